Source: an optimization exercise on an open RTL-to-GDS flow (aim: a short achievable clock period and few clock cycles per item). Production flows keep margins and buffers that such runs may drop.
In this exercise RTL edits were held to simulation tests only and were not proved equivalent to the original.
Runs are listed by start time; runs that overlapped did not see each other's results, and the first one shown may already differ from the original design.
The series may have gaps, and a smaller design here may also do less where the tests do not look.
The flow treats the clock pin as an ideal source, which a real chip does not have.
Power figures rest on the tool's default switching activity, not on a simulated workload.

**flow/run.sh**
```bash
#!/bin/bash
# synth_recipe.tcl (not shown) runs the flow's synth.tcl, then flattens the netlist and writes it again
# the make line also repeats each setting of config.mk as NAME=value (left out here)
make -C /OpenROAD-flow-scripts/flow DESIGN_CONFIG=/design/flow/config.mk WORK_HOME=/design/flow/orfs CLKGATE_MAP_FILE= SYNTH_SCRIPT=/design/flow/synth_recipe.tcl finish
```
**flow/config.mk**
```make
export PLATFORM = sky130hd
export DESIGN_NAME = lru_key_value_cache_top
export DESIGN_NICKNAME = lru_key_value_cache_top
export VERILOG_FILES = /design/flow/design.v
export SDC_FILE = /design/flow/constraint.sdc
export NUM_CORES = 4
export LEC_CHECK = 0
export CAP_MARGIN = 20
export CORE_MARGIN = 2
export CORE_UTILIZATION = 40
export SLEW_MARGIN = 20
```
**flow/constraint.sdc**
```tcl
create_clock -name core_clock -period 8.0 [get_ports {clk}]
set_input_delay 1.6000 -clock core_clock [delete_from_list [all_inputs] [get_ports {clk}]]
set_output_delay 1.6000 -clock core_clock [all_outputs]
set_load 0.01 [all_outputs]
```
**flow/design.v**
```verilog
package lkvc_pkg;
    localparam int ENTRIES_DEF = 16;
    localparam logic [4:0]  CAP_RESET  = 5'd16;
    localparam logic [31:0] MISS_VALUE = 32'hFFFF_FFFF;
    localparam logic REQ_GET = 1'b0;
    localparam logic REQ_PUT = 1'b1;
    typedef struct packed {
        logic               req_type;
        logic signed [31:0] key;
        logic signed [31:0] value;
    } req_t;
    typedef struct packed {
        logic               hit;
        logic signed [31:0] read_value;
        logic               evicted;
        logic signed [31:0] evicted_key;
    } rsp_t;
endpackage
module lkvc_req_reg
(
    input  logic clk,
    input  logic rst_n,
    input  logic load,
    input  logic drain,
    input  lkvc_pkg::req_t req_in,
    output logic req_valid,
    output lkvc_pkg::req_t req_out
);
    logic valid_reg;
    logic valid_next;
    lkvc_pkg::req_t req_reg;
    assign valid_next = load | (valid_reg & ~drain);
    always_ff @(posedge clk or negedge rst_n)
    begin
        if (!rst_n)
        begin
            valid_reg <= 1'b0;
        end
        else
        begin
            valid_reg <= valid_next;
        end
    end
    always_ff @(posedge clk)
    begin
        if (load)
        begin
            req_reg <= req_in;
        end
    end
    assign req_valid = valid_reg;
    assign req_out   = req_reg;
endmodule
module lkvc_rsp_reg
(
    input  logic clk,
    input  logic rst_n,
    input  logic load,
    input  logic take,
    input  lkvc_pkg::rsp_t rsp_in,
    output logic rsp_valid,
    output lkvc_pkg::rsp_t rsp_out
);
    logic valid_reg;
    logic valid_next;
    lkvc_pkg::rsp_t rsp_reg;
    assign valid_next = load | (valid_reg & ~take);
    always_ff @(posedge clk or negedge rst_n)
    begin
        if (!rst_n)
        begin
            valid_reg <= 1'b0;
        end
        else
        begin
            valid_reg <= valid_next;
        end
    end
    always_ff @(posedge clk)
    begin
        if (load)
        begin
            rsp_reg <= rsp_in;
        end
    end
    assign rsp_valid = valid_reg;
    assign rsp_out   = rsp_reg;
endmodule
module lkvc_store
#(
    parameter int ENTRIES = lkvc_pkg::ENTRIES_DEF
)
(
    input  logic       clk,
    input  logic       rst_n,
    input  logic       cfg_we,
    input  logic [4:0] cfg_data,
    input  logic       fire,
    input  lkvc_pkg::req_t       req,
    output lkvc_pkg::rsp_t       rsp
);
    localparam int RW = (ENTRIES > 1) ? $clog2(ENTRIES) : 1;
    localparam int OW = $clog2(ENTRIES + 1);
    logic signed [31:0] key_reg   [ENTRIES];
    logic signed [31:0] value_reg [ENTRIES];
    logic [ENTRIES-1:0] valid_reg;
    logic [ENTRIES-1:0] valid_next;
    logic [RW-1:0]      rank_reg  [ENTRIES];
    logic [RW-1:0]      rank_next [ENTRIES];
    logic [OW-1:0]      occ_reg;
    logic [OW-1:0]      occ_next;
    logic [4:0]         cap_reg;
    logic [ENTRIES-1:0] match_vec;
    logic [ENTRIES-1:0] victim_vec;
    logic               match_any;
    logic [RW-1:0]      match_idx;
    logic [RW-1:0]      victim_idx;
    logic [RW-1:0]      free_idx;
    logic [RW-1:0]      slot_idx;
    logic [RW-1:0]      hit_rank;
    logic [RW-1:0]      occ_m1;
    logic [7:0]         cap8;
    logic [7:0]         ent8;
    logic [7:0]         cap_eff8;
    logic               is_put;
    logic               insert;
    logic               evict;
    assign is_put = (req.req_type == lkvc_pkg::REQ_PUT);
    assign occ_m1 = RW'(occ_reg - OW'(1));
    always_comb
    begin
        match_vec  = '0;
        victim_vec = '0;
        match_any  = 1'b0;
        match_idx  = '0;
        victim_idx = '0;
        free_idx   = '0;
        for (int i = 0; i < ENTRIES; i++)
        begin
            match_vec[i]  = valid_reg[i] && (key_reg[i] == req.key);
            victim_vec[i] = valid_reg[i] && (rank_reg[i] == occ_m1);
        end
        for (int i = ENTRIES - 1; i >= 0; i--)
        begin
            if (match_vec[i])
            begin
                match_any = 1'b1;
                match_idx = RW'(i);
            end
            if (victim_vec[i])
            begin
                victim_idx = RW'(i);
            end
            if (!valid_reg[i])
            begin
                free_idx = RW'(i);
            end
        end
    end
    assign cap8     = {3'b000, cap_reg};
    assign ent8     = 8'(ENTRIES);
    assign cap_eff8 = (cap8 == 8'd0) ? 8'd1 : ((cap8 > ent8) ? ent8 : cap8);
    assign insert   = is_put && !match_any;
    assign evict    = insert && (8'(occ_reg) >= cap_eff8);
    assign slot_idx = evict ? victim_idx : free_idx;
    assign hit_rank = rank_reg[match_idx];
    always_comb
    begin
        rsp.hit         = match_any;
        rsp.evicted     = evict;
        rsp.evicted_key = evict ? key_reg[victim_idx] : 32'sd0;
        if (is_put)
        begin
            rsp.read_value = 32'sd0;
        end
        else if (match_any)
        begin
            rsp.read_value = value_reg[match_idx];
        end
        else
        begin
            rsp.read_value = lkvc_pkg::MISS_VALUE;
        end
    end
    always_comb
    begin
        valid_next = valid_reg;
        occ_next   = occ_reg;
        for (int i = 0; i < ENTRIES; i++)
        begin
            rank_next[i] = rank_reg[i];
            if (match_any)
            begin
                if (RW'(i) == match_idx)
                begin
                    rank_next[i] = '0;
                end
                else if (valid_reg[i] && (rank_reg[i] < hit_rank))
                begin
                    rank_next[i] = rank_reg[i] + RW'(1);
                end
            end
            else if (is_put)
            begin
                if (RW'(i) == slot_idx)
                begin
                    rank_next[i] = '0;
                end
                else if (valid_reg[i])
                begin
                    rank_next[i] = rank_reg[i] + RW'(1);
                end
            end
        end
        if (insert)
        begin
            valid_next[slot_idx] = 1'b1;
            if (!evict)
            begin
                occ_next = occ_reg + OW'(1);
            end
        end
    end
    always_ff @(posedge clk or negedge rst_n)
    begin
        if (!rst_n)
        begin
            valid_reg <= '0;
            occ_reg   <= '0;
            cap_reg   <= lkvc_pkg::CAP_RESET;
            for (int i = 0; i < ENTRIES; i++)
            begin
                rank_reg[i] <= '0;
            end
        end
        else
        begin
            if (cfg_we)
            begin
                cap_reg <= cfg_data;
            end
            if (fire)
            begin
                valid_reg <= valid_next;
                occ_reg   <= occ_next;
                for (int i = 0; i < ENTRIES; i++)
                begin
                    rank_reg[i] <= rank_next[i];
                end
            end
        end
    end
    always_ff @(posedge clk)
    begin
        if (fire && insert)
        begin
            key_reg[slot_idx]   <= req.key;
            value_reg[slot_idx] <= req.value;
        end
        else if (fire && match_any && is_put)
        begin
            value_reg[match_idx] <= req.value;
        end
    end
endmodule
module lru_key_value_cache_top
#(
    parameter int ENTRIES = lkvc_pkg::ENTRIES_DEF
)
(
    input  logic               clk,
    input  logic               rst_n,
    input  logic               cfg_valid,
    output logic               cfg_ready,
    input  logic [4:0]         cfg_data,
    input  logic               in_valid,
    output logic               in_ready,
    input  logic               req_type,
    input  logic signed [31:0] key,
    input  logic signed [31:0] value,
    output logic               out_valid,
    input  logic               out_ready,
    output logic               hit,
    output logic signed [31:0] read_value,
    output logic               evicted,
    output logic signed [31:0] evicted_key
);
    lkvc_pkg::req_t req_in;
    lkvc_pkg::req_t req_q;
    lkvc_pkg::rsp_t rsp_d;
    lkvc_pkg::rsp_t rsp_q;
    logic req_valid;
    logic fire;
    logic in_xfer;
    assign req_in.req_type = req_type;
    assign req_in.key      = key;
    assign req_in.value    = value;
    assign fire      = req_valid && (!out_valid || out_ready);
    assign in_ready  = !req_valid || fire;
    assign in_xfer   = in_valid && in_ready;
    assign cfg_ready = 1'b1;
    lkvc_req_reg u_req_reg (
        .clk       (clk),
        .rst_n     (rst_n),
        .load      (in_xfer),
        .drain     (fire),
        .req_in    (req_in),
        .req_valid (req_valid),
        .req_out   (req_q)
    );
    lkvc_store #(
        .ENTRIES (ENTRIES)
    ) u_store (
        .clk      (clk),
        .rst_n    (rst_n),
        .cfg_we   (cfg_valid && cfg_ready),
        .cfg_data (cfg_data),
        .fire     (fire),
        .req      (req_q),
        .rsp      (rsp_d)
    );
    lkvc_rsp_reg u_rsp_reg (
        .clk       (clk),
        .rst_n     (rst_n),
        .load      (fire),
        .take      (out_ready),
        .rsp_in    (rsp_d),
        .rsp_valid (out_valid),
        .rsp_out   (rsp_q)
    );
    assign hit         = rsp_q.hit;
    assign read_value  = rsp_q.read_value;
    assign evicted     = rsp_q.evicted;
    assign evicted_key = rsp_q.evicted_key;
endmodule
```
==> impl_metrics.ini, run 1 <==
[detailed_routing]
first_pass_iters = 6
wl_um = 211000
viasPerCell = 6.07
ant_nets = 0
post_drt_wl_per_cell_um = 30.2
drt_first_iter_violations = 5781
vias = 42520
drcViolationCount = 0

[place]
placed_area_um2 = 64400
gp_congestion = 1.03
dp_slack_ps = 1140
io_buffers = 142
hpwl_um = 146000
dp.cells = 6759

[critical_path]
start_kind = flop
crit_chain = xor2_1 -> nor4_1 -> nand4_1 -> nor4_1 -> a21oi_1 -> o21ai_0 -> a21oi_1 -> o21ai_1 -> nand3_1 -> o2111ai_1 -> o21ai_1 -> buf_4 -> buf_4 -> ha_1 -> a21boi_0 -> nand3_1 -> a211oi_1 -> nor2_1 -> o21ai_0 -> a22o_1
crit_type = flop to flop
arrival_ps = 7720
worstPathMaxFanout = 14
max_stage_delay_ps = 1020
crit_path_end_kind = flop
worstPathRequired_ps = 8700
slowest_stage = edfxtp_1

[logic_synthesis]
postSynthCellCount = 4758
synth.distinct_cells = 107
synth_seq_cells = 1247
ys.flop_type = edfxtp_1
async_flop_share = 0.0738
syn_nets = 4876
yosys_warnings = 5
avgSynthCellArea_um2 = 12.7
synthesis.area_um2 = 60300
yosysSeqAreaShare = 0.613
synth-edff-count = 1155

[clock_tree]
clock_latency_ps = 820
clock-root-buffer = clkbuf_16
cts_buffers = 136
cts_tree = done
cts_setup_buffers = 0
htree_levels = 4
ctsHoldBuffers = 0
cts_sinks = 1247
cts_resized = 0
clkTransAtPathRegs_ps = 60
cts_buffer_depth = 3

[global_route]
antenna_found_initial = 2
grt_max_degree = 129
grt_first_pass_wirelength_um = 299000
gr-total-overflow = 0
grt_use_met3 = 0.0489
use_met2 = 0.411
grt_busiest_layer = met2
grt_pass1_vias = 40339
grtUsageTotal = 0.271
grt.met1_usage = 0.389

[finish]
multi_input_area_um2 = 21900
instances_no_fill = 7008
final_cell_mix = 1155 x edfxtp_1, 419 x xor2_1, 402 x nand2_1
fill_cells = 13315
seqCellArea_um2 = 37000
post-route-util = 0.460
diodes = 0
drive_above_1_share = 0.101
stdcell_area_um2 = 68900
layout_commonest_cell = edfxtp_1
finalNetCount = 5000
area_delta_synth_final_pct = 14.3

[sta]
finalHoldViolCount = 0
worst_pin_slew_ps = 1180
relSlewSlack = 0.211
finalCritPeriodShare = 0.877
fmax_mhz = 143
finalClockSkew_ps = 60.4
rsz0062_at_grt = false
finalSetupViolCount = 0
fin_ws_ps = 983
maxSlewViolCount = 0
tns_ps = 0
final.min_clock_period_ps = 7020

[floorplan]
initial_core_util = 0.403
row_count = 142
die_x_um = 392
io_pins = 144
fp.dieArea_um2 = 154000
die_h_um = 392
core-area_um2 = 150000

[job]
maxCapViolCount = 0

[power_and_ir_drop]
peakVddDrop_mv = 0.694
powerDensity_nw_per_um2 = 349
leakage_nw = 22.7

[hold_path]
hold_class = flop to flop

[status]
status = timing/DRC/antenna clean
==> stage by stage <==
| stage | total power [mW] | hold slack (ps) |
|---|---|---|
| 2_1_floorplan | 13.5 | 449 |
| 3_3_place_gp | 17.5 | 494 |
| 3_5_place_dp | 17.6 | 494 |
| 4_1_cts | 23.9 | 504 |
| 5_1_grt | 24.8 | 535 |
| 6_report | 24.0 | 502 |
==> cells in the mapped netlist (18+ instances only) <==
library cell	n	area (um^2)
edfxtp_1	1155	34700
xor2_1	420	3680
nand2_1	403	1510
a211oi_1	262	1970
a21oi_1	260	1300
clkbuf_1	193	724
mux2i_1	179	1790
nor2_1	172	646
nor4_1	168	1050
xnor2_1	166	1450
nor2b_1	140	876
a221oi_1	108	946
o21ai_0	93	465
dfrtp_1	91	2280
nand4_1	81	507
nor3_1	76	380
nand3_1	73	365
o22ai_1	73	457
inv_1	63	236
ha_1	43	538
mux2_2	42	473
buf_6	36	405
buf_1	33	124
and2_1	24	150
nand4b_1	24	210
buf_2	23	115
or3_1	23	144
buf_4	22	165
nand2b_1	18	113
nor4b_1	18	158
==> worst paths after layout <==
kind,cells past startpoint,slack [ps],endpoint,from
min in group asynchronous,1,820,u_store.occ_reg[4],rst_n
min reg2reg,1,500,u_store.occ_reg[4],u_store.occ_reg[4]
max,20,980,u_store.rank_reg[11][2],u_req_reg.req_reg[39]
max reg2reg,20,980,u_store.rank_reg[11][2],u_req_reg.req_reg[39]
max in group asynchronous,2,5960,u_store.valid_reg[12],rst_n
min,1,500,u_store.occ_reg[4],u_store.occ_reg[4]
==> final cells by class <==
cell class,count,share of cell area
inverter,64,0.00348
multi-input combinational,3138,0.318
timing repair buffer,295,0.0406
clock inverter,77,0.0129
tap,2016,0.0366
clock buffer,171,0.0519
sequential,1247,0.537
==> report_power, final <==
part,switching (mW),internal [mW]
clock network,2.77,3.52
registers,0.666,7.65
logic,6.66,2.77
total,10.1,13.9
==> layer usage <==
| layer | wire, um | share of wire |
|---|---|---|
| met1 | 90300 | 0.43 |
| met2 | 94500 | 0.45 |
| met3 | 18600 | 0.088 |
| met4 | 7870 | 0.037 |
| met5 | 29 | 0.00014 |
==> cell families after synthesis <==
logic type	Yosys count	synth area share
flip-flops	1247	0.613
adder cells (fa/ha/maj)	43	0.00892
buffers and inverters	373	0.0296
AO/OA/AOI/OAI	994	0.114
multiplexers	222	0.0377
other	1	0.0000622
XOR/XNOR	586	0.0851
AND/OR/NAND/NOR	1292	0.111
==> worst max-delay path, delay by kind of cell (launching register included) <==
kind	cells	cell delay, ps
buffers and inverters	2	450
and+or+nand+nor	6	1690
adders and majority gates	1	260
DFF	1	1020
xor gates and xnor gates	1	320
AOI/OAI and AO/OA	10	3140
Testbench counts, summed over its fixed seeds: cycles 12,016, items 12,000.
==> run 2, diff against run 1 <==
==> flow/design.v (replaced) <==
package lkvc_pkg;
    localparam int ENTRIES_DEF = 16;
    localparam logic [4:0]  CAP_RESET  = 5'd16;
    localparam logic [31:0] MISS_VALUE = 32'hFFFF_FFFF;
    localparam logic REQ_GET = 1'b0;
    localparam logic REQ_PUT = 1'b1;
    localparam int RSPQ_DEPTH = 4;
endpackage
module lkvc_req_reg
(
    input  logic        clk,
    input  logic        rst_n,
    input  logic        load,
    input  logic        req_type,
    input  logic [31:0] key,
    input  logic [31:0] value,
    output logic        a_valid,
    output logic        a_type,
    output logic [31:0] a_key,
    output logic [31:0] a_val
);
    always_ff @(posedge clk or negedge rst_n)
    begin
        if (!rst_n)
        begin
            a_valid <= 1'b0;
        end
        else
        begin
            a_valid <= load;
        end
    end
    always_ff @(posedge clk)
    begin
        a_type <= req_type;
        a_key  <= key;
        a_val  <= value;
    end
endmodule
module lkvc_rsp_reg
(
    input  logic        clk,
    input  logic        rst_n,
    input  logic        push,
    input  logic        in_hit,
    input  logic        in_ev,
    input  logic        in_get,
    input  logic [31:0] in_data,
    input  logic        take,
    output logic        out_valid,
    output logic        hit,
    output logic [31:0] read_value,
    output logic        evicted,
    output logic [31:0] evicted_key
);
    localparam int D  = lkvc_pkg::RSPQ_DEPTH;
    localparam int PW = $clog2(D);
    logic [34:0]   q_mem [D];
    logic [PW-1:0] rp;
    logic [PW-1:0] wp;
    logic [PW:0]   qn;
    logic          load_head;
    logic          from_q;
    logic          q_push;
    logic [34:0]   src;
    assign load_head = !out_valid || take;
    assign from_q    = (qn != '0);
    assign q_push    = push && !(load_head && !from_q);
    assign src       = from_q ? q_mem[rp] : {in_hit, in_ev, in_get, in_data};
    always_ff @(posedge clk)
    begin
        if (push)
        begin
            q_mem[wp] <= {in_hit, in_ev, in_get, in_data};
        end
    end
    always_ff @(posedge clk or negedge rst_n)
    begin
        if (!rst_n)
        begin
            rp        <= '0;
            wp        <= '0;
            qn        <= '0;
            out_valid <= 1'b0;
        end
        else
        begin
            if (q_push)
            begin
                wp <= wp + PW'(1);
            end
            if (load_head && from_q)
            begin
                rp <= rp + PW'(1);
            end
            qn <= qn + (PW+1)'(q_push) - (PW+1)'(load_head && from_q);
            if (load_head)
            begin
                out_valid <= from_q || push;
            end
        end
    end
    always_ff @(posedge clk)
    begin
        if (load_head)
        begin
            hit         <= src[34];
            evicted     <= src[33];
            read_value  <= src[32] ? src[31:0] : 32'd0;
            evicted_key <= src[32] ? 32'd0 : src[31:0];
        end
    end
endmodule
module lkvc_store
(
    input  logic        clk,
    input  logic        rst_n,
    input  logic        cfg_we,
    input  logic [4:0]  cfg_data,
    input  logic        a_valid,
    input  logic        a_type,
    input  logic [31:0] a_key,
    input  logic [31:0] a_val,
    output logic        r_valid,
    output logic        res_hit,
    output logic        res_ev,
    output logic        res_get,
    output logic [31:0] res_data
);
    localparam int N = lkvc_pkg::ENTRIES_DEF;
    logic [31:0]  key_q [N];
    logic [31:0]  val_q [N];
    logic [N-1:0] vld_q;
    logic [N-1:0] lru_q;
    logic [N-1:0] ins_q;
    logic         full_q;
    logic [4:0]   cap_q;
    logic [N-1:0] capoh_q;
    logic [N*N-1:0] rec;      
    logic         c_valid;
    logic         c_put;
    logic         c_get;
    logic [31:0]  c_key;
    logic [31:0]  c_val;
    logic [N-1:0] c_eq;
    logic         c_eqp;
    logic [N-1:0] r_mg;
    logic         r_getmiss;
    logic         r_evict;
    logic [31:0]  r_ek;
    logic [N-1:0] eq_a;
    logic         eqp_a;
    always_comb
    begin
        for (int i = 0; i < N; i++)
        begin
            eq_a[i] = vld_q[i] && (a_key == key_q[i]);
        end
    end
    assign eqp_a = (a_key == c_key);
    always_ff @(posedge clk or negedge rst_n)
    begin
        if (!rst_n)
        begin
            c_valid <= 1'b0;
            c_put   <= 1'b0;
            c_get   <= 1'b0;
            c_eq    <= '0;
            c_eqp   <= 1'b0;
        end
        else
        begin
            c_valid <= a_valid;
            c_put   <= a_valid && (a_type == lkvc_pkg::REQ_PUT);
            c_get   <= a_valid && (a_type == lkvc_pkg::REQ_GET);
            c_eq    <= a_valid ? eq_a : '0;
            c_eqp   <= a_valid && eqp_a;
        end
    end
    always_ff @(posedge clk)
    begin
        c_key <= a_key;
        c_val <= a_val;
    end
    logic [N-1:0] m;
    logic         hit;
    logic         hit_lru;
    logic [N-1:0] free_oh;
    logic [N-1:0] sel;
    logic         insert;
    logic         insert_nf;
    logic         evict;
    logic [N-1:0] ins;
    logic [N-1:0] touched;
    logic         touch_lru;
    logic [N-1:0] l2;
    logic [N-1:0] l2x;
    logic [N-1:0] lru_keep;
    logic         n0;
    logic         n1;
    logic         full_same;
    logic         full_inc;
    logic [31:0]  ek_raw;
    assign m       = (c_eq & ~ins_q) | (ins_q & {N{c_eqp}});
    assign hit     = |m;
    assign hit_lru = |(m & lru_q);
    assign free_oh = vld_q ^ {vld_q[N-2:0], 1'b1};
    assign sel     = full_q ? lru_q : free_oh;
    assign insert    = c_put && !hit;
    assign insert_nf = insert && !full_q;
    assign evict     = insert && full_q;
    assign ins       = {N{insert}} & sel;
    assign touched   = m | ins;
    assign touch_lru = hit_lru || evict;
    assign n0 = !vld_q[0];
    assign n1 = vld_q[0] && !vld_q[1];
    always_comb
    begin
        for (int j = 0; j < N; j++)
        begin
            l2[j] = vld_q[j] && !lru_q[j];
            for (int i = 0; i < N; i++)
            begin
                if (i != j)
                begin
                    l2[j] = l2[j] && (!vld_q[i] || lru_q[i] || rec[i*N+j]);
                end
            end
        end
    end
    assign l2x      = l2 | (lru_q & {N{n1}});
    assign lru_keep = (n0 && c_put) ? free_oh : lru_q;
    assign full_same = |(vld_q & capoh_q);
    assign full_inc  = capoh_q[0] | (|(vld_q[N-2:0] & capoh_q[N-1:1]));
    always_comb
    begin
        ek_raw = '0;
        for (int i = 0; i < N; i++)
        begin
            ek_raw = ek_raw | (key_q[i] & {32{lru_q[i]}});
        end
    end
    always_ff @(posedge clk or negedge rst_n)
    begin
        if (!rst_n)
        begin
            vld_q   <= '0;
            lru_q   <= '0;
            ins_q   <= '0;
            full_q  <= 1'b0;
            cap_q   <= lkvc_pkg::CAP_RESET;
            capoh_q <= N'(1) << (N - 1);
        end
        else
        begin
            if (cfg_we)
            begin
                cap_q <= cfg_data;
            end
            for (int k = 0; k < N; k++)
            begin
                capoh_q[k] <= (cap_q == 5'd0) ? (k == 0) :
                              ((cap_q > 5'(N)) ? (k == N - 1) : (cap_q == 5'(k + 1)));
            end
            if (insert_nf)
            begin
                vld_q <= {vld_q[N-2:0], 1'b1};
            end
            ins_q  <= ins;
            lru_q  <= touch_lru ? l2x : lru_keep;
            full_q <= insert_nf ? full_inc : full_same;
        end
    end
    genvar gi;
    genvar gj;
    generate
        for (gi = 0; gi < N; gi++)
        begin : g_row
            for (gj = 0; gj < N; gj++)
            begin : g_col
                if (gi < gj)
                begin : g_age
                    logic u;
                    always_ff @(posedge clk or negedge rst_n)
                    begin
                        if (!rst_n)
                        begin
                            u <= 1'b0;
                        end
                        else
                        begin
                            u <= touched[gi] | (u & ~touched[gj]);
                        end
                    end
                    assign rec[gi*N+gj] = u;
                    assign rec[gj*N+gi] = ~u;
                end
            end
            assign rec[gi*N+gi] = 1'b0;
        end
    endgenerate
    always_ff @(posedge clk)
    begin
        for (int i = 0; i < N; i++)
        begin
            if (ins[i])
            begin
                key_q[i] <= c_key;
            end
            if ((m[i] && c_put) || ins[i])
            begin
                val_q[i] <= c_val;
            end
        end
    end
    always_ff @(posedge clk or negedge rst_n)
    begin
        if (!rst_n)
        begin
            r_valid <= 1'b0;
        end
        else
        begin
            r_valid <= c_valid;
        end
    end
    always_ff @(posedge clk)
    begin
        res_hit   <= hit;
        res_get   <= c_get;
        r_mg      <= c_get ? m : '0;
        r_getmiss <= c_get && !hit;
        r_evict   <= evict;
        r_ek      <= ek_raw;
    end
    assign res_ev = r_evict;
    always_comb
    begin
        res_data = {32{r_getmiss}} | (r_ek & {32{r_evict}});
        for (int i = 0; i < N; i++)
        begin
            res_data = res_data | (val_q[i] & {32{r_mg[i]}});
        end
    end
endmodule
module lru_key_value_cache_top
#(
    parameter int ENTRIES = lkvc_pkg::ENTRIES_DEF
)
(
    input  logic               clk,
    input  logic               rst_n,
    input  logic               cfg_valid,
    output logic               cfg_ready,
    input  logic [4:0]         cfg_data,
    input  logic               in_valid,
    output logic               in_ready,
    input  logic               req_type,
    input  logic signed [31:0] key,
    input  logic signed [31:0] value,
    output logic               out_valid,
    input  logic               out_ready,
    output logic               hit,
    output logic signed [31:0] read_value,
    output logic               evicted,
    output logic signed [31:0] evicted_key
);
    localparam int MAXOUT = lkvc_pkg::RSPQ_DEPTH + 1;
    localparam int CW     = $clog2(MAXOUT + 1);
    logic          in_xfer;
    logic          out_xfer;
    logic [CW-1:0] outstanding;
    logic [CW-1:0] outstanding_next;
    logic          in_ready_q;
    logic          a_valid;
    logic          a_type;
    logic [31:0]   a_key;
    logic [31:0]   a_val;
    logic          r_valid;
    logic          res_hit;
    logic          res_ev;
    logic          res_get;
    logic [31:0]   res_data;
    logic [31:0]   rv_u;
    logic [31:0]   ek_u;
    assign cfg_ready = 1'b1;
    assign in_ready  = in_ready_q;
    assign in_xfer   = in_valid && in_ready_q;
    assign out_xfer  = out_valid && out_ready;
    assign outstanding_next = outstanding + CW'(in_xfer) - CW'(out_xfer);
    always_ff @(posedge clk or negedge rst_n)
    begin
        if (!rst_n)
        begin
            outstanding <= '0;
            in_ready_q  <= 1'b1;
        end
        else
        begin
            outstanding <= outstanding_next;
            in_ready_q  <= (outstanding_next < CW'(MAXOUT));
        end
    end
    lkvc_req_reg u_req_reg (
        .clk      (clk),
        .rst_n    (rst_n),
        .load     (in_xfer),
        .req_type (req_type),
        .key      (key),
        .value    (value),
        .a_valid  (a_valid),
        .a_type   (a_type),
        .a_key    (a_key),
        .a_val    (a_val)
    );
    lkvc_store u_store (
        .clk      (clk),
        .rst_n    (rst_n),
        .cfg_we   (cfg_valid && cfg_ready),
        .cfg_data (cfg_data),
        .a_valid  (a_valid),
        .a_type   (a_type),
        .a_key    (a_key),
        .a_val    (a_val),
        .r_valid  (r_valid),
        .res_hit  (res_hit),
        .res_ev   (res_ev),
        .res_get  (res_get),
        .res_data (res_data)
    );
    lkvc_rsp_reg u_rsp_reg (
        .clk         (clk),
        .rst_n       (rst_n),
        .push        (r_valid),
        .in_hit      (res_hit),
        .in_ev       (res_ev),
        .in_get      (res_get),
        .in_data     (res_data),
        .take        (out_ready),
        .out_valid   (out_valid),
        .hit         (hit),
        .read_value  (rv_u),
        .evicted     (evicted),
        .evicted_key (ek_u)
    );
    assign read_value  = rv_u;
    assign evicted_key = ek_u;
endmodule
--- a/flow/config.mk
+++ b/flow/config.mk
@@ -7,2 +7,3 @@
 export LEC_CHECK = 0
+export ABC_CLOCK_PERIOD_IN_PS = 2000
 export CAP_MARGIN = 20
@@ -10,2 +11,3 @@
 export CORE_UTILIZATION = 40
+export SETUP_SLACK_MARGIN = 5
 export SLEW_MARGIN = 20
==> run 2 against run 1 <==
Against the previous run:
- final area is 11% higher
- total power is 3.1% higher
- utilization is 1.8 points higher
- still clean on timing, DRC and antenna
==> impl_metrics.ini, run 2 <==
[detailed_routing]
post_drt_wl_per_cell_um = 35.8
drcViolationCount = 0
drt_first_iter_violations = 7483
ant_nets = 0
wl_um = 240000
vias = 42110
viasPerCell = 6.27
first_pass_iters = 6

[power_and_ir_drop]
leakage_nw = 26.4
peakVddDrop_mv = 0.231
powerDensity_nw_per_um2 = 323
power.total_mw = 24.8

[clock_tree]
cts_tree = done
clock_latency_ps = 860
cts_buffer_depth = 3
cts_buffers = 172
ctsHoldBuffers = 0
clkTransAtPathRegs_ps = 60
htree_levels = 4
clock-root-buffer = clkbuf_16
cts_sinks = 1635

[job]
maxCapViolCount = 0

[floorplan]
row_count = 147
io_pins = 144
initial_core_util = 0.403
die_h_um = 406
die_x_um = 406
core-area_um2 = 160000
fp.dieArea_um2 = 165000

[place]
gp_congestion = 1.06
dp_slack_ps = 3640
placed_area_um2 = 68900
hpwl_um = 148000
dp.cells = 6266
io_buffers = 142

[finish]
area_delta_synth_final_pct = 18.8
layout_commonest_cell = edfxtp_1
final_cell_mix = 1230 x edfxtp_1, 324 x xor2_1, 241 x a221oi_1
drive_above_1_share = 0.167
instances_no_fill = 6715
finalNetCount = 4483
post-route-util = 0.478
stdcell_area_um2 = 76700

[logic_synthesis]
synth_top_area_cell = edfxtp_1
synthesis.area_um2 = 64600
yosysMostFrequentCell = edfxtp_1
yosys.area.top_type_share = 0.572
synth.distinct_cells = 64
netlist_top_cells_count = 1230 x edfxtp_1, 324 x xor2_1, 242 x a221oi_1, 228 x a22o_1, 226 x xnor2_1
yosysSeqAreaShare = 0.715
postSynthCellCount = 4113
async_flop_share = 0.137
avgSynthCellArea_um2 = 15.7
synth_seq_cells = 1635
synth-edff-count = 1230
syn_nets = 4199
ys.flop_type = edfxtp_1
synthTopCellsByArea = edfxtp_1 57%, dfrtp_1 8.6%, dfxtp_1 5.6%, xor2_1 4.4%, a221oi_1 3.3%
yosys_warnings = 6

[sta]
rsz0062_at_grt = true
tns_ps = 0
fin_ws_ps = 4850
finalCritPeriodShare = 0.394
fmax_mhz = 317
finalSetupViolCount = 0
fin_hold_ws_ps = 325
worst_pin_slew_ps = 1240
relSlewSlack = 0.168
final.min_clock_period_ps = 3150
maxSlewViolCount = 0
finalClockSkew_ps = 76.2
finalHoldViolCount = 0

[global_route]
grt_max_degree = 146
grt_first_pass_wirelength_um = 325000
grtUsageTotal = 0.284
antenna_found_initial = 18
gr-total-overflow = 0
grt_pass1_vias = 39656

[critical_path]
crit_chain = xnor2_1 -> nand4_1 -> nor4_1 -> nand4_1 -> nor4_1
worstPathRequired_ps = 8650
worstPathMaxFanout = 17
slowest_stage = nor4_1
start_kind = flop
arrival_ps = 3800
crit_type = flop to flop
crit_path_end_kind = flop
max_stage_delay_ps = 810

[status]
status = timing/DRC/antenna clean

[hold_path]
hold_class = flop to flop
[run 2: changes by cell type in the layout (fill, tap and decap cells not counted), sizes merged, moves of 130 or more]
cell	delta
nand2	-372
a221oi	+133
dfrtp	+130
a211oi	-256
a22o	+220
a21oi	-217
dfxtp	+181
[run 2: what timing repair did]
item | 4_1_cts | 5_1_grt
endpoints found under the setup margin | 1164 | 875
pin swaps | 19 | 12
resized for setup | 353 | 75
setup buffers | 47 | 40
cloned | 15 | 15
[run 2: metal layers]
layer	wire, um	vias up	global-route usage
met5	45	-	0
met4	16500	6	0.164
met3	25700	672	0.0622
met2	108000	3104	0.431
met1	90700	21537	0.377
li1	-	16791	-
[run 2: logic make-up (layout without fill, tap and decap cells)]
| kind of cell | after synthesis | in the layout | share of synthesized area |
|---|---|---|---|
| xor gates and xnor gates | 550 | 550 | 0.0746 |
| other | 1 | 10 | 0.0000581 |
| adders and majority gates | 11 | 11 | 0.00236 |
| buffers and inverters | 315 | 736 | 0.0189 |
| DFF | 1635 | 1635 | 0.715 |
| AOI/OAI and AO/OA | 885 | 885 | 0.111 |
| muxes | 131 | 132 | 0.0275 |
| and+or+nand+nor | 585 | 596 | 0.0503 |
[run 2: area by class of cell]
class	count	area, um^2
Fill cell	13732	83700
Tap cell	2160	2700
Inverter	45	169
Timing Repair Buffer	368	3840
Sequential cell	1635	46200
Multi-Input combinational cell	2175	17900
Clock buffer	251	4900
Antenna cell	9	22.5
Clock inverter	72	1010
[run 2: worst paths after layout]
| check | start | endpoint | slack (ps) | cells past startpoint |
|---|---|---|---|---|
| worst max-delay path | u_store.c_key[16] | u_store.c_eqp | 4850 | 5 |
| worst min-delay path | u_req_reg.a_val[1] | u_store.c_val[1] | 320 | 0 |
| worst max register to register | u_store.c_key[16] | u_store.c_eqp | 4850 | 5 |
| worst min register to register | u_req_reg.a_val[1] | u_store.c_val[1] | 320 | 0 |
| max in group asynchronous | rst_n | u_rsp_reg.rp[0] | 5860 | 2 |
| min in group asynchronous | rst_n | u_store.g_row[0].g_col[5].g_age.u | 750 | 1 |
[run 2: critical path: cells and delay by family, from the launching register on]
| family | cells | cell delay, ps |
|---|---|---|
| DFF | 1 | 750 |
| xor gates and xnor gates | 1 | 280 |
| and+or+nand+nor | 4 | 1960 |
[run 2: power by group]
part / total, mW / leakage, nW / switching (mW) / internal, mW
Clock: 8.24 / 2.86 / 3.53 / 4.71
Sequential: 11.4 / 15.5 / 0.971 / 10.4
Combinational: 5.18 / 8.05 / 3.42 / 1.75
Total: 24.8 / 26.4 / 7.92 / 16.9
Testbench counts for the RTL of run 2, summed over its fixed seeds: cycles 12,032, items 12,000.
==> run 3, diff against run 2 <==
--- a/flow/design.v
+++ b/flow/design.v
@@ -19,3 +19,4 @@
     output logic [31:0] a_key,
-    output logic [31:0] a_val
+    output logic [31:0] a_val,
+    output logic        a_eqp
 );
@@ -37,2 +38,3 @@
         a_val  <= value;
+        a_eqp  <= (key == a_key);
     end
@@ -55,21 +57,38 @@
 );
-    localparam int D  = lkvc_pkg::RSPQ_DEPTH;
-    localparam int PW = $clog2(D);
-    logic [34:0]   q_mem [D];
-    logic [PW-1:0] rp;
-    logic [PW-1:0] wp;
-    logic [PW:0]   qn;
-    logic          load_head;
-    logic          from_q;
-    logic          q_push;
-    logic [34:0]   src;
+    localparam int D = lkvc_pkg::RSPQ_DEPTH;
+    logic [34:0]  q_mem [D];
+    logic [D-1:0] rp;
+    logic [D-1:0] wp;
+    logic [D-1:0] qth;       
+    logic         load_head;
+    logic         from_q;
+    logic [34:0]  q_head;
+    logic [34:0]  src;
+    logic [D-1:0] qth_ld;
+    logic [D-1:0] qth_hold;
+    logic [D-1:0] wp_ld;
+    logic [D-1:0] wp_hold;
     assign load_head = !out_valid || take;
-    assign from_q    = (qn != '0);
-    assign q_push    = push && !(load_head && !from_q);
-    assign src       = from_q ? q_mem[rp] : {in_hit, in_ev, in_get, in_data};
+    assign from_q    = qth[0];
+    always_comb
+    begin
+        q_head = '0;
+        for (int i = 0; i < D; i++)
+        begin
+            q_head = q_head | (q_mem[i] & {35{rp[i]}});
+        end
+    end
+    assign src = from_q ? q_head : {in_hit, in_ev, in_get, in_data};
+    assign qth_ld   = (from_q && !push) ? {1'b0, qth[D-1:1]} : qth;
+    assign qth_hold = push ? {qth[D-2:0], 1'b1} : qth;
+    assign wp_ld    = (from_q && push) ? {wp[D-2:0], wp[D-1]} : wp;
+    assign wp_hold  = push ? {wp[D-2:0], wp[D-1]} : wp;
     always_ff @(posedge clk)
     begin
-        if (push)
+        for (int i = 0; i < D; i++)
         begin
-            q_mem[wp] <= {in_hit, in_ev, in_get, in_data};
+            if (push && wp[i])
+            begin
+                q_mem[i] <= {in_hit, in_ev, in_get, in_data};
+            end
         end
@@ -80,5 +99,5 @@
         begin
-            rp        <= '0;
-            wp        <= '0;
-            qn        <= '0;
+            rp        <= D'(1);
+            wp        <= D'(1);
+            qth       <= '0;
             out_valid <= 1'b0;
@@ -87,15 +106,14 @@
         begin
-            if (q_push)
-            begin
-                wp <= wp + PW'(1);
-            end
-            if (load_head && from_q)
-            begin
-                rp <= rp + PW'(1);
-            end
-            qn <= qn + (PW+1)'(q_push) - (PW+1)'(load_head && from_q);
             if (load_head)
             begin
+                rp        <= from_q ? {rp[D-2:0], rp[D-1]} : rp;
+                wp        <= wp_ld;
+                qth       <= qth_ld;
                 out_valid <= from_q || push;
             end
+            else
+            begin
+                wp        <= wp_hold;
+                qth       <= qth_hold;
+            end
         end
@@ -123,2 +141,3 @@
     input  logic [31:0] a_val,
+    input  logic        a_eqp,
     output logic        r_valid,
@@ -146,2 +165,5 @@
     logic         c_eqp;
+    logic         c_any;
+    logic         c_eqsel;
+    logic         ins_any_q;
     logic [N-1:0] r_mg;
@@ -151,3 +173,5 @@
     logic [N-1:0] eq_a;
-    logic         eqp_a;
+    logic         any_a;
+    logic         eqsel_a;
+    logic [N-1:0] sel;
     always_comb
@@ -159,3 +183,4 @@
     end
-    assign eqp_a = (a_key == c_key);
+    assign any_a   = |eq_a;
+    assign eqsel_a = |(eq_a & sel);
     always_ff @(posedge clk or negedge rst_n)
@@ -167,4 +192,2 @@
             c_get   <= 1'b0;
-            c_eq    <= '0;
-            c_eqp   <= 1'b0;
         end
@@ -175,4 +198,2 @@
             c_get   <= a_valid && (a_type == lkvc_pkg::REQ_GET);
-            c_eq    <= a_valid ? eq_a : '0;
-            c_eqp   <= a_valid && eqp_a;
         end
@@ -181,2 +202,9 @@
     begin
+        c_eq    <= a_valid ? eq_a : '0;
+        c_eqp   <= a_valid && a_eqp;
+        c_any   <= a_valid && any_a;
+        c_eqsel <= eqsel_a;
+    end
+    always_ff @(posedge clk)
+    begin
         c_key <= a_key;
@@ -188,3 +216,2 @@
     logic [N-1:0] free_oh;
-    logic [N-1:0] sel;
     logic         insert;
@@ -204,3 +231,3 @@
     assign m       = (c_eq & ~ins_q) | (ins_q & {N{c_eqp}});
-    assign hit     = |m;
+    assign hit     = ins_any_q ? ((c_any && !c_eqsel) || c_eqp) : c_any;
     assign hit_lru = |(m & lru_q);
@@ -246,8 +273,4 @@
         begin
-            vld_q   <= '0;
-            lru_q   <= '0;
-            ins_q   <= '0;
-            full_q  <= 1'b0;
-            cap_q   <= lkvc_pkg::CAP_RESET;
-            capoh_q <= N'(1) << (N - 1);
+            vld_q <= '0;
+            cap_q <= lkvc_pkg::CAP_RESET;
         end
@@ -259,7 +282,2 @@
             end
-            for (int k = 0; k < N; k++)
-            begin
-                capoh_q[k] <= (cap_q == 5'd0) ? (k == 0) :
-                              ((cap_q > 5'(N)) ? (k == N - 1) : (cap_q == 5'(k + 1)));
-            end
             if (insert_nf)
@@ -268,7 +286,16 @@
             end
-            ins_q  <= ins;
-            lru_q  <= touch_lru ? l2x : lru_keep;
-            full_q <= insert_nf ? full_inc : full_same;
         end
     end
+    always_ff @(posedge clk)
+    begin
+        for (int k = 0; k < N; k++)
+        begin
+            capoh_q[k] <= (cap_q == 5'd0) ? (k == 0) :
+                          ((cap_q > 5'(N)) ? (k == N - 1) : (cap_q == 5'(k + 1)));
+        end
+        ins_q     <= ins;
+        ins_any_q <= insert;
+        lru_q     <= touch_lru ? l2x : lru_keep;
+        full_q    <= insert_nf ? full_inc : full_same;
+    end
     genvar gi;
@@ -283,12 +310,5 @@
                     logic u;
-                    always_ff @(posedge clk or negedge rst_n)
+                    always_ff @(posedge clk)
                     begin
-                        if (!rst_n)
-                        begin
-                            u <= 1'b0;
-                        end
-                        else
-                        begin
-                            u <= touched[gi] | (u & ~touched[gj]);
-                        end
+                        u <= touched[gi] | (u & ~touched[gj]);
                     end
@@ -368,8 +388,8 @@
     localparam int MAXOUT = lkvc_pkg::RSPQ_DEPTH + 1;
-    localparam int CW     = $clog2(MAXOUT + 1);
-    logic          in_xfer;
-    logic          out_xfer;
-    logic [CW-1:0] outstanding;
-    logic [CW-1:0] outstanding_next;
-    logic          in_ready_q;
+    logic              in_xfer;
+    logic              out_xfer;
+    logic [MAXOUT-1:0] oth;          
+    logic [MAXOUT-1:0] oth_up;
+    logic [MAXOUT-1:0] oth_dn;
+    logic              in_ready_q;
     logic          a_valid;
@@ -378,2 +398,3 @@
     logic [31:0]   a_val;
+    logic          a_eqp;
     logic          r_valid;
@@ -389,3 +410,4 @@
     assign out_xfer  = out_valid && out_ready;
-    assign outstanding_next = outstanding + CW'(in_xfer) - CW'(out_xfer);
+    assign oth_up = {oth[MAXOUT-2:0], 1'b1};
+    assign oth_dn = {1'b0, oth[MAXOUT-1:1]};
     always_ff @(posedge clk or negedge rst_n)
@@ -394,4 +416,3 @@
         begin
-            outstanding <= '0;
-            in_ready_q  <= 1'b1;
+            oth <= '0;
         end
@@ -399,4 +420,21 @@
         begin
-            outstanding <= outstanding_next;
-            in_ready_q  <= (outstanding_next < CW'(MAXOUT));
+            if (in_xfer && !out_xfer)
+            begin
+                oth <= oth_up;
+            end
+            else if (out_xfer && !in_xfer)
+            begin
+                oth <= oth_dn;
+            end
+        end
+    end
+    always_ff @(posedge clk)
+    begin
+        if (in_xfer)
+        begin
+            in_ready_q <= out_xfer ? !oth[MAXOUT-1] : !oth[MAXOUT-2];
+        end
+        else
+        begin
+            in_ready_q <= out_xfer || !oth[MAXOUT-1];
         end
@@ -413,3 +451,4 @@
         .a_key    (a_key),
-        .a_val    (a_val)
+        .a_val    (a_val),
+        .a_eqp    (a_eqp)
     );
@@ -424,2 +463,3 @@
         .a_val    (a_val),
+        .a_eqp    (a_eqp),
         .r_valid  (r_valid),
==> run 3 against run 2 <==
Against the previous run:
- synthesized cell count is 4.5% higher
- maximum frequency decreased by 3.7%
- register-to-register slack lost 120 ps
- non-clock buffer count is 81 lower
- final area decreased by 4.2%
- final cell count is 0.28% lower
- combinational power down 26%
- setup slack worse by 120 ps
- die area down 0.85%
- total power fell by 7.3%
- highest routed layer unchanged
==> impl_metrics.ini, run 3 <==
[logic_synthesis]
syn_nets = 4379
synthTopCellsByArea = edfxtp_1 58%, dfxtp_1 11%, xnor2_1 6.2%, a221oi_1 3.3%, a22o_1 3.2%
synth_seq_cells = 1646
synthesis.area_um2 = 64000
synth_top_area_cell = edfxtp_1
yosys_warnings = 7
yosysSeqAreaShare = 0.713
synth.distinct_cells = 67
netlist_top_cells_count = 1246 x edfxtp_1, 451 x xnor2_1, 356 x dfxtp_1, 244 x a221oi_1, 233 x a22o_1
yosysMostFrequentCell = edfxtp_1
postSynthCellCount = 4299
yosys.area.top_type_share = 0.584
async_flop_share = 0.0267
avgSynthCellArea_um2 = 14.9
synth-edff-count = 1246
ys.flop_type = edfxtp_1

[sta]
finalClockSkew_ps = 47.1
relSlewSlack = 0.278
tns_ps = 0
finalCritPeriodShare = 0.409
rsz0062_at_grt = true
fmax_mhz = 305
final.min_clock_period_ps = 3270
finalSetupViolCount = 0
finalHoldViolCount = 0
worst_pin_slew_ps = 1080
maxSlewViolCount = 0
fin_hold_ws_ps = 324
fin_ws_ps = 4730

[critical_path]
worstPathRequired_ps = 8720
crit_top_cell = nand4_1
max_stage_delay_ps = 960
crit_type = flop to flop
crit_chain = buf_4 -> xnor2_1 -> nand4_1 -> nor4_1 -> nand3_1 -> nand4_1 -> o41a_1
arrival_ps = 3990
start_kind = flop
worstPathMaxFanout = 17
slowest_stage = nor4_1
crit_path_end_kind = flop

[floorplan]
fp.dieArea_um2 = 163000
row_count = 146
core-area_um2 = 159000
die_h_um = 404
die_x_um = 404
io_pins = 144
initial_core_util = 0.403

[detailed_routing]
drt_first_iter_violations = 6476
wl_um = 231000
viasPerCell = 6.18
first_pass_iters = 6
post_drt_wl_per_cell_um = 34.5
vias = 41383
ant_nets = 0
drcViolationCount = 0

[status]
status = timing/DRC/antenna clean

[job]
maxCapViolCount = 0

[finish]
final_cell_mix = 1246 x edfxtp_1, 450 x xnor2_1, 335 x dfxtp_1
layout_commonest_cell = edfxtp_1
drive_above_1_share = 0.137
finalNetCount = 4552
area_delta_synth_final_pct = 14.8
post-route-util = 0.463

[power_and_ir_drop]
powerDensity_nw_per_um2 = 313
peakVddDrop_mv = 0.244
power.total_mw = 23.0
leakage_nw = 24.6

[place]
hpwl_um = 146000
dp_slack_ps = 3420
gp_congestion = 1.06
io_buffers = 142

[clock_tree]
htree_levels = 4
cts_buffers = 168
cts_tree = done
clkTransAtPathRegs_ps = 60
cts_sinks = 1646
clock-root-buffer = clkbuf_16
cts_buffer_depth = 3
clock_latency_ps = 820

[hold_path]
hold_class = flop to flop

[global_route]
grt_first_pass_wirelength_um = 316000
gr-total-overflow = 0
grtUsageTotal = 0.277
antenna_found_initial = 17
grt_pass1_vias = 38806
grt_max_degree = 49
-- run 3: worst paths after layout --
check | end | slack, ps | from | cells past startpoint
setup / recovery | u_store.c_any | 4730 | u_req_reg.a_key[4] | 7
hold / removal | u_store.c_val[19] | 320 | u_req_reg.a_val[19] | 0
setup reg to reg | u_store.c_any | 4730 | u_req_reg.a_key[4] | 7
hold reg to reg | u_store.c_val[19] | 320 | u_req_reg.a_val[19] | 0
max in group asynchronous | u_store.vld_q[7] | 6550 | rst_n | 2
min in group asynchronous | u_store.c_get | 950 | rst_n | 2
-- run 3: through the flow --
stage          std cells  cell area [um^2]
2_1_floorplan       4299             64200
3_3_place_gp        6362             67900
3_5_place_dp        6364             68000
4_1_cts             6688             73300
5_1_grt             6691             73500
6_report            6696             73500
-- run 3: where the power goes --
group          total, mW  internal (mW)  switching [mW]  leakage, nW
Combinational       3.85           1.24            2.61         6.98
Clock               7.83           4.45            3.38         2.71
Sequential          11.3           10.4           0.915         14.9
Total               23.0           16.1            6.91         24.6
-- run 3: routing by layer --
metal | global-route usage | vias to the layer above | wire length, um
li1 | - | 17078 | -
met1 | 0.370 | 20974 | 87900
met2 | 0.421 | 2796 | 104000
met3 | 0.0669 | 523 | 25900
met4 | 0.144 | 12 | 13500
met5 | 0 | - | 80
-- run 3: kinds of logic (layout without fill, tap and decap cells) --
family,after synthesis,after routing,share of synthesized area
adders and majority gates,5,5,0.000977
xor gates and xnor gates,559,559,0.0765
muxes,68,68,0.0121
DFF,1646,1646,0.713
buffers and inverters,303,622,0.0222
and+or+nand+nor,818,819,0.0650
other,1,6,0.0000586
AOI/OAI and AO/OA,899,899,0.110
-- run 3: layout make-up --
cell class	count	area [um^2]
well taps	2072	2590
clock inverters	84	727
inverters	17	67.6
clock buffers	233	4810
fillers	13884	85300
multi-input cells	2351	17300
repair inverters	1	7.51
diodes	5	12.5
repair buffers	287	2300
flip-flops and latches	1646	45700
-- run 3: what timing repair did --
action | in CTS | in global routing
cloned | 2 | 0
hold buffers | 0 | 0
setup buffers | 5 | 3
setup endpoints to repair | 512 | 267
pin swaps | 2 | 0
gates resized for setup | 302 | 23
-- run 3: critical path, delay by kind of cell (launching register included) --
family	cells	cell delay, ps
AO/OA/AOI/OAI	1	170
XOR/XNOR	1	620
buffers and inverters	1	240
flip-flops	1	320
AND/OR/NAND/NOR	4	1790
Testbench counts for the RTL of run 3, summed over its fixed seeds: cycles 12,032, items 12,000.
==> run 4, diff against run 3 <==
--- a/flow/design.v
+++ b/flow/design.v
@@ -19,4 +19,3 @@
     output logic [31:0] a_key,
-    output logic [31:0] a_val,
-    output logic        a_eqp
+    output logic [31:0] a_val
 );
@@ -38,3 +37,2 @@
         a_val  <= value;
-        a_eqp  <= (key == a_key);
     end
@@ -141,3 +139,3 @@
     input  logic [31:0] a_val,
-    input  logic        a_eqp,
+    input  logic [31:0] in_key,
     output logic        r_valid,
@@ -165,2 +163,4 @@
     logic         c_eqp;
+    logic         a_eq1;      
+    logic         a_eq2;      
     logic         c_any;
@@ -168,2 +168,6 @@
     logic         ins_any_q;
+    logic [N-1:0] w_ins;
+    logic [N-1:0] w_vwe;
+    logic [31:0]  w_key;
+    logic [31:0]  w_val;
     logic [N-1:0] r_mg;
@@ -180,3 +184,3 @@
         begin
-            eq_a[i] = vld_q[i] && (a_key == key_q[i]);
+            eq_a[i] = vld_q[i] && (w_ins[i] ? a_eq2 : (a_key == key_q[i]));
         end
@@ -203,3 +207,3 @@
         c_eq    <= a_valid ? eq_a : '0;
-        c_eqp   <= a_valid && a_eqp;
+        c_eqp   <= a_valid && a_eq1;
         c_any   <= a_valid && any_a;
@@ -209,2 +213,4 @@
     begin
+        a_eq1 <= (in_key == a_key);
+        a_eq2 <= (in_key == c_key);
         c_key <= a_key;
@@ -268,2 +274,6 @@
         end
+        if (|(w_ins & lru_q))
+        begin
+            ek_raw = w_key;
+        end
     end
@@ -295,4 +305,4 @@
         end
-        ins_q     <= ins;
-        ins_any_q <= insert;
+        ins_q     <= ins & {N{a_valid}};
+        ins_any_q <= insert && a_valid;
         lru_q     <= touch_lru ? l2x : lru_keep;
@@ -323,11 +333,18 @@
     begin
+        w_ins <= ins;
+        w_vwe <= (m & {N{c_put}}) | ins;
+        w_key <= c_key;
+        w_val <= c_val;
+    end
+    always_ff @(posedge clk)
+    begin
         for (int i = 0; i < N; i++)
         begin
-            if (ins[i])
+            if (w_ins[i])
             begin
-                key_q[i] <= c_key;
+                key_q[i] <= w_key;
             end
-            if ((m[i] && c_put) || ins[i])
+            if (w_vwe[i])
             begin
-                val_q[i] <= c_val;
+                val_q[i] <= w_val;
             end
@@ -398,3 +415,2 @@
     logic [31:0]   a_val;
-    logic          a_eqp;
     logic          r_valid;
@@ -451,4 +467,3 @@
         .a_key    (a_key),
-        .a_val    (a_val),
-        .a_eqp    (a_eqp)
+        .a_val    (a_val)
     );
@@ -463,3 +478,3 @@
         .a_val    (a_val),
-        .a_eqp    (a_eqp),
+        .in_key   (key),
         .r_valid  (r_valid),
--- a/flow/config.mk
+++ b/flow/config.mk
@@ -10,3 +10,3 @@
 export CORE_MARGIN = 2
-export CORE_UTILIZATION = 40
+export CORE_UTILIZATION = 55
 export SETUP_SLACK_MARGIN = 5
==> run 4 against run 3 <==
Against the previous run:
- non-clock buffer count is 17 lower
- routed wire length is 4.1% higher
- clock-buffer cell count rose by 31
- maximum frequency up 2.8%
- register-to-register slack improved by 90 ps
- critical path type unchanged
==> impl_metrics.ini, run 4 <==
[status]
status = timing/DRC/antenna clean

[place]
gp_congestion = 1.01
placed_area_um2 = 70000
dp.cells = 6224
hpwl_um = 154000
io_buffers = 142

[logic_synthesis]
synth_compound_area_frac = 0.107
syn_nets = 4716
muxShareOfSynthArea = 0.00999
synthTopCellsByArea = edfxtp_1 56%, dfxtp_1 14%, xnor2_1 5.8%, a22oi_1 3.4%, a221oi_1 2.3%
yosys_warnings = 7
synth-edff-count = 1246
synth-xor-area-share = 0.0774
synth_seq_cells = 1743
postSynthCellCount = 4636
synthesis.area_um2 = 66900
ys.flop_type = edfxtp_1
yosysMostFrequentCell = edfxtp_1
synth_comb_area_leader = compound AO/OA/AOI/OAI gates
avgSynthCellArea_um2 = 14.4
synth-simple-area-share = 0.0721
yosys.area.top_type_share = 0.559
synth_top_area_cell = edfxtp_1
yosysSeqAreaShare = 0.712
async_flop_share = 0.0252
synth.distinct_cells = 58
netlist_top_cells_count = 1246 x edfxtp_1, 453 x dfxtp_1, 442 x xnor2_1, 305 x a22oi_1, 276 x nand2_1
synthAdderAreaFrac = 0.000935

[detailed_routing]
drt_first_iter_violations = 7160
ant_nets = 0
first_pass_iters = 6
drcViolationCount = 0
post_drt_wl_per_cell_um = 36.6
vias = 44051
viasPerCell = 6.71
wl_um = 241000

[finish]
stdcell_area_um2 = 75800
multi_input_area_um2 = 18100
seqCellArea_um2 = 47700
finalNetCount = 4876
drive_above_1_share = 0.125
layout_commonest_cell = edfxtp_1
fill_cells = 9167
final_cell_mix = 1246 x edfxtp_1, 436 x xnor2_1, 405 x dfxtp_1
area_delta_synth_final_pct = 13.3
instances_no_fill = 6567

[sta]
fmax_mhz = 314
finalSetupViolCount = 0
finalClockSkew_ps = 34.4
finalCritPeriodShare = 0.398
final.min_clock_period_ps = 3180
tns_ps = 0
rsz0062_at_grt = true
worst_pin_slew_ps = 1300
relSlewSlack = 0.128
finalHoldViolCount = 0
maxSlewViolCount = 0

[power_and_ir_drop]
clock_power_share = 0.335
netSwitchingPower_mw = 7.67
leakage_nw = 25.8
p_int_mw = 16.9
combinationalPowerShare = 0.172
peakVddDrop_mv = 0.262
seq_power_share = 0.493
powerDensity_nw_per_um2 = 324
swShare = 0.312

[floorplan]
die_h_um = 353
io_pins = 144
fp.dieArea_um2 = 124000
initial_core_util = 0.556
row_count = 127
core-area_um2 = 120000
die_x_um = 353

[clock_tree]
cts_buffers = 175
cts_tree = done
clkTransAtPathRegs_ps = 60
ctsHoldBuffers = 0
clock-root-buffer = clkbuf_16
clock_latency_ps = 830
cts_buffer_depth = 3
cts_sinks = 1743
htree_levels = 4

[critical_path]
worstPathMaxFanout = 16
arrival_ps = 3920
slowest_stage = nor4_1
worstPathRequired_ps = 8740
crit_type = flop to flop
max_stage_delay_ps = 660
crit_path_end_kind = flop
start_kind = flop
crit_chain = buf_4 -> xnor2_1 -> nand4_1 -> nor4_1 -> nand3_1 -> nand2_1 -> nor4b_1 -> a41oi_1

[global_route]
grtUsageTotal = 0.382
antenna_found_initial = 19
gr-total-overflow = 0
grt_max_degree = 75
grt_pass1_vias = 41218
grt_first_pass_wirelength_um = 331000

[hold_path]
hold_class = flop to flop

[job]
maxCapViolCount = 0
run 4: final timing paths:
kind | from | end | slack [ps] | cells after the start
worst max-delay path | u_req_reg.a_key[10] | u_store.c_any | 4820 | 8
worst min-delay path | u_req_reg.a_val[17] | u_store.c_val[17] | 320 | 0
worst max register to register | u_req_reg.a_key[10] | u_store.c_any | 4820 | 8
worst min register to register | u_req_reg.a_val[17] | u_store.c_val[17] | 320 | 0
max in group asynchronous | rst_n | u_rsp_reg.qth[0] | 6490 | 2
min in group asynchronous | rst_n | u_store.vld_q[10] | 970 | 2
run 4: stage by stage:
stage / util / setup slack [ps] / hold WS, ps / power, mW
2_1_floorplan: - / 4490 / 310 / 14.0
3_3_place_gp: 0.582 / 4130 / 310 / 16.3
3_5_place_dp: 0.582 / 4100 / 312 / 16.3
4_1_cts: 0.628 / 4850 / 316 / 24.4
5_1_grt: 0.630 / 4900 / 324 / 25.2
6_report: 0.630 / 4820 / 320 / 24.6
run 4: timing repair:
item                       4_1_cts  5_1_grt
cloned                           1        0
setup buffers                    2        4
pin swaps                        1        1
setup endpoints to repair      215       44
gates resized for setup        292       33
run 4: power by group through the flow:
stage,registers [mW],logic (mW),clock network [mW]
after floorplan,11.8,2.12,0
after global placement,12.2,4.04,0
after detailed placement,12.2,4.06,0
after CTS,12.1,4.04,8.28
after global routing,12.2,4.38,8.62
final,12.1,4.23,8.23
run 4: kinds of logic (layout without fill, tap and decap cells):
group,Yosys count,in the layout
AO/OA/AOI/OAI,944,944
XOR/XNOR,591,591
adder cells (fa/ha/maj),5,5
buffers and inverters,306,617
flip-flops,1743,1743
multiplexers,61,61
other,1,8
AND/OR/NAND/NOR,985,986
run 4: worst max-delay path: cells and delay by family (launching register included):
family	cells	cell delay [ps]
buffers and inverters	1	240
AO/OA/AOI/OAI	1	160
AND/OR/NAND/NOR	5	1810
XOR/XNOR	1	510
flip-flops	1	330
run 4: per-layer routing:
layer | global-route usage | share of wire
met1 | 0.517 | 0.38
met2 | 0.564 | 0.44
met3 | 0.102 | 0.11
met4 | 0.210 | 0.062
met5 | 0 | 0.00056
run 4: final cells by class:
| class | count | area share |
|---|---|---|
| Clock inverter | 65 | 0.00948 |
| Sequential cell | 1743 | 0.629 |
| Timing Repair Buffer | 270 | 0.0277 |
| Tap cell | 1612 | 0.0266 |
| Antenna cell | 7 | 0.000231 |
| Inverter | 18 | 0.000941 |
| Clock buffer | 264 | 0.0669 |
| Multi-Input combinational cell | 2588 | 0.239 |
Testbench counts for the RTL of run 4, summed over its fixed seeds: cycles 12,032, items 12,000.
==> run 5, diff against run 4 <==
==> flow/flow/run.sh (new file) <==
#!/bin/bash
set -euo pipefail
bash standard.sh SETUP_SLACK_MARGIN=5.6 finish > standard_make.log 2>&1
==> flow/standard.sh (new file) <==
#!/bin/bash
# synth_recipe.tcl (not shown) runs the flow's synth.tcl, then flattens the netlist and writes it again
# the make line also repeats each setting of config.mk as NAME=value (left out here)
make -C /OpenROAD-flow-scripts/flow DESIGN_CONFIG=/design/flow/config.mk WORK_HOME=/design/flow/orfs CLKGATE_MAP_FILE= SYNTH_SCRIPT=/design/flow/synth_recipe.tcl "${@:-finish}"
--- a/flow/config.mk
+++ b/flow/config.mk
@@ -11,3 +11,2 @@
 export CORE_UTILIZATION = 55
-export SETUP_SLACK_MARGIN = 5
 export SLEW_MARGIN = 20
removed: flow/run.sh
==> run 5 against run 4 <==
Against the previous run:
- final area grew 3.4%
- combinational power grew 9.5%
- highest routed layer unchanged
- sequential share of layout area shrank 2.0 points
- synthesized cell count is the same
- die area is the same
- first-iteration DRC count grew 6.2%
- total power grew 2.0%
- critical path depth shrank 7
- largest power group unchanged
==> impl_metrics.ini, run 5 <==
[detailed_routing]
wl_um = 246000
first_pass_iters = 6
drt_first_iter_violations = 7604
vias = 45153
ant_nets = 0
drcViolationCount = 0
post_drt_wl_per_cell_um = 37.0
viasPerCell = 6.79

[critical_path]
worstPathMaxFanout = 1
crit_buf_inv = 1
max_stage_delay_ps = 410
crit_path_end_kind = output port
slowest_stage = edfxtp_1
crit_chain = buf_2
worstPathRequired_ps = 6400
crit_type = flop to output port
path_delay_family = flip-flops
arrival_ps = 1390
start_kind = flop

[logic_synthesis]
synth.distinct_cells = 58
synthesis.area_um2 = 66900
netlist_top_cells_count = 1246 x edfxtp_1, 453 x dfxtp_1, 442 x xnor2_1, 305 x a22oi_1, 276 x nand2_1
async_flop_share = 0.0252
yosys_warnings = 7
synth-edff-count = 1246
synthTopCellsByArea = edfxtp_1 56%, dfxtp_1 14%, xnor2_1 5.8%, a22oi_1 3.4%, a221oi_1 2.3%
yosysMostFrequentCell = edfxtp_1
synth_top_area_cell = edfxtp_1
yosys.area.top_type_share = 0.559
postSynthCellCount = 4636
syn_nets = 4716
ys.flop_type = edfxtp_1
avgSynthCellArea_um2 = 14.4
synth_seq_cells = 1743
yosysSeqAreaShare = 0.712

[sta]
finalCritPeriodShare = 0.373
fin_ws_ps = 5010
worst_pin_slew_ps = 1180
finalClockSkew_ps = 28.0
tns_ps = 0
finalSetupViolCount = 0
rsz0062_at_grt = true
fmax_mhz = 335
finalHoldViolCount = 0
fin_hold_ws_ps = 318
final.min_clock_period_ps = 2990
maxSlewViolCount = 0
relSlewSlack = 0.216

[power_and_ir_drop]
swShare = 0.312
combinationalPowerShare = 0.185
netSwitchingPower_mw = 7.83
leakage_nw = 27.1
powerDensity_nw_per_um2 = 320
p_int_mw = 17.2
peakVddDrop_mv = 0.256
clock_power_share = 0.329
seq_power_share = 0.486

[status]
status = timing/DRC/antenna clean

[place]
dp_slack_ps = 4280
dp.cells = 6220
gp_congestion = 1.05
hpwl_um = 153000
io_buffers = 142

[floorplan]
fp.dieArea_um2 = 124000
row_count = 127
core-area_um2 = 120000
io_pins = 144
die_h_um = 353
initial_core_util = 0.556
die_x_um = 353

[clock_tree]
clock_latency_ps = 830
clock-root-buffer = clkbuf_16
cts_buffer_depth = 3
clkTransAtPathRegs_ps = 60
cts_buffers = 175
cts_tree = done
htree_levels = 4
cts_sinks = 1743
ctsHoldBuffers = 0

[hold_path]
hold_class = flop to flop

[finish]
instances_no_fill = 6649
layout_commonest_cell = edfxtp_1
finalNetCount = 4960
fill_cells = 8885
drive_above_1_share = 0.173
area_delta_synth_final_pct = 17.2
final_cell_mix = 1246 x edfxtp_1, 405 x dfxtp_1, 378 x xnor2_1

[global_route]
gr-total-overflow = 0
grt_pass1_vias = 41905
grt_first_pass_wirelength_um = 336000
antenna_found_initial = 15
grt_max_degree = 78
grtUsageTotal = 0.387

[job]
maxCapViolCount = 0
[run 5: cell counts after synthesis]
No cell type changed its count.
[run 5: kinds of logic (layout without fill, tap and decap cells)]
family,Yosys count,count (layout),synth area share
multiplexers,61,61,0.00999
AND/OR/NAND/NOR,985,985,0.0721
other,1,7,0.0000561
AO/OA/AOI/OAI,944,944,0.107
adder cells (fa/ha/maj),5,5,0.000935
buffers and inverters,306,701,0.0211
XOR/XNOR,591,591,0.0774
flip-flops,1743,1743,0.712
[run 5: layout make-up]
type                            count  area, um^2  share of cell area
Inverter                           18        78.8             0.00101
Antenna cell                        6        15.0            0.000192
Clock buffer                      260        5160              0.0658
Clock inverter                     68         659             0.00841
Tap cell                         1612        2020              0.0257
Multi-Input combinational cell   2587       19500               0.248
Sequential cell                  1743       47700               0.608
Timing Repair Buffer              355        3310              0.0422
[run 5: power by group through the flow]
stage          sequential, mW  clock [mW]  combinational, mW
2_1_floorplan            11.8           0               2.13
3_3_place_gp             12.3           0               4.01
3_5_place_dp             12.3           0               4.03
4_1_cts                  12.1        8.29               4.33
5_1_grt                  12.2        8.64               4.76
6_report                 12.2        8.25               4.63
[run 5: final timing paths]
check	start	endpoint	slack (ps)	depth (start not counted)
setup / recovery	u_rsp_reg.evicted_key[19]	evicted_key[19]	5010	1
hold / removal	u_store.c_val[15]	u_store.w_val[15]	320	0
setup reg to reg	u_req_reg.a_key[19]	u_store.c_any	5410	8
hold reg to reg	u_store.c_val[15]	u_store.w_val[15]	320	0
max in group asynchronous	rst_n	u_store.vld_q[12]	6460	2
min in group asynchronous	rst_n	oth[0]	960	2
[run 5: metal layers]
layer,global-route usage,vias up,share of wire
li1,-,18276,-
met1,0.522,22613,0.37
met2,0.569,3513,0.43
met3,0.111,739,0.13
met4,0.212,12,0.066
met5,0,-,0.00083
[run 5: repair_timing]
item	CTS	global route
gates cloned	3	4
endpoints found under the setup margin	491	220
endpoints found under the hold margin	0	0
pin swaps	29	25
setup buffers	67	21
gates resized for setup	545	128
[run 5: stage by stage]
stage	cell area (um^2)	utilization	power, mW
final	78400	0.652	25.1
after global routing	78400	0.652	25.6
after CTS	77400	0.644	24.7
after detailed placement	70000	0.582	16.3
after global placement	70000	0.582	16.3
after floorplan	66900	-	14.0
==> run 6, diff against run 5 <==
--- a/flow/design.v
+++ b/flow/design.v
@@ -68,3 +68,7 @@
     logic [D-1:0] wp_hold;
-    assign load_head = !out_valid || take;
+    logic         head_empty;    
+    logic [34:0]  hold;          
+    logic         hold_hit_n;
+    logic         hold_ev_n;
+    assign load_head = head_empty || take;
     assign from_q    = qth[0];
@@ -97,6 +101,7 @@
         begin
-            rp        <= D'(1);
-            wp        <= D'(1);
-            qth       <= '0;
-            out_valid <= 1'b0;
+            rp         <= D'(1);
+            wp         <= D'(1);
+            qth        <= '0;
+            out_valid  <= 1'b0;
+            head_empty <= 1'b1;
         end
@@ -109,3 +114,4 @@
                 qth       <= qth_ld;
-                out_valid <= from_q || push;
+                out_valid  <= from_q || push;
+                head_empty <= !(from_q || push);
             end
@@ -122,2 +128,11 @@
         begin
+            hold       <= src;
+            hold_hit_n <= !src[34];
+            hold_ev_n  <= !src[33];
+        end
+    end
+    always_ff @(posedge clk)
+    begin
+        if (load_head)
+        begin
             hit         <= src[34];
@@ -127,2 +142,9 @@
         end
+        else
+        begin
+            hit         <= !hold_hit_n;
+            evicted     <= !hold_ev_n;
+            read_value  <= hold[32] ? hold[31:0] : 32'd0;
+            evicted_key <= hold[32] ? 32'd0 : hold[31:0];
+        end
     end
--- a/flow/config.mk
+++ b/flow/config.mk
@@ -11,2 +11,4 @@
 export CORE_UTILIZATION = 55
+export CTS_CLUSTER_DIAMETER = 80
+export CTS_CLUSTER_SIZE = 25
 export SLEW_MARGIN = 20
==> run 6 against run 5 <==
Against the previous run:
- worst hold slack gained 14 ps
- routed wire length grew 1.4%
- clock-buffer cell count down 125
- clock power down 39%
- register-to-register slack barely moved
- critical path depth unchanged
- setup slack improved by 140 ps
- total power is 8.9% lower
- first-iteration DRC count grew 4.9%
- via count rose by 1.3%
- sequential power up 3%
- highest routed layer unchanged
==> impl_metrics.ini, run 6 <==
[status]
status = timing/DRC/antenna clean

[clock_tree]
clock-root-buffer = clkbuf_16
cts_tree = done
cts_buffers = 84
clkTransAtPathRegs_ps = 90
cts_buffer_depth = 3
cts_sinks = 1779
htree_levels = 3
clock_latency_ps = 750

[critical_path]
reg2reg_slack_ps = 5410
path_delay_family = flip-flops
r2r_end = u_store.c_any
crit_type = flop to output port
arrival_ps = 1250
crit_chain = buf_2
max_stage_delay_ps = 390
cp-endpoint = out_valid
cp_num_cells = 1
start_kind = flop
slowest_stage = dfrtp_1
startpoint = u_rsp_reg.out_valid
crit_path_end_kind = output port
r2r_cells = 8
crit_buf_inv = 1
worstPathRequired_ps = 6400
worstPathMaxFanout = 2
rr_startpoint = u_req_reg.a_key[26]

[sta]
finalClockSkew_ps = 42.0
maxSlewViolCount = 0
final.min_clock_period_ps = 2850
fmax_mhz = 351
fin_ws_ps = 5150
fin_hold_ws_ps = 332
worst_pin_slew_ps = 1200
finalHoldViolCount = 0
tns_ps = 0
relSlewSlack = 0.203
finalSetupViolCount = 0
finalCritPeriodShare = 0.356
rsz0062_at_grt = true

[floorplan]
row_count = 128
initial_core_util = 0.555
die_h_um = 355
io_pins = 144
fp.dieArea_um2 = 126000
core-area_um2 = 122000
die_x_um = 355

[detailed_routing]
wl_um = 249000
viasPerCell = 6.82
post_drt_wl_per_cell_um = 37.2
ant_nets = 0
first_pass_iters = 9
drt_first_iter_violations = 7979
drcViolationCount = 0
vias = 45729

[logic_synthesis]
syn_nets = 4868
ys.flop_type = edfxtp_1
netlist_top_cells_count = 1215 x edfxtp_1, 519 x dfxtp_1, 442 x xnor2_1, 342 x nand2_1, 319 x a22oi_1
yosysMostFrequentCell = edfxtp_1
synthesis.area_um2 = 67600
avgSynthCellArea_um2 = 14.1
postSynthCellCount = 4788
synthTopCellsByArea = edfxtp_1 54%, dfxtp_1 15%, xnor2_1 5.7%, a22oi_1 3.5%, a221oi_1 2.2%
synth_seq_cells = 1779
yosysSeqAreaShare = 0.710
yosys.area.top_type_share = 0.539
synth-edff-count = 1215
async_flop_share = 0.0253
synth.distinct_cells = 56
synth_top_area_cell = edfxtp_1
yosys_warnings = 7

[hold_path]
min_path_cells = 0
hold_class = flop to flop

[finish]
finalNetCount = 5078
layout_commonest_cell = edfxtp_1
post-route-util = 0.633
drive_above_1_share = 0.168
stdcell_area_um2 = 77100
instances_no_fill = 6703
area_delta_synth_final_pct = 14.0
final_cell_mix = 1215 x edfxtp_1, 419 x dfxtp_1, 380 x xnor2_1

[place]
dp.cells = 6402
dp_slack_ps = 4110
placed_area_um2 = 71000
gp_congestion = 1.04
io_buffers = 142
hpwl_um = 157000

[job]
maxCapViolCount = 0

[power_and_ir_drop]
powerDensity_nw_per_um2 = 296
power.total_mw = 22.8
peakVddDrop_mv = 0.219
leakage_nw = 26.5

[global_route]
grt_first_pass_wirelength_um = 338000
antenna_found_initial = 25
grtUsageTotal = 0.386
gr-total-overflow = 0
grt_pass1_vias = 42099
grt_max_degree = 67
## run 6: cell types whose count changed in the layout (fill, tap and decap cells not counted), moves of 26 or more
cell,change
o21ai_0,+33
inv_1,+32
nand2_1,+64
clkbuf_16,-99
dfxtp_2,+56
nor2_1,-53
clkinv_2,-26
buf_2,-49
edfxtp_1,-31
buf_4,+46
buf_6,+61
## run 6: layer usage
metal,track usage,up-vias,share of wire
met3,0.0952,739,0.12
met2,0.578,3440,0.44
met5,0,-,0.00049
met1,0.523,23005,0.37
met4,0.209,18,0.069
li1,-,18527,-
## run 6: area by class of cell
class	instances	area [um^2]
Inverter	50	198
Tap cell	1625	2030
Timing Repair Buffer	420	4250
Antenna cell	9	22.5
Multi-Input combinational cell	2663	19900
Sequential cell	1779	48200
Clock inverter	22	230
Fill cell	9258	44700
Clock buffer	135	2330
## run 6: logic make-up after synthesis
group / count (synthesis) / synth area share
xor gates and xnor gates: 591 / 0.0765
and+or+nand+nor: 997 / 0.0716
adders and majority gates: 5 / 0.000925
buffers and inverters: 348 / 0.0223
other: 1 / 0.0000554
AOI/OAI and AO/OA: 1003 / 0.109
DFF: 1779 / 0.710
muxes: 64 / 0.0104
## run 6: worst min-delay path by stage
stage / from / endpoint / slack (ps)
after CTS: u_store.c_val[11] / u_store.w_val[11] / 320
after global placement: u_req_reg.a_val[9] / u_store.c_val[9] / 310
after floorplan: u_req_reg.a_val[0] / u_store.c_val[0] / 310
after global routing: u_store.c_val[17] / u_store.w_val[17] / 340
after detailed placement: u_store.c_val[9] / u_store.w_val[9] / 310
final: u_req_reg.a_val[20] / u_store.c_val[20] / 330
## run 6: timing repair
item | CTS | global route
pin swaps | 33 | 60
endpoints found under the setup margin | 405 | 250
hold buffers | 0 | 0
setup buffers | 58 | 68
gates cloned | 5 | 4
gates resized for setup | 697 | 167
## run 6: power by group
part           switching [mW]  internal [mW]  leakage (nW)
Clock                    2.97           2.09          1.24
Sequential               1.30           11.3          16.0
Combinational            3.43           1.78          9.32
Total                    7.70           15.1          26.5
Testbench counts for the RTL of run 6, summed over its fixed seeds: cycles 12,032, items 12,000.
==> run 7, diff against run 6 <==
--- a/flow/config.mk
+++ b/flow/config.mk
@@ -10,4 +10,4 @@
 export CORE_MARGIN = 2
-export CORE_UTILIZATION = 55
-export CTS_CLUSTER_DIAMETER = 80
+export CORE_UTILIZATION = 65
+export CTS_CLUSTER_DIAMETER = 70
 export CTS_CLUSTER_SIZE = 25
==> run 7 against run 6 <==
Against the previous run:
- clock-buffer cell count is 2 higher
- highest routed layer unchanged
- maximum frequency decreased by 0.68%
- synthesized area is the same
- via count increased by 1.3%
- utilization up 11 points
- global-route usage rose by 4.9 points
- still clean on timing, DRC and antenna
==> impl_metrics.ini, run 7 <==
[status]
status = timing/DRC/antenna clean

[detailed_routing]
post_drt_wl_per_cell_um = 36.8
drcViolationCount = 0
viasPerCell = 7.21
ant_nets = 0
drt_first_iter_violations = 9224
wl_um = 236000
vias = 46335
first_pass_iters = 9

[finish]
seqCellArea_um2 = 48200
final_cell_mix = 1215 x edfxtp_1, 429 x dfxtp_1, 373 x xnor2_1
drive_above_1_share = 0.164
layout_commonest_cell = edfxtp_1
multi_input_area_um2 = 20000
finalNetCount = 5040
fill_cells = 6666
area_delta_synth_final_pct = 13.4

[critical_path]
crit_path_end_kind = output port
rr_startpoint = u_req_reg.a_key[13]
reg2reg_slack_ps = 5490
start_kind = flop
r2r_end = u_store.c_eq[6]
crit_buf_inv = 1
crit_type = flop to output port
max_stage_delay_ps = 390
slowest_stage = dfrtp_1
arrival_ps = 1270
worstPathMaxFanout = 2
path_delay_family = flip-flops
crit_chain = buf_2
worstPathRequired_ps = 6400
r2r_cells = 7

[sta]
finalClockSkew_ps = 37.7
fmax_mhz = 349
tns_ps = 0
relSlewSlack = 0.187
finalHoldViolCount = 0
final.min_clock_period_ps = 2870
rsz0062_at_grt = true
maxSlewViolCount = 0
finalSetupViolCount = 0
finalCritPeriodShare = 0.358
worst_pin_slew_ps = 1220

[hold_path]
worstHoldEndpoint = u_store.c_val[0]
min_path_cells = 0
hold_class = flop to flop
min_from = u_req_reg.a_val[0]

[logic_synthesis]
synth_comb_area_leader = compound AO/OA/AOI/OAI gates
synth_top_area_cell = edfxtp_1
synthTopCellsByArea = edfxtp_1 54%, dfxtp_1 15%, xnor2_1 5.7%, a22oi_1 3.5%, a221oi_1 2.2%
yosysMostFrequentCell = edfxtp_1
syn_nets = 4868
synthAdderAreaFrac = 0.000925
synth.distinct_cells = 56
postSynthCellCount = 4788
synth_compound_area_frac = 0.109
ys.flop_type = edfxtp_1
async_flop_share = 0.0253
synthesis.area_um2 = 67600
synth-xor-area-share = 0.0765
yosys.area.top_type_share = 0.539
synth-simple-area-share = 0.0716
muxShareOfSynthArea = 0.0104
yosysSeqAreaShare = 0.710
synth-edff-count = 1215
netlist_top_cells_count = 1215 x edfxtp_1, 519 x dfxtp_1, 442 x xnor2_1, 342 x nand2_1, 319 x a22oi_1
avgSynthCellArea_um2 = 14.1
yosys_warnings = 7
synth_seq_cells = 1779

[global_route]
gr-total-overflow = 0
antenna_found_initial = 26
grt_pass1_vias = 42439
grt_first_pass_wirelength_um = 325000
grtUsageTotal = 0.435
grt_max_degree = 71

[power_and_ir_drop]
peakVddDrop_mv = 0.291
leakage_nw = 26.4
power.total_mw = 23.2
powerDensity_nw_per_um2 = 302

[floorplan]
row_count = 118
io_pins = 144
core-area_um2 = 103000
die_h_um = 327
die_x_um = 327
initial_core_util = 0.654
fp.dieArea_um2 = 107000

[clock_tree]
cts_buffers = 92
ctsHoldBuffers = 0
cts_buffer_depth = 3
htree_levels = 3
cts_tree = done
clkTransAtPathRegs_ps = 100
cts_sinks = 1779
clock-root-buffer = clkbuf_16
clock_latency_ps = 750

[place]
gp_congestion = 1.08
hpwl_um = 149000
io_buffers = 142

[job]
maxCapViolCount = 0
## run 7: cell counts after synthesis
No cell type changed its count.
## run 7: timing repair
item | in CTS | in global routing
hold endpoints to repair | 0 | 0
setup buffers | 54 | 39
gates cloned | 4 | 4
gates resized for setup | 649 | 194
pin swaps | 23 | 46
endpoints found under the setup margin | 414 | 214
## run 7: logic make-up (layout without fill, tap and decap cells)
group	after synthesis	after routing
buffers and inverters	348	598
other	1	11
and+or+nand+nor	997	999
AOI/OAI and AO/OA	1003	1003
DFF	1779	1779
adders and majority gates	5	5
xor gates and xnor gates	591	591
muxes	64	64
## run 7: how the worst max path moves through the flow
stage	start	endpoint	slack [ps]	cells past startpoint
6_report	u_rsp_reg.out_valid	out_valid	5130	1
5_1_grt	u_rsp_reg.out_valid	out_valid	5080	1
4_1_cts	u_rsp_reg.out_valid	out_valid	5120	1
3_5_place_dp	out_ready	u_rsp_reg.evicted_key[7]	4110	5
3_3_place_gp	out_ready	u_rsp_reg.read_value[31]	4130	5
2_1_floorplan	out_ready	u_rsp_reg.read_value[10]	5520	7
## run 7: final cells by class
cell class / count / share of cell area
clock inverter: 37 / 0.00538
clock buffer: 137 / 0.0333
inverter: 50 / 0.00271
tap: 1380 / 0.0225
timing repair buffer: 373 / 0.0476
sequential: 1779 / 0.628
multi-input combinational: 2663 / 0.260
timing repair inverter: 1 / 0.000114
antenna: 10 / 0.000326
## run 7: metrics by stage
step / cells / utilization / hold WS [ps] / setup WS (ps) / cell area, um^2
after floorplan: 4788 / - / 310 / 5520 / 67700
after global placement: 6143 / 0.683 / 310 / 4130 / 70600
after detailed placement: 6145 / 0.683 / 312 / 4110 / 70600
after CTS: 6377 / 0.728 / 327 / 5120 / 75300
after global routing: 6421 / 0.742 / 330 / 5080 / 76700
final: 6430 / 0.742 / 328 / 5130 / 76700
## run 7: report_power, final
group          switching [mW]  internal [mW]  total, mW
sequential               1.15           11.3       12.4
combinational            3.56           1.77       5.34
clock                    3.09           2.36       5.45
total                    7.81           15.4       23.2
## run 7: per-layer routing
metal,global-route usage,part of all wire
met3,0.127,0.14
met5,0,0.00076
met2,0.646,0.44
met4,0.247,0.072
met1,0.578,0.35
## run 7: worst register-to-register path, cell delays in order (launching register included)
cell     delay [ps]
dfxtp_4         400
buf_8           190
xnor2_2         430
nand4_1         340
nor4b_1         360
nand4_1         130
buf_4           200
a21oi_1         330
==> run 8, diff against run 7 <==
--- a/flow/design.v
+++ b/flow/design.v
@@ -50,2 +50,3 @@
     output logic        out_valid,
+    output logic        valid_int,      
     output logic        hit,
@@ -73,2 +74,3 @@
     assign load_head = head_empty || take;
+    assign valid_int = !head_empty;
     assign from_q    = qth[0];
@@ -433,2 +435,3 @@
     logic              in_ready_q;
+    logic              out_valid_int;
     logic          a_valid;
@@ -447,3 +450,3 @@
     assign in_xfer   = in_valid && in_ready_q;
-    assign out_xfer  = out_valid && out_ready;
+    assign out_xfer  = out_valid_int && out_ready;
     assign oth_up = {oth[MAXOUT-2:0], 1'b1};
@@ -517,2 +520,3 @@
         .out_valid   (out_valid),
+        .valid_int   (out_valid_int),
         .hit         (hit),
--- a/flow/config.mk
+++ b/flow/config.mk
@@ -10,4 +10,4 @@
 export CORE_MARGIN = 2
-export CORE_UTILIZATION = 65
-export CTS_CLUSTER_DIAMETER = 70
+export CORE_UTILIZATION = 55
+export CTS_CLUSTER_DIAMETER = 80
 export CTS_CLUSTER_SIZE = 25
==> run 8 against run 7 <==
Against the previous run:
- still clean on timing, DRC and antenna
- critical path depth unchanged
- first-iteration DRC count is 20% lower
- routed wire length increased by 5.7%
- maximum frequency rose by 1.1%
- final cell count up 4.2%
- clock skew up 12 ps
- flip-flop and latch count did not move
- utilization decreased by 11 points
- die area rose by 18%
- via count is 2.2% lower
- sequential share of layout area is 0.30 points lower
- register-to-register slack got worse by 20 ps
- critical endpoint unchanged
- highest routed layer unchanged
==> impl_metrics.ini, run 8 <==
[status]
status = timing/DRC/antenna clean

[hold_path]
hold_class = flop to flop
min_from = u_store.c_val[17]
worstHoldEndpoint = u_store.w_val[17]
min_path_cells = 0

[logic_synthesis]
postSynthCellCount = 4784
synth.distinct_cells = 55
synth-edff-count = 1215
yosys.area.top_type_share = 0.539
yosysSeqAreaShare = 0.710
syn_nets = 4864
yosys_warnings = 7
synth_top_area_cell = edfxtp_1
yosysMostFrequentCell = edfxtp_1
ys.flop_type = edfxtp_1
synthesis.area_um2 = 67600
avgSynthCellArea_um2 = 14.1
synthTopCellsByArea = edfxtp_1 54%, dfxtp_1 15%, xnor2_1 5.7%, a22oi_1 3.5%, a221oi_1 2.2%
netlist_top_cells_count = 1215 x edfxtp_1, 519 x dfxtp_1, 443 x xnor2_1, 340 x nand2_1, 316 x a22oi_1
synth_seq_cells = 1779
async_flop_share = 0.0253

[floorplan]
initial_core_util = 0.555
die_h_um = 355
io_pins = 144
row_count = 128
core-area_um2 = 122000
die_x_um = 355
fp.dieArea_um2 = 126000

[power_and_ir_drop]
powerDensity_nw_per_um2 = 294
peakVddDrop_mv = 0.225
seq_power_share = 0.550
p_int_mw = 15.1
netSwitchingPower_mw = 7.58
power.total_mw = 22.7
leakage_nw = 26.5
combinationalPowerShare = 0.220
clock_power_share = 0.230
swShare = 0.334

[global_route]
grt_first_pass_wirelength_um = 338000
antenna_found_initial = 21
grt_pass1_vias = 41813
grtUsageTotal = 0.386
gr-total-overflow = 0
grt_max_degree = 67

[critical_path]
r2r_cells = 9
max_stage_delay_ps = 390
start_kind = flop
rr_startpoint = u_req_reg.a_key[20]
slowest_stage = dfrtp_1
crit_type = flop to output port
crit_buf_inv = 1
worstPathRequired_ps = 6400
path_delay_family = flip-flops
crit_chain = buf_2
crit_path_end_kind = output port
reg2reg_slack_ps = 5470
r2r_end = u_store.c_any
worstPathMaxFanout = 2
arrival_ps = 1230

[detailed_routing]
drt_first_iter_violations = 7410
viasPerCell = 6.77
ant_nets = 0
post_drt_wl_per_cell_um = 37.3
vias = 45328
first_pass_iters = 6
wl_um = 250000
drcViolationCount = 0

[place]
gp_congestion = 1.05
dp.cells = 6381
io_buffers = 142
hpwl_um = 156000

[finish]
final_cell_mix = 1215 x edfxtp_1, 419 x dfxtp_1, 383 x xnor2_1
post-route-util = 0.633
drive_above_1_share = 0.163
finalNetCount = 5070
instances_no_fill = 6700
layout_commonest_cell = edfxtp_1
fill_cells = 9243
area_delta_synth_final_pct = 14.0

[sta]
fmax_mhz = 353
finalClockSkew_ps = 49.6
finalHoldViolCount = 0
finalSetupViolCount = 0
finalCritPeriodShare = 0.354
worst_pin_slew_ps = 1050
final.min_clock_period_ps = 2830
relSlewSlack = 0.301
tns_ps = 0
fin_hold_ws_ps = 325
maxSlewViolCount = 0
rsz0062_at_grt = true

[job]
maxCapViolCount = 0

[clock_tree]
cts_buffer_depth = 3
htree_levels = 3
clock_latency_ps = 740
clkTransAtPathRegs_ps = 100
ctsHoldBuffers = 0
clock-root-buffer = clkbuf_16
cts_tree = done
cts_sinks = 1779
cts_buffers = 87
==> run 8: cell types whose count changed after synthesis, sizes merged, moves of 2 or more <==
cell	change
nor2	-3
clkbuf	-3
a22oi	-3
buf	+3
nand2	-2
nand3	-2
a21oi	-2
==> run 8: area by class of cell <==
| cell class | count | area (um^2) | area share |
|---|---|---|---|
| Antenna cell | 12 | 30.0 | 0.000389 |
| Clock buffer | 138 | 2430 | 0.0316 |
| Clock inverter | 24 | 270 | 0.00350 |
| Inverter | 49 | 203 | 0.00263 |
| Multi-Input combinational cell | 2660 | 19800 | 0.257 |
| Sequential cell | 1779 | 48200 | 0.625 |
| Tap cell | 1625 | 2030 | 0.0264 |
| Timing Repair Buffer | 411 | 4140 | 0.0537 |
| Timing Repair inverter | 2 | 17.5 | 0.000227 |
==> run 8: power groups by stage <==
stage	clock, mW	combinational [mW]	sequential, mW
floorplan	0	2.17	12.1
global placement	0	4.18	12.5
detailed placement	0	4.20	12.6
CTS	5.24	4.62	12.4
global route	5.53	5.15	12.5
finish	5.21	5.00	12.5
==> run 8: cells by family (layout without fill, tap and decap cells) <==
group | count (synthesis) | in the layout | synth area share
fa+ha+maj | 5 | 5 | 0.000925
buf+inv | 347 | 624 | 0.0221
simple gates | 994 | 996 | 0.0715
other cells | 1 | 13 | 0.0000554
xor+xnor | 592 | 592 | 0.0767
mux | 64 | 64 | 0.0104
flops | 1779 | 1779 | 0.710
compound gates | 1002 | 1002 | 0.109
==> run 8: per-layer routing <==
metal | global-route usage | vias to the layer above | part of all wire
met4 | 0.188 | 8 | 0.062
met3 | 0.0958 | 614 | 0.12
met2 | 0.588 | 3251 | 0.45
met5 | 0 | - | 0.00020
met1 | 0.522 | 22930 | 0.37
li1 | - | 18525 | -
==> run 8: worst max path at each step <==
stage,from,cells past startpoint,end,slack [ps]
2_1_floorplan,out_ready,7,u_rsp_reg.read_value[10],5480
3_3_place_gp,out_ready,5,u_rsp_reg.evicted_key[13],4160
3_5_place_dp,out_ready,5,u_rsp_reg.evicted_key[21],4090
4_1_cts,u_rsp_reg.out_valid,1,out_valid,5130
5_1_grt,u_rsp_reg.out_valid,1,out_valid,5120
6_report,u_rsp_reg.out_valid,1,out_valid,5170
==> run 8: repair_timing <==
action | in CTS | in global routing
endpoints found under the hold margin | 0 | 0
pin swaps | 37 | 37
setup buffers | 58 | 75
cloned | 5 | 7
endpoints found under the setup margin | 414 | 262
resized for setup | 673 | 154
==> run 8: metrics by stage <==
step	area [um^2]	worst slack, ps
after CTS	75500	5130
final	77100	5170
after global routing	77100	5120
after floorplan	67800	5480
after detailed placement	70900	4090
after global placement	70900	4160
Testbench counts for the RTL of run 8, summed over its fixed seeds: cycles 12,032, items 12,000.
==> run 9, diff against run 8 <==
--- a/flow/design.v
+++ b/flow/design.v
@@ -111,2 +111,4 @@
         begin
+            out_valid  <= !load_head || from_q || push;
+            head_empty <= load_head && !(from_q || push);
             if (load_head)
@@ -116,4 +118,2 @@
                 qth       <= qth_ld;
-                out_valid  <= from_q || push;
-                head_empty <= !(from_q || push);
             end
==> flow/flow/run.sh (replaced) <==
#!/bin/bash
set -euo pipefail
bash standard.sh SETUP_SLACK_MARGIN=5.6 PRE_CTS_TCL="$PWD/flow/clk_root.tcl" finish > standard_make.log 2>&1
==> flow/flow/clk_root.tcl (new file) <==

proc clk_root_edit {} {
  set block [ord::get_db_block]
  set clknet [$block findNet clk]
  set its [$clknet getITerms]
  if {[llength $its] != 1} {
    puts "clk_root: clock port drives [llength $its] pins, tree left as it is"
    return
  }
  set root [[lindex $its 0] getInst]
  set rnet [[$root findITerm X] getNet]
  set l1 {}
  foreach it [$rnet getITerms] {
    if {[$it getInst] ne $root} { lappend l1 [$it getInst] }
  }
  puts "clk_root: root [$root getName] drives [llength $l1] buffers"
  while {[llength $l1] > 4} {
    set best {}
    set bd 1e18
    for {set i 0} {$i < [llength $l1]} {incr i} {
      for {set j [expr {$i + 1}]} {$j < [llength $l1]} {incr j} {
        lassign [[lindex $l1 $i] getLocation] ax ay
        lassign [[lindex $l1 $j] getLocation] bx by
        set d [expr {abs($ax - $bx) + abs($ay - $by)}]
        if {$d < $bd} { set bd $d; set best [list $i $j] }
      }
    }
    lassign $best i j
    set keep [lindex $l1 $i]
    set gone [lindex $l1 $j]
    set knet [[$keep findITerm X] getNet]
    set gnet [[$gone findITerm X] getNet]
    foreach it [$gnet getITerms] {
      if {[$it getInst] ne $gone} { $it disconnect; $it connect $knet }
    }
    lassign [$keep getLocation] ax ay
    lassign [$gone getLocation] bx by
    $keep setLocation [expr {($ax + $bx) / 2}] [expr {($ay + $by) / 2}]
    puts "clk_root: merged [$gone getName] into [$keep getName]"
    [$gone findITerm A] disconnect
    [$gone findITerm X] disconnect
    odb::dbInst_destroy $gone
    odb::dbNet_destroy $gnet
    set l1 [lreplace $l1 $j $j]
  }
  foreach b $l1 {
    set it [$b findITerm A]
    $it disconnect
    $it connect $clknet
  }
  [$root findITerm A] disconnect
  [$root findITerm X] disconnect
  odb::dbInst_destroy $root
  odb::dbNet_destroy $rnet
  puts "clk_root: clock port now drives [llength [$clknet getITerms]] pins"
}

rename clock_tree_synthesis clk_root_tritoncts
proc clock_tree_synthesis {args} {
  clk_root_tritoncts {*}$args
  clk_root_edit
}
==> run 9 against run 8 <==
Against the previous run:
- critical path depth did not move
- die area hardly changed
- combinational power is 3% higher
- synthesized area hardly changed
- maximum frequency rose by 6.2%
- sequential power hardly changed
- via count rose by 1.4%
- worst hold slack improved by 7.0 ps
- highest routed layer unchanged
==> impl_metrics.ini, run 9 <==
[logic_synthesis]
yosysMostFrequentCell = edfxtp_1
synthTopCellsByArea = edfxtp_1 54%, dfxtp_1 15%, xnor2_1 5.9%, a22oi_1 3.4%, a221oi_1 2.4%
ys.flop_type = edfxtp_1
yosys_warnings = 7
postSynthCellCount = 4773
yosys.area.top_type_share = 0.539
syn_nets = 4853
synth_seq_cells = 1779
synthesis.area_um2 = 67600
synth-edff-count = 1215
netlist_top_cells_count = 1215 x edfxtp_1, 519 x dfxtp_1, 456 x xnor2_1, 341 x nand2_1, 304 x a22oi_1
synth.distinct_cells = 57
async_flop_share = 0.0253
yosysSeqAreaShare = 0.710
synth_top_area_cell = edfxtp_1
avgSynthCellArea_um2 = 14.2

[power_and_ir_drop]
peakVddDrop_mv = 0.264
clock_power_share = 0.219
powerDensity_nw_per_um2 = 291
seq_power_share = 0.552
netSwitchingPower_mw = 7.55
combinationalPowerShare = 0.229
swShare = 0.335
p_int_mw = 15.0
leakage_nw = 26.6

[place]
placed_area_um2 = 70900
io_buffers = 142
hpwl_um = 157000
gp_congestion = 1.05

[sta]
rsz0062_at_grt = true
relSlewSlack = 0.211
finalCritPeriodShare = 0.334
finalSetupViolCount = 0
fmax_mhz = 375
finalHoldViolCount = 0
worst_pin_slew_ps = 1180
tns_ps = 0
final.min_clock_period_ps = 2670
finalClockSkew_ps = 50.7
maxSlewViolCount = 0

[floorplan]
die_h_um = 355
core-area_um2 = 122000
die_x_um = 355
fp.dieArea_um2 = 126000
io_pins = 144
initial_core_util = 0.555
row_count = 128

[finish]
layout_commonest_cell = edfxtp_1
drive_above_1_share = 0.174
multi_input_area_um2 = 20100
stdcell_area_um2 = 77400
area_delta_synth_final_pct = 14.3
seqCellArea_um2 = 48200
finalNetCount = 5082
final_cell_mix = 1215 x edfxtp_1, 429 x dfxtp_1, 380 x xnor2_1
post-route-util = 0.635
fill_cells = 9163

[critical_path]
start_kind = flop
crit_buf_inv = 1
rr_startpoint = u_req_reg.a_key[31]
reg2reg_slack_ps = 5460
r2r_end = u_store.c_any
max_stage_delay_ps = 370
worstPathMaxFanout = 1
slowest_stage = dfrtp_1
worstPathRequired_ps = 6400
crit_chain = buf_2
r2r_cells = 8
crit_type = flop to output port
path_delay_family = flip-flops
arrival_ps = 1070
crit_path_end_kind = output port

[clock_tree]
clock_latency_ps = 610
cts_buffers = 86
clkTransAtPathRegs_ps = 100
ctsHoldBuffers = 0
cts_tree = done
cts_sinks = 1779

[status]
status = timing/DRC/antenna clean

[global_route]
antenna_found_initial = 12
gr-total-overflow = 0
grtUsageTotal = 0.387
grt_max_degree = 77
grt_pass1_vias = 41739
grt_first_pass_wirelength_um = 340000

[hold_path]
min_from = u_req_reg.a_val[10]
min_path_cells = 0
worstHoldEndpoint = u_store.c_val[10]
hold_class = flop to flop

[detailed_routing]
drcViolationCount = 0
post_drt_wl_per_cell_um = 37.4
wl_um = 250000
viasPerCell = 6.85
vias = 45947
first_pass_iters = 7
drt_first_iter_violations = 8064
ant_nets = 0

[job]
maxCapViolCount = 0
## run 9: changes by cell type after synthesis, moves of 5 or more
| cell | before | now |
|---|---|---|
| mux2i_1 | 23 | 15 |
| a221oi_1 | 172 | 184 |
| buf_2 | 80 | 75 |
| buf_4 | 22 | 34 |
| nand4_1 | 179 | 173 |
| xnor2_1 | 443 | 456 |
| o21ai_0 | 143 | 148 |
| nor2_1 | 174 | 162 |
| xor2_1 | 149 | 136 |
| a22o_1 | 158 | 165 |
| a22oi_1 | 316 | 304 |
| buf_1 | 34 | 27 |
## run 9: per-layer routing
layer / up-vias / share of wire / global-route usage / wire, um
met5: - / 0.000056 / 0 / 14
met4: 2 / 0.070 / 0.208 / 17500
met3: 779 / 0.13 / 0.0917 / 31400
met2: 3599 / 0.44 / 0.580 / 110000
met1: 22997 / 0.37 / 0.527 / 92000
li1: 18570 / - / - / -
## run 9: through the flow
| stage | total power, mW | setup slack, ps | hold WS (ps) | instances |
|---|---|---|---|---|
| after floorplan | 14.3 | 5470 | 310 | 4773 |
| after global placement | 16.7 | 4240 | 310 | 6370 |
| after detailed placement | 16.7 | 4230 | 312 | 6371 |
| after CTS | 21.9 | 5290 | 334 | 6606 |
| after global routing | 23.0 | 5290 | 339 | 6698 |
| final | 22.5 | 5330 | 332 | 6704 |
## run 9: cell type report
cell class,instances,share of cell area
Sequential cell,1779,0.623
Clock buffer,129,0.0291
Multi-Input combinational cell,2651,0.260
Timing Repair Buffer,438,0.0559
Inverter,48,0.00254
Clock inverter,25,0.00291
Antenna cell,6,0.000194
Tap cell,1625,0.0263
Timing Repair inverter,3,0.000340
## run 9: cells by family (layout without fill, tap and decap cells)
kind of cell,count (synthesis),in the layout,synth area share
compound gates,1013,1013,0.110
xor+xnor,592,592,0.0767
fa+ha+maj,5,5,0.000925
buf+inv,346,643,0.0227
flops,1779,1779,0.710
mux,55,55,0.00888
other cells,1,7,0.0000554
simple gates,982,985,0.0710
## run 9: power groups by stage
stage	Clock, mW	Sequential (mW)	Combinational [mW]
floorplan	0	12.1	2.18
global placement	0	12.5	4.18
detailed placement	0	12.5	4.20
CTS	4.94	12.4	4.64
global route	5.26	12.5	5.29
finish	4.93	12.4	5.16
## run 9: worst max path at each step
| stage | slack, ps | to | start | depth (start not counted) |
|---|---|---|---|---|
| final | 5330 | out_valid | u_rsp_reg.out_valid | 1 |
| after global routing | 5290 | out_valid | u_rsp_reg.out_valid | 1 |
| after CTS | 5290 | out_valid | u_rsp_reg.out_valid | 1 |
| after detailed placement | 4230 | u_rsp_reg.evicted_key[19] | out_ready | 6 |
| after global placement | 4240 | u_rsp_reg.evicted_key[18] | out_ready | 6 |
| after floorplan | 5470 | u_rsp_reg.read_value[11] | out_ready | 7 |
## run 9: timing repair
item                                    4_1_cts  5_1_grt
pin swaps                                    36       52
endpoints found under the setup margin      413      268
cloned                                        9        4
resized for setup                           717      157
setup buffers                                72       88
Testbench counts for the RTL of run 9, summed over its fixed seeds: cycles 12,032, items 12,000.
==> run 10, diff against run 9 <==
==> flow/flow/run.sh (replaced) <==
#!/bin/bash
set -euo pipefail
bash standard.sh SETUP_SLACK_MARGIN=5.6 finish > standard_make.log 2>&1
removed: flow/flow/clk_root.tcl
==> run 10 against run 9 <==
Against the previous run:
- still clean on timing, DRC and antenna
- register-to-register slack lost 120 ps
- via count rose by 1.2%
- sequential share of layout area shrank 0.43 points
- synthesized area unchanged
- critical endpoint unchanged
- highest routed layer unchanged
==> impl_metrics.ini, run 10 <==
[place]
io_buffers = 142
hpwl_um = 157000
gp_congestion = 1.05

[logic_synthesis]
synth.distinct_cells = 57
synth_seq_cells = 1779
syn_nets = 4853
yosysSeqAreaShare = 0.710
synthesis.area_um2 = 67600
async_flop_share = 0.0253
netlist_top_cells_count = 1215 x edfxtp_1, 519 x dfxtp_1, 456 x xnor2_1, 341 x nand2_1, 304 x a22oi_1
synthTopCellsByArea = edfxtp_1 54%, dfxtp_1 15%, xnor2_1 5.9%, a22oi_1 3.4%, a221oi_1 2.4%
yosysMostFrequentCell = edfxtp_1
yosys_warnings = 7
postSynthCellCount = 4773
avgSynthCellArea_um2 = 14.2
yosys.area.top_type_share = 0.539
synth-edff-count = 1215
ys.flop_type = edfxtp_1
synth_top_area_cell = edfxtp_1

[clock_tree]
cts_buffers = 86
clkTransAtPathRegs_ps = 100
clock_latency_ps = 750
cts_buffer_depth = 3
clock-root-buffer = clkbuf_16
htree_levels = 3
cts_sinks = 1779
cts_tree = done

[global_route]
grt_first_pass_wirelength_um = 340000
grt_pass1_vias = 41707
antenna_found_initial = 17
grtUsageTotal = 0.389
gr-total-overflow = 0
grt_max_degree = 77

[finish]
area_delta_synth_final_pct = 15.2
fill_cells = 9123
layout_commonest_cell = edfxtp_1
final_cell_mix = 1215 x edfxtp_1, 425 x dfxtp_1, 381 x xnor2_1
finalNetCount = 5146
drive_above_1_share = 0.183
post-route-util = 0.639

[floorplan]
row_count = 128
core-area_um2 = 122000
initial_core_util = 0.555
fp.dieArea_um2 = 126000
io_pins = 144
die_x_um = 355
die_h_um = 355

[critical_path]
worstPathRequired_ps = 6400
crit_path_end_kind = output port
crit_buf_inv = 1
crit_type = flop to output port
path_delay_family = flip-flops
max_stage_delay_ps = 370
worstPathMaxFanout = 1
start_kind = flop
slowest_stage = dfrtp_1
arrival_ps = 1220
crit_chain = buf_2

[sta]
tns_ps = 0
relSlewSlack = 0.223
finalCritPeriodShare = 0.352
maxSlewViolCount = 0
worst_pin_slew_ps = 1170
final.min_clock_period_ps = 2820
fmax_mhz = 355
finalSetupViolCount = 0
finalClockSkew_ps = 51.0
rsz0062_at_grt = true
finalHoldViolCount = 0

[detailed_routing]
ant_nets = 0
post_drt_wl_per_cell_um = 37.3
vias = 46516
first_pass_iters = 7
drcViolationCount = 0
drt_first_iter_violations = 8328
viasPerCell = 6.87
wl_um = 252000

[power_and_ir_drop]
leakage_nw = 26.9
peakVddDrop_mv = 0.236
powerDensity_nw_per_um2 = 292
power.total_mw = 22.8

[status]
status = timing/DRC/antenna clean

[hold_path]
hold_class = flop to flop

[job]
maxCapViolCount = 0
-- run 10: cell counts after synthesis --
No cell type changed its count.
-- run 10: path summary, 6_finish.rpt --
kind | from | to | slack, ps | depth (start not counted)
setup / recovery | u_rsp_reg.out_valid | out_valid | 5180 | 1
hold / removal | u_req_reg.a_val[10] | u_store.c_val[10] | 330 | 0
setup reg to reg | u_req_reg.a_key[8] | u_store.c_any | 5340 | 8
hold reg to reg | u_req_reg.a_val[10] | u_store.c_val[10] | 330 | 0
max in group asynchronous | rst_n | u_store.vld_q[1] | 6360 | 2
min in group asynchronous | rst_n | oth[0] | 1060 | 2
-- run 10: layer usage --
metal / vias up / global-route usage / part of all wire
met5: - / 0 / 0.00030
met1: 23186 / 0.529 / 0.37
met4: 12 / 0.198 / 0.074
li1: 18698 / - / -
met2: 3740 / 0.584 / 0.43
met3: 880 / 0.0965 / 0.12
-- run 10: what timing repair did --
action | 4_1_cts | 5_1_grt
gates cloned | 7 | 5
pin swaps | 32 | 49
hold buffers | 0 | 0
gates resized for setup | 699 | 168
setup buffers | 65 | 155
endpoints found under the hold margin | 0 | 0
setup endpoints to repair | 409 | 244
-- run 10: worst reg2reg max path, stage by stage (launching register included) --
cell,delay (ps)
dfxtp_4,400
buf_12,160
xnor2_4,290
nand4_1,210
nor4_4,790
nand3_2,290
nand2_1,160
nor4b_1,90
a41oi_1,200
-- run 10: area by class of cell --
| class | instances | area, um^2 | area share |
|---|---|---|---|
| Timing Repair Buffer | 499 | 4850 | 0.0623 |
| Antenna cell | 5 | 12.5 | 0.000161 |
| Clock inverter | 25 | 225 | 0.00289 |
| Multi-Input combinational cell | 2651 | 20000 | 0.257 |
| Clock buffer | 134 | 2380 | 0.0305 |
| Timing Repair inverter | 1 | 8.76 | 0.000112 |
| Tap cell | 1625 | 2030 | 0.0261 |
| Inverter | 48 | 196 | 0.00252 |
| Sequential cell | 1779 | 48200 | 0.619 |
-- run 10: cells by family after synthesis --
kind of cell    count (synthesis)  share of synthesized area
flops                        1779                      0.710
compound gates               1013                      0.110
simple gates                  982                     0.0710
xor+xnor                      592                     0.0767
buf+inv                       346                     0.0227
mux                            55                    0.00888
fa+ha+maj                       5                   0.000925
other cells                     1                  0.0000554
-- run 10: per-stage QoR --
step / hold WS (ps) / cell area (um^2) / setup slack, ps / cells
floorplan: 310 / 67800 / 5470 / 4773
global placement: 310 / 70900 / 4240 / 6370
detailed placement: 312 / 70900 / 4230 / 6371
CTS: 333 / 75700 / 5140 / 6602
global route: 339 / 77900 / 5130 / 6762
finish: 330 / 77900 / 5180 / 6767
-- run 10: power by group --
part	switching (mW)	leakage, nW	internal, mW	total (mW)
registers	1.22	16.0	11.2	12.4
logic	3.39	9.64	1.80	5.19
clock network	3.02	1.27	2.13	5.15
total	7.63	26.9	15.1	22.8
==> run 11, diff against run 10 <==
--- a/flow/design.v
+++ b/flow/design.v
@@ -175,2 +175,3 @@
     logic [N-1:0] lru_q;
+    logic [N-1:0] lru_ek_q;    
     logic [N-1:0] ins_q;
@@ -296,5 +297,5 @@
         begin
-            ek_raw = ek_raw | (key_q[i] & {32{lru_q[i]}});
+            ek_raw = ek_raw | (key_q[i] & {32{lru_ek_q[i]}});
         end
-        if (|(w_ins & lru_q))
+        if (|(w_ins & lru_ek_q))
         begin
@@ -332,2 +333,3 @@
         lru_q     <= touch_lru ? l2x : lru_keep;
+        lru_ek_q  <= (touch_lru ? l2x : lru_keep) & {N{a_valid}};
         full_q    <= insert_nf ? full_inc : full_same;
==> flow/flow/run.sh (replaced) <==
#!/bin/bash
set -euo pipefail
bash standard.sh SETUP_SLACK_MARGIN=5.6 PRE_CTS_TCL="$PWD/flow/clk_root.tcl" finish > standard_make.log 2>&1
==> flow/flow/clk_root.tcl (new file) <==

proc clk_root_edit {} {
  set block [ord::get_db_block]
  set clknet [$block findNet clk]
  set its [$clknet getITerms]
  if {[llength $its] != 1} {
    puts "clk_root: clock port drives [llength $its] pins, tree left as it is"
    return
  }
  set root [[lindex $its 0] getInst]
  set rnet [[$root findITerm X] getNet]
  set l1 {}
  foreach it [$rnet getITerms] {
    if {[$it getInst] ne $root} { lappend l1 [$it getInst] }
  }
  puts "clk_root: root [$root getName] drives [llength $l1] buffers"
  while {[llength $l1] > 4} {
    set best {}
    set bd 1e18
    for {set i 0} {$i < [llength $l1]} {incr i} {
      for {set j [expr {$i + 1}]} {$j < [llength $l1]} {incr j} {
        lassign [[lindex $l1 $i] getLocation] ax ay
        lassign [[lindex $l1 $j] getLocation] bx by
        set d [expr {abs($ax - $bx) + abs($ay - $by)}]
        if {$d < $bd} { set bd $d; set best [list $i $j] }
      }
    }
    lassign $best i j
    set keep [lindex $l1 $i]
    set gone [lindex $l1 $j]
    set knet [[$keep findITerm X] getNet]
    set gnet [[$gone findITerm X] getNet]
    foreach it [$gnet getITerms] {
      if {[$it getInst] ne $gone} { $it disconnect; $it connect $knet }
    }
    lassign [$keep getLocation] ax ay
    lassign [$gone getLocation] bx by
    $keep setLocation [expr {($ax + $bx) / 2}] [expr {($ay + $by) / 2}]
    puts "clk_root: merged [$gone getName] into [$keep getName]"
    [$gone findITerm A] disconnect
    [$gone findITerm X] disconnect
    odb::dbInst_destroy $gone
    odb::dbNet_destroy $gnet
    set l1 [lreplace $l1 $j $j]
  }
  foreach b $l1 {
    set it [$b findITerm A]
    $it disconnect
    $it connect $clknet
  }
  [$root findITerm A] disconnect
  [$root findITerm X] disconnect
  odb::dbInst_destroy $root
  odb::dbNet_destroy $rnet
  puts "clk_root: clock port now drives [llength [$clknet getITerms]] pins"
}

# The port buffers ORFS inserts are delay cells (clkdlybuf4s50_1); make them plain buffers,
# buf_6 on outputs and buf_4 on inputs, before the CTS timing repair sizes things further.
proc clk_root_port_buffers {} {
  set block [ord::get_db_block]
  set db [ord::get_db]
  set n 0
  foreach bt [$block getBTerms] {
    if {[$bt getName] eq "clk"} { continue }
    set net [$bt getNet]
    if {$net eq "NULL"} { continue }
    if {[$bt getIoType] eq "OUTPUT"} {
      set target sky130_fd_sc_hd__buf_6
      set pat "output*"
    } else {
      set target sky130_fd_sc_hd__buf_4
      set pat "input*"
    }
    foreach it [$net getITerms] {
      set inst [$it getInst]
      set mn [[$inst getMaster] getName]
      if {[string match $pat [$inst getName]] && [string match "*clkdlybuf4s50*" $mn]} {
        $inst swapMaster [$db findMaster $target]
        incr n
      }
    }
  }
  puts "clk_root: $n port buffers resized"
}

rename clock_tree_synthesis clk_root_tritoncts
proc clock_tree_synthesis {args} {
  clk_root_tritoncts {*}$args
  clk_root_edit
  clk_root_port_buffers
}
==> run 11 against run 10 <==
Against the previous run:
- first-iteration DRC count shrank 4.8%
- highest routed layer unchanged
- sequential share of layout area grew 0.68 points
- register-to-register slack is essentially flat
- clock power shrank 0.8%
- setup slack gained 140 ps
- routed wire length shrank 0.47%
- synthesized area grew 0.72%
- total power grew 1.9%
- synthesized cell count grew 1.5%
- via count shrank 1.2%
- final area shrank 0.70%
==> impl_metrics.ini, run 11 <==
[status]
status = timing/DRC/antenna clean

[place]
io_buffers = 142
gp_congestion = 1.09
hpwl_um = 162000
dp_slack_ps = 4280
placed_area_um2 = 71800

[clock_tree]
clock_latency_ps = 620
cts_buffers = 89
cts_tree = done
cts_sinks = 1795
clkTransAtPathRegs_ps = 100
ctsHoldBuffers = 0

[floorplan]
fp.dieArea_um2 = 127000
initial_core_util = 0.552
io_pins = 144
die_h_um = 356
core-area_um2 = 123000
die_x_um = 356
row_count = 129

[logic_synthesis]
async_flop_share = 0.0251
yosysSeqAreaShare = 0.707
synth.distinct_cells = 64
synth-simple-area-share = 0.0745
synth_compound_area_frac = 0.110
synth_top_area_cell = edfxtp_1
synth-edff-count = 1199
synthAdderAreaFrac = 0.000918
yosysMostFrequentCell = edfxtp_1
netlist_top_cells_count = 1199 x edfxtp_1, 551 x dfxtp_1, 443 x xnor2_1, 338 x a22oi_1, 329 x nand2_1
synth_comb_area_leader = compound AO/OA/AOI/OAI gates
yosys.area.top_type_share = 0.528
yosys_warnings = 7
postSynthCellCount = 4843
ys.flop_type = edfxtp_1
synthTopCellsByArea = edfxtp_1 53%, dfxtp_1 16%, xnor2_1 5.7%, a22oi_1 3.7%, a221oi_1 2.0%
synthesis.area_um2 = 68100
synth_seq_cells = 1795
synth-xor-area-share = 0.0761
muxShareOfSynthArea = 0.00999
avgSynthCellArea_um2 = 14.1
syn_nets = 4923

[job]
maxCapViolCount = 0

[sta]
finalSetupViolCount = 0
rsz0062_at_grt = true
final.min_clock_period_ps = 2680
finalCritPeriodShare = 0.335
relSlewSlack = 0.284
fin_ws_ps = 5320
finalHoldViolCount = 0
finalClockSkew_ps = 45.5
fmax_mhz = 373
fin_hold_ws_ps = 323
maxSlewViolCount = 0
tns_ps = 0
worst_pin_slew_ps = 1070

[critical_path]
max_stage_delay_ps = 380
slowest_stage = dfrtp_1
crit_chain = buf_6
crit_buf_inv = 1
worstPathRequired_ps = 6400
crit_type = flop to output port
worstPathMaxFanout = 1
start_kind = flop
arrival_ps = 1080
crit_path_end_kind = output port
path_delay_family = flip-flops

[finish]
post-route-util = 0.627
drive_above_1_share = 0.186
final_cell_mix = 1199 x edfxtp_1, 435 x dfxtp_1, 386 x xnor2_1
finalNetCount = 5141
area_delta_synth_final_pct = 13.6
fill_cells = 9412
seqCellArea_um2 = 48400
stdcell_area_um2 = 77400
layout_commonest_cell = edfxtp_1
multi_input_area_um2 = 20200

[detailed_routing]
wl_um = 251000
viasPerCell = 6.79
post_drt_wl_per_cell_um = 37.1
drcViolationCount = 0
first_pass_iters = 9
drt_first_iter_violations = 7928
ant_nets = 0
vias = 45970

[power_and_ir_drop]
peakVddDrop_mv = 0.263
powerDensity_nw_per_um2 = 300
leakage_nw = 26.5

[global_route]
grt_pass1_vias = 42935
grt_first_pass_wirelength_um = 344000
antenna_found_initial = 20
grt_max_degree = 48
gr-total-overflow = 0
grtUsageTotal = 0.390

[hold_path]
hold_class = flop to flop
## run 11: worst paths after layout
path                                      from                 to  slack, ps  cells after the start
max in group asynchronous                rst_n   u_rsp_reg.qth[0]       6230                      2
min in group asynchronous                rst_n  u_store.vld_q[13]       1180                      2
max reg2reg                u_req_reg.a_key[24]    u_store.c_eqsel       5330                      8
min                          u_store.c_val[18]  u_store.w_val[18]        320                      0
max                        u_rsp_reg.out_valid          out_valid       5320                      1
min reg2reg                  u_store.c_val[18]  u_store.w_val[18]        320                      0
## run 11: repair_timing
item	CTS	global route
endpoints found under the setup margin	411	234
pin swaps	23	48
gates cloned	5	4
resized for setup	353	110
hold endpoints to repair	0	0
setup buffers	77	44
## run 11: report_power, final
group / switching [mW] / internal, mW / total (mW)
combinational: 3.74 / 1.88 / 5.62
sequential: 1.21 / 11.2 / 12.5
clock: 3.02 / 2.09 / 5.11
## run 11: logic make-up (layout without fill, tap and decap cells)
| group | Yosys count | count (layout) |
|---|---|---|
| AOI/OAI and AO/OA | 1006 | 1006 |
| xor gates and xnor gates | 592 | 592 |
| adders and majority gates | 5 | 5 |
| and+or+nand+nor | 1017 | 1021 |
| muxes | 63 | 63 |
| DFF | 1795 | 1795 |
| other | 1 | 5 |
| buffers and inverters | 364 | 650 |
## run 11: area by class of cell
class                      instances  share of cell area
inverter                          64             0.00341
antenna                            4            0.000129
sequential                      1795               0.625
timing repair inverter             1            0.000113
clock buffer                     125              0.0300
multi-input combinational       2688               0.262
tap                             1637              0.0265
timing repair buffer             427              0.0485
clock inverter                    33             0.00433
## run 11: layer usage
metal  up-vias  GRT usage  wire length, um
li1      18758          -                -
met1     23087      0.524            93200
met2      3386      0.584           110000
met3       719      0.108            31000
met4        20      0.195            16500
met5         -          0              125
## run 11: metrics by stage
step           instances  power [mW]
6_report            6774        23.2
5_1_grt             6770        23.7
4_1_cts             6722        22.8
3_5_place_dp        6482        17.5
3_3_place_gp        6482        17.5
2_1_floorplan       4843        14.6
Testbench counts for the RTL of run 11, summed over its fixed seeds: cycles 12,032, items 12,000.
==> run 12, diff against run 11 <==
==> flow/flow/run.sh (replaced) <==
#!/bin/bash
set -euo pipefail
bash standard.sh SETUP_SLACK_MARGIN=5.45 PRE_CTS_TCL="$PWD/flow/clk_root.tcl" finish > standard_make.log 2>&1
==> run 12 against run 11 <==
Against the previous run:
- final cell count is 0.92% lower
- sequential share of layout area increased by 1.0 points
- register-to-register slack got worse by 120 ps
- critical endpoint is now u_store.c_any
- global-route usage shrank 0.81 points
- flip-flop and latch count did not move
- synthesized area is the same
- largest power group unchanged
- clock skew fell by 19 ps
- final area down 1.7%
- synthesized cell count unchanged
- via count decreased by 0.85%
- clock-buffer cell count up 6
- highest routed layer unchanged
- setup slack lost 110 ps
==> impl_metrics.ini, run 12 <==
[critical_path]
reg2reg_slack_ps = 5210
max_stage_delay_ps = 520
startpoint = u_req_reg.a_key[1]
r2r_cells = 8
crit_buf_inv = 1
r2r_end = u_store.c_any
crit_chain = buf_4 -> xnor2_4 -> nand4_1 -> nor4_1 -> nand4_1 -> and2_1 -> nor4b_1 -> a41oi_1
path_delay_family = simple AND/OR/NAND/NOR gates
crit_top_cell = nand4_1
arrival_ps = 3290
worstPathMaxFanout = 18
start_kind = flop
cp_num_cells = 8
crit_type = flop to flop
crit_path_end_kind = flop
worstPathRequired_ps = 8500
cp-endpoint = u_store.c_any
slowest_stage = xnor2_4
rr_startpoint = u_req_reg.a_key[1]

[logic_synthesis]
netlist_top_cells_count = 1199 x edfxtp_1, 551 x dfxtp_1, 443 x xnor2_1, 338 x a22oi_1, 329 x nand2_1
synth_compound_area_frac = 0.110
synth_seq_cells = 1795
yosys.area.top_type_share = 0.528
postSynthCellCount = 4843
synth_top_area_cell = edfxtp_1
yosys_warnings = 7
ys.flop_type = edfxtp_1
synthesis.area_um2 = 68100
avgSynthCellArea_um2 = 14.1
synth-simple-area-share = 0.0745
synthAdderAreaFrac = 0.000918
synth.distinct_cells = 64
yosysSeqAreaShare = 0.707
syn_nets = 4923
async_flop_share = 0.0251
synthTopCellsByArea = edfxtp_1 53%, dfxtp_1 16%, xnor2_1 5.7%, a22oi_1 3.7%, a221oi_1 2.0%
synth-xor-area-share = 0.0761
muxShareOfSynthArea = 0.00999
synth-edff-count = 1199
yosysMostFrequentCell = edfxtp_1
synth_comb_area_leader = compound AO/OA/AOI/OAI gates

[hold_path]
hold_class = flop to flop
min_path_cells = 0

[floorplan]
initial_core_util = 0.552
fp.dieArea_um2 = 127000
io_pins = 144
core-area_um2 = 123000
die_h_um = 356
die_x_um = 356
row_count = 129

[clock_tree]
clkTransAtPathRegs_ps = 100
clock_latency_ps = 600
cts_buffers = 85
cts_sinks = 1795
cts_tree = done

[place]
io_buffers = 142
gp_congestion = 1.13
hpwl_um = 160000

[sta]
rsz0062_at_grt = true
relSlewSlack = 0.228
worst_pin_slew_ps = 1150
finalSetupViolCount = 0
finalClockSkew_ps = 26.1
maxSlewViolCount = 0
tns_ps = 0
finalCritPeriodShare = 0.349
final.min_clock_period_ps = 2790
fmax_mhz = 359
finalHoldViolCount = 0

[power_and_ir_drop]
p_int_mw = 15.0
power.total_mw = 22.8
seq_power_share = 0.545
netSwitchingPower_mw = 7.74
swShare = 0.340
combinationalPowerShare = 0.238
leakage_nw = 25.9
peakVddDrop_mv = 0.243
powerDensity_nw_per_um2 = 300
clock_power_share = 0.217

[finish]
layout_commonest_cell = edfxtp_1
area_delta_synth_final_pct = 11.7
drive_above_1_share = 0.165
finalNetCount = 5078
final_cell_mix = 1199 x edfxtp_1, 434 x dfxtp_1, 401 x xnor2_1
post-route-util = 0.617

[global_route]
grtUsageTotal = 0.381
grt_first_pass_wirelength_um = 336000
antenna_found_initial = 22
gr-total-overflow = 0
grt_max_degree = 49
grt_pass1_vias = 42022

[detailed_routing]
vias = 45578
first_pass_iters = 8
viasPerCell = 6.79
ant_nets = 0
wl_um = 246000
drt_first_iter_violations = 7847
post_drt_wl_per_cell_um = 36.7
drcViolationCount = 0

[job]
maxCapViolCount = 0

[status]
status = timing/DRC/antenna clean
[run 12: layout make-up]
| cell class | count | area [um^2] |
|---|---|---|
| sequential | 1795 | 48400 |
| fill | 9673 | 47200 |
| multi-input combinational | 2688 | 19700 |
| timing repair buffer | 369 | 3200 |
| clock buffer | 131 | 2270 |
| tap | 1637 | 2050 |
| inverter | 64 | 264 |
| clock inverter | 21 | 219 |
| antenna | 7 | 17.5 |
[run 12: cells by family after synthesis]
family | Yosys count
and+or+nand+nor | 1017
muxes | 63
buffers and inverters | 364
adders and majority gates | 5
DFF | 1795
xor gates and xnor gates | 592
other | 1
AOI/OAI and AO/OA | 1006
[run 12: worst min path at each step]
stage	from	to	slack (ps)
3_5_place_dp	u_req_reg.a_val[8]	u_store.c_val[8]	310
6_report	u_req_reg.a_val[25]	u_store.c_val[25]	330
3_3_place_gp	u_req_reg.a_val[19]	u_store.c_val[19]	310
2_1_floorplan	u_req_reg.a_val[0]	u_store.c_val[0]	310
4_1_cts	u_req_reg.a_val[25]	u_store.c_val[25]	330
5_1_grt	u_req_reg.a_val[25]	u_store.c_val[25]	340
[run 12: routing by layer]
layer | vias up | part of all wire | GRT usage
li1 | 18611 | - | -
met4 | 16 | 0.060 | 0.188
met2 | 3344 | 0.44 | 0.563
met1 | 22944 | 0.38 | 0.514
met3 | 663 | 0.13 | 0.117
met5 | - | 0.00042 | 0
[run 12: timing repair]
action                     4_1_cts  5_1_grt
setup endpoints to repair      390      241
setup buffers                   41       34
hold buffers                     0        0
gates resized for setup        229      113
cloned                           3        2
pin swaps                       13       26
[run 12: stage by stage]
| step | instances | worst slack (ps) | area, um^2 | hold slack (ps) |
|---|---|---|---|---|
| 2_1_floorplan | 4843 | 5460 | 68200 | 310 |
| 3_3_place_gp | 6473 | 4360 | 71700 | 310 |
| 3_5_place_dp | 6473 | 4300 | 71700 | 312 |
| 4_1_cts | 6669 | 5290 | 75200 | 334 |
| 5_1_grt | 6705 | 5270 | 76100 | 339 |
| 6_report | 6712 | 5210 | 76100 | 333 |
[run 12: power groups by stage]
stage | sequential [mW] | combinational (mW) | clock (mW)
2_1_floorplan | 12.1 | 2.45 | 0
3_3_place_gp | 12.5 | 4.86 | 0
3_5_place_dp | 12.5 | 4.87 | 0
4_1_cts | 12.4 | 5.09 | 4.97
5_1_grt | 12.5 | 5.53 | 5.28
6_report | 12.4 | 5.41 | 4.95
==> run 13, diff against run 12 <==
==> flow/flow/run.sh (replaced) <==
#!/bin/bash
set -euo pipefail
bash standard.sh SETUP_SLACK_MARGIN=5.6 PRE_CTS_TCL="$PWD/flow/clk_root.tcl" finish > standard_make.log 2>&1
--- a/flow/config.mk
+++ b/flow/config.mk
@@ -10,3 +10,3 @@
 export CORE_MARGIN = 2
-export CORE_UTILIZATION = 55
+export CORE_UTILIZATION = 65
 export CTS_CLUSTER_DIAMETER = 80
==> run 13 against run 12 <==
Against the previous run:
- critical endpoint unchanged
- maximum frequency up 1.4%
- critical path depth down 1
- final cell count down 3.8%
- sequential power about the same
- clock-buffer cell count up 5
- global-route usage up 5.9 points
- routed wire length down 2.0%
- setup slack better by 39 ps
- non-clock buffer count up 2
==> impl_metrics.ini, run 13 <==
[status]
status = timing/DRC/antenna clean

[critical_path]
crit_path_end_kind = flop
arrival_ps = 3250
worstPathMaxFanout = 3
crit_chain = xnor2_4 -> nand4_1 -> nor4_4 -> nand3_2 -> nand2_1 -> nor4b_1 -> a41oi_1
path_delay_family = simple AND/OR/NAND/NOR gates
crit_type = flop to flop
r2r_end = u_store.c_any
reg2reg_slack_ps = 5250
rr_startpoint = u_store.key_q[3][20]
max_stage_delay_ps = 900
slowest_stage = nor4_4
start_kind = flop
crit_buf_inv = 0
r2r_cells = 7
worstPathRequired_ps = 8500

[sta]
rsz0062_at_grt = true
maxSlewViolCount = 0
finalCritPeriodShare = 0.344
worst_pin_slew_ps = 1180
finalHoldViolCount = 0
tns_ps = 0
finalClockSkew_ps = 58.4
relSlewSlack = 0.210
finalSetupViolCount = 0
final.min_clock_period_ps = 2750
fmax_mhz = 364
fin_hold_ws_ps = 302

[power_and_ir_drop]
combinationalPowerShare = 0.248
clock_power_share = 0.206
power.total_mw = 22.8
netSwitchingPower_mw = 7.85
swShare = 0.344
seq_power_share = 0.546
powerDensity_nw_per_um2 = 300
peakVddDrop_mv = 0.261
leakage_nw = 25.9
p_int_mw = 15.0

[floorplan]
fp.dieArea_um2 = 107000
io_pins = 144
initial_core_util = 0.656
core-area_um2 = 104000
row_count = 118
die_x_um = 328
die_h_um = 328

[logic_synthesis]
synthAdderAreaFrac = 0.000918
syn_nets = 4923
synth_compound_area_frac = 0.110
synth-simple-area-share = 0.0745
yosysMostFrequentCell = edfxtp_1
ys.flop_type = edfxtp_1
synthTopCellsByArea = edfxtp_1 53%, dfxtp_1 16%, xnor2_1 5.7%, a22oi_1 3.7%, a221oi_1 2.0%
synthesis.area_um2 = 68100
synth.distinct_cells = 64
async_flop_share = 0.0251
synth-xor-area-share = 0.0761
synth_seq_cells = 1795
muxShareOfSynthArea = 0.00999
yosysSeqAreaShare = 0.707
avgSynthCellArea_um2 = 14.1
yosys_warnings = 7
synth-edff-count = 1199
yosys.area.top_type_share = 0.528
postSynthCellCount = 4843
synth_top_area_cell = edfxtp_1
netlist_top_cells_count = 1199 x edfxtp_1, 551 x dfxtp_1, 443 x xnor2_1, 338 x a22oi_1, 329 x nand2_1
synth_comb_area_leader = compound AO/OA/AOI/OAI gates

[detailed_routing]
drt_first_iter_violations = 8771
ant_nets = 0
wl_um = 241000
post_drt_wl_per_cell_um = 37.4
vias = 46821
drcViolationCount = 0
viasPerCell = 7.25
first_pass_iters = 6

[place]
io_buffers = 142
dp.cells = 6197
gp_congestion = 1.06
hpwl_um = 153000

[finish]
layout_commonest_cell = edfxtp_1
drive_above_1_share = 0.167
multi_input_area_um2 = 20000
finalNetCount = 5077
area_delta_synth_final_pct = 11.8
instances_no_fill = 6455
seqCellArea_um2 = 48400
final_cell_mix = 1199 x edfxtp_1, 442 x dfxtp_1, 411 x xnor2_1
post-route-util = 0.734
fill_cells = 6759

[global_route]
antenna_found_initial = 22
grtUsageTotal = 0.440
grt_pass1_vias = 43269
gr-total-overflow = 0
grt_first_pass_wirelength_um = 331000
grt_max_degree = 46

[hold_path]
worstHoldEndpoint = u_store.c_val[30]
min_path_cells = 0
min_from = u_req_reg.a_val[30]
hold_class = flop to flop

[clock_tree]
cts_buffers = 82
cts_tree = done
clkTransAtPathRegs_ps = 110
cts_sinks = 1795
clock_latency_ps = 610

[job]
maxCapViolCount = 0
==> run 13: kinds of logic (layout without fill, tap and decap cells) <==
group	count (synthesis)	in the layout
AOI/OAI and AO/OA	1006	1006
other	1	12
buffers and inverters	364	582
DFF	1795	1795
muxes	63	63
and+or+nand+nor	1017	1020
xor gates and xnor gates	592	592
adders and majority gates	5	5
==> run 13: area by class of cell <==
cell class | count | area share
antenna | 11 | 0.000362
clock buffer | 136 | 0.0285
clock inverter | 10 | 0.00205
inverter | 64 | 0.00342
multi-input combinational | 2687 | 0.263
sequential | 1795 | 0.635
tap | 1380 | 0.0227
timing repair buffer | 371 | 0.0446
timing repair inverter | 1 | 0.000115
==> run 13: metrics by stage <==
stage	setup slack (ps)	instance area, um^2
after floorplan	5480	68300
after global placement	4310	71200
after detailed placement	4320	71200
after CTS	5290	75200
after global routing	5280	76100
final	5250	76100
==> run 13: worst register-to-register path, stage by stage, from the launching register on <==
cell and delay [ps]:
edfxtp_1 510, xnor2_4 310, nand4_1 390, nor4_4 900
nand3_2 230, nand2_1 120, nor4b_1 60, a41oi_1 160
==> run 13: worst max-delay path by stage <==
| stage | start | endpoint | slack [ps] | cells after the start |
|---|---|---|---|---|
| floorplan | out_ready | u_rsp_reg.wp[1] | 5480 | 4 |
| global placement | out_ready | u_rsp_reg.read_value[11] | 4310 | 5 |
| global route | u_rsp_reg.out_valid | out_valid | 5280 | 1 |
| CTS | u_rsp_reg.out_valid | out_valid | 5290 | 1 |
| finish | u_store.key_q[3][20] | u_store.c_any | 5250 | 7 |
| detailed placement | out_ready | u_rsp_reg.evicted_key[15] | 4320 | 6 |
==> run 13: metal layers <==
metal | global-route usage | routed length [um] | vias to the layer above
met4 | 0.262 | 19700 | 16
met2 | 0.643 | 103000 | 4378
met5 | 0 | 149 | -
met1 | 0.574 | 82300 | 22821
li1 | - | - | 18638
met3 | 0.152 | 36500 | 968
==> run 13: repair_timing <==
item | 4_1_cts | 5_1_grt
hold buffers | 0 | 0
endpoints found under the setup margin | 400 | 238
gates cloned | 5 | 3
pin swaps | 32 | 37
setup buffers | 55 | 38
resized for setup | 360 | 93
==> run 13: power groups by stage <==
stage	logic, mW	clock network [mW]	registers, mW
floorplan	2.49	0	12.1
global placement	4.81	0	12.5
detailed placement	4.84	0	12.5
CTS	5.17	4.69	12.4
global route	5.75	4.99	12.5
finish	5.65	4.71	12.5
==> run 14, diff against run 13 <==
--- a/flow/design.v
+++ b/flow/design.v
@@ -190,2 +190,5 @@
     logic         a_eq2;      
+    logic         a_eq3;      
+    logic [7:0]   a_pm [N];   
+    logic [N-1:0] w_ins_d;    
     logic         c_any;
@@ -209,3 +212,3 @@
         begin
-            eq_a[i] = vld_q[i] && (w_ins[i] ? a_eq2 : (a_key == key_q[i]));
+            eq_a[i] = vld_q[i] && (w_ins[i] ? a_eq2 : (w_ins_d[i] ? a_eq3 : (&a_pm[i])));
         end
@@ -238,4 +241,13 @@
     begin
-        a_eq1 <= (in_key == a_key);
-        a_eq2 <= (in_key == c_key);
+        a_eq1   <= (in_key == a_key);
+        a_eq2   <= (in_key == c_key);
+        a_eq3   <= (in_key == w_key);
+        w_ins_d <= w_ins;
+        for (int i = 0; i < N; i++)
+        begin
+            for (int k = 0; k < 8; k++)
+            begin
+                a_pm[i][k] <= (in_key[4*k +: 4] == key_q[i][4*k +: 4]);
+            end
+        end
         c_key <= a_key;
--- a/flow/config.mk
+++ b/flow/config.mk
@@ -10,3 +10,3 @@
 export CORE_MARGIN = 2
-export CORE_UTILIZATION = 65
+export CORE_UTILIZATION = 55
 export CTS_CLUSTER_DIAMETER = 80
==> run 14 against run 13 <==
Against the previous run:
- still clean
- non-clock buffer count is 38 lower
- setup slack better by 77 ps
- clock power grew 16%
- die area rose by 24%
- flip-flop and latch count rose by 145
- utilization fell by 12 points
- global-route usage decreased by 11 points
- largest cell class unchanged
==> impl_metrics.ini, run 14 <==
[status]
status = timing/DRC/antenna clean

[logic_synthesis]
syn_nets = 5077
yosys_warnings = 8
postSynthCellCount = 4997
async_flop_share = 0.0232
yosysSeqAreaShare = 0.715
synth_seq_cells = 1940
avgSynthCellArea_um2 = 14.3
synth-edff-count = 1199
synthTopCellsByArea = edfxtp_1 50%, dfxtp_1 19%, xor2_1 7.6%, a22oi_1 3.5%, a22o_1 1.9%
ys.flop_type = edfxtp_1
synth.distinct_cells = 70
yosys.area.top_type_share = 0.504
synthesis.area_um2 = 71500
synth_top_area_cell = edfxtp_1
netlist_top_cells_count = 1199 x edfxtp_1, 696 x dfxtp_1, 622 x xor2_1, 333 x a22oi_1, 261 x clkbuf_1
yosysMostFrequentCell = edfxtp_1

[power_and_ir_drop]
power.total_mw = 24.5
peakVddDrop_mv = 0.252
clock_power_share = 0.223
combinationalPowerShare = 0.234
netSwitchingPower_mw = 8.04
p_int_mw = 16.5
powerDensity_nw_per_um2 = 310
swShare = 0.328
seq_power_share = 0.544
leakage_nw = 27.8

[global_route]
grt_max_degree = 77
grt_pass1_vias = 42977
antenna_found_initial = 6
gr-total-overflow = 0
grtUsageTotal = 0.332
grt_first_pass_wirelength_um = 316000

[critical_path]
crit_buf_inv = 1
crit_chain = buf_6
crit_type = flop to output port
crit_path_end_kind = output port
cp_num_cells = 1
startpoint = u_rsp_reg.out_valid
r2r_cells = 8
path_delay_family = flip-flops
arrival_ps = 1070
worstPathMaxFanout = 1
worstPathRequired_ps = 6400
reg2reg_slack_ps = 5520
slowest_stage = dfrtp_1
start_kind = flop
max_stage_delay_ps = 380
rr_startpoint = u_store.lru_ek_q[1]
cp-endpoint = out_valid
r2r_end = u_store.r_ek[3]

[sta]
finalCritPeriodShare = 0.334
finalSetupViolCount = 0
rsz0062_at_grt = true
final.min_clock_period_ps = 2670
fin_ws_ps = 5330
relSlewSlack = 0.322
fmax_mhz = 374
tns_ps = 0
maxSlewViolCount = 0
finalClockSkew_ps = 45.7
finalHoldViolCount = 0
worst_pin_slew_ps = 1020

[job]
maxCapViolCount = 0

[detailed_routing]
viasPerCell = 6.47
wl_um = 224000
first_pass_iters = 6
drt_first_iter_violations = 6164
drcViolationCount = 0
vias = 44955
ant_nets = 0
post_drt_wl_per_cell_um = 32.3

[floorplan]
die_h_um = 364
row_count = 132
fp.dieArea_um2 = 133000
die_x_um = 364
initial_core_util = 0.553
io_pins = 144
core-area_um2 = 129000

[finish]
fill_cells = 10062
instances_no_fill = 6948
final_cell_mix = 1199 x edfxtp_1, 622 x xor2_1, 571 x dfxtp_1
area_delta_synth_final_pct = 10.6
finalNetCount = 5204
layout_commonest_cell = edfxtp_1
drive_above_1_share = 0.145

[place]
io_buffers = 142
dp.cells = 6703
gp_congestion = 0.919
dp_slack_ps = 4300
hpwl_um = 134000

[clock_tree]
clock_latency_ps = 620
cts_buffers = 92
cts_tree = done
clkTransAtPathRegs_ps = 100
cts_sinks = 1940

[hold_path]
hold_class = flop to flop
## run 14: timing repair
| item | 4_1_cts | 5_1_grt |
|---|---|---|
| hold buffers | 0 | 0 |
| pin swaps | 4 | 4 |
| hold endpoints to repair | 0 | 0 |
| setup buffers | 51 | 17 |
| gates resized for setup | 189 | 67 |
| gates cloned | 3 | 3 |
| setup endpoints to repair | 396 | 218 |
## run 14: per-stage QoR
step           utilization  cell area (um^2)  hold WS [ps]
6_report             0.612             79100           328
5_1_grt              0.612             79100           340
4_1_cts              0.609             78700           335
3_5_place_dp         0.580             75000           312
3_3_place_gp         0.580             75000           310
2_1_floorplan            -             72500           310
## run 14: layout make-up
type	count	area [um^2]	area share
clock inverter	20	263	0.00332
sequential	1940	51300	0.648
inverter	52	210	0.00266
antenna	2	5.00	0.0000633
clock buffer	149	2580	0.0326
multi-input combinational	2709	19600	0.248
tap	1742	2180	0.0276
timing repair inverter	1	8.76	0.000111
timing repair buffer	333	2960	0.0374
## run 14: cell families after synthesis
kind of cell / Yosys count / share of synthesized area
xor gates and xnor gates: 624 / 0.0765
other: 1 / 0.0000525
AOI/OAI and AO/OA: 1042 / 0.108
buffers and inverters: 350 / 0.0189
DFF: 1940 / 0.715
adders and majority gates: 5 / 0.000875
muxes: 93 / 0.0143
and+or+nand+nor: 942 / 0.0664
## run 14: metal layers
| layer | track usage | wire (um) | vias up |
|---|---|---|---|
| met5 | 0 | 46 | - |
| met4 | 0.0941 | 7640 | 8 |
| met3 | 0.0596 | 23200 | 368 |
| met2 | 0.498 | 97900 | 2540 |
| met1 | 0.499 | 95600 | 22961 |
| li1 | - | - | 19078 |
## run 14: power groups by stage
stage               Clock, mW  Sequential [mW]  Combinational [mW]
global route             5.85             13.4                6.02
CTS                      5.50             13.3                5.49
global placement            0             13.4                5.06
floorplan                   0             13.1                2.77
detailed placement          0             13.4                5.08
finish                   5.45             13.3                5.72
## run 14: worst min-delay path by stage
stage	slack (ps)	cells past startpoint	from	to
after floorplan	310	0	u_req_reg.a_val[0]	u_store.c_val[0]
after global placement	310	0	u_req_reg.a_val[27]	u_store.c_val[27]
after global routing	340	0	u_req_reg.a_val[18]	u_store.c_val[18]
final	330	0	u_store.c_val[11]	u_store.w_val[11]
after detailed placement	310	0	u_req_reg.a_val[23]	u_store.c_val[23]
after CTS	340	0	u_req_reg.a_val[0]	u_store.c_val[0]
Testbench counts for the RTL of run 14, summed over its fixed seeds: cycles 12,032, items 12,000.

separate check: timing with driven ports:
Ports are ideal in the flow. The routed layouts listed here were re-timed in OpenROAD. Step 1 (the two cells are an assumption about what drives the block):
set clk [get_ports {clk}]
set_driving_cell -lib_cell sky130_fd_sc_hd__clkbuf_16 $clk
set_driving_cell -lib_cell sky130_fd_sc_hd__buf_2 [delete_from_list [all_inputs] $clk]
Step 2 adds t to the input delays and takes it off the output delays; t is the mean of the earliest and latest rising clock arrival at the registers after step 1. Input paths then give back, and output paths get back, about the clock's delay inside the block. Three values: ideal, step 1, step 2; two values: the first two.
run | t (ns) | slack for setup (ns) | slew at the worst register clock pin (ns)
run 1 | 0.873 | 0.983 / 0.983 / 0.983 | 0.06 / 0.06
run 2 | 0.894 | 4.848 / 4.830 / 4.457 | 0.07 / 0.07
run 3 | 0.883 | 4.726 / 4.726 / 4.317 | 0.07 / 0.07
run 4 | 0.890 | 4.815 / 4.815 / 3.937 | 0.07 / 0.07
run 5 | 0.897 | 5.014 / 4.931 / 4.621 | 0.07 / 0.07
run 6 | 0.812 | 5.154 / 5.074 / 4.785 | 0.12 / 0.12
run 7 | 0.811 | 5.134 / 5.052 / 4.774 | 0.11 / 0.11
run 8 | 0.797 | 5.167 / 5.085 / 4.680 | 0.11 / 0.11
run 9 | 0.756 | 5.332 / 5.156 / 5.039 | 0.12 / 0.12
run 10 | 0.802 | 5.183 / 5.107 / 4.753 | 0.11 / 0.11
run 11 | 0.772 | 5.319 / 5.146 / 4.884 | 0.11 / 0.11
run 12 | 0.748 | 5.211 / 5.156 / 4.666 | 0.12 / 0.12
run 13 | 0.752 | 5.250 / 5.141 / 4.965 | 0.12 / 0.12
run 14 | 0.764 | 5.327 / 5.155 / 4.986 | 0.11 / 0.11
After both steps setup and hold are still met in every run listed. The setup slack of run 4, which loses most, moves by 0.000 ns with the drivers and by -0.878 ns with both steps.
